From an optimization exercise on the open Yosys and OpenROAD flow, aimed at small area, a short achievable clock period and few clock cycles; shortcuts taken in it are not production practice. In this exercise RTL edits were held to simulation tests only and were not proved equivalent to the original. Runs are listed by start time; runs that overlapped did not see each other's results, and the first one shown may already differ from the original design. The series may have gaps, and a smaller design here may also do less where the tests do not look. Power is estimated from default activity; no workload was simulated.

$ cat config.mk
export PLATFORM = sky130hd
export DESIGN_NAME = mbuf_adapter_top
export DESIGN_NICKNAME = mbuf_adapter_top
export VERILOG_FILES = /design/flow/design.v
export SDC_FILE = /design/flow/constraint.sdc
export NUM_CORES = 4
export LEC_CHECK = 0
export CAP_MARGIN = 20
export CORE_MARGIN = 2
export CORE_UTILIZATION = 40
export SLEW_MARGIN = 20
$ cat constraint.sdc
create_clock -name core_clock -period 5.0 [get_ports {acc_clk}]
set_input_delay 1.0000 -clock core_clock [delete_from_list [all_inputs] [get_ports {acc_clk}]]
set_output_delay 1.0000 -clock core_clock [all_outputs]
set_load 0.01 [all_outputs]
$ cat design.v
`timescale 1ns/1ps
package mbuf_pkg;
    localparam int DEF_NUM_BANKS  = 4;
    localparam int DEF_BANK_DEPTH = 16;
    localparam int DEF_DATA_W     = 32;
    typedef enum logic [1:0] {
        BANK_FREE      = 2'd0,
        BANK_FILLED    = 2'd1,
        BANK_PROCESSED = 2'd2
    } bank_state_e;
endpackage
`timescale 1ns/1ps
module stream_writer #(
    parameter int BANK_DEPTH = mbuf_pkg::DEF_BANK_DEPTH,
    parameter int DATA_W     = mbuf_pkg::DEF_DATA_W,
    localparam int ADDR_W    = (BANK_DEPTH > 1) ? $clog2(BANK_DEPTH) : 1,
    localparam int LEN_W     = $clog2(BANK_DEPTH + 1)
) (
    input  logic              acc_clk,
    input  logic              aresetn,
    input  logic [DATA_W-1:0] s_tdata,
    input  logic              s_tvalid,
    input  logic              s_tlast,
    output logic              s_tready,
    input  logic              fill_allow,
    output logic              fill_done,
    output logic [LEN_W-1:0]  fill_len,
    output logic              mem_en,
    output logic [DATA_W/8-1:0] mem_we,
    output logic [ADDR_W-1:0] mem_addr,
    output logic [DATA_W-1:0] mem_wdata
);
    logic [LEN_W-1:0] count;
    logic             beat;
    assign s_tready = fill_allow;
    assign beat     = s_tvalid && fill_allow;
    assign mem_en    = beat;
    assign mem_we    = {(DATA_W/8){beat}};
    assign mem_addr  = count[ADDR_W-1:0];
    assign mem_wdata = s_tdata;
    always_ff @(posedge acc_clk) begin
        if (!aresetn) begin
            count     <= '0;
            fill_done <= 1'b0;
        end else begin
            fill_done <= beat && s_tlast;
            if (beat) begin
                count <= s_tlast ? '0 : count + 1'b1;
            end
        end
    end
    always_ff @(posedge acc_clk) begin
        if (beat && s_tlast) begin
            fill_len <= count + 1'b1;
        end
    end
endmodule
`timescale 1ns/1ps
module buffer_ring_ctrl #(
    parameter int NUM_BANKS  = mbuf_pkg::DEF_NUM_BANKS,
    parameter int BANK_DEPTH = mbuf_pkg::DEF_BANK_DEPTH,
    localparam int SEL_W     = (NUM_BANKS > 1) ? $clog2(NUM_BANKS) : 1,
    localparam int LEN_W     = $clog2(BANK_DEPTH + 1)
) (
    input  logic             acc_clk,
    input  logic             aresetn,
    input  logic             fill_done,
    input  logic [LEN_W-1:0] fill_len,
    input  logic             acc_done,
    input  logic             drain_done,
    output logic [SEL_W-1:0] fill_sel,
    output logic [SEL_W-1:0] acc_sel,
    output logic [SEL_W-1:0] drain_sel,
    output logic             fill_allow,
    output logic             acc_start_ready,
    output logic             drain_go,
    output logic [LEN_W-1:0] drain_len
);
    mbuf_pkg::bank_state_e bank_state [NUM_BANKS];
    logic [LEN_W-1:0] bank_len   [NUM_BANKS];
    logic [SEL_W-1:0] fill_ptr;
    logic [SEL_W-1:0] acc_ptr;
    logic [SEL_W-1:0] drain_ptr;
    function automatic logic [SEL_W-1:0] next_ptr(input logic [SEL_W-1:0] ptr);
        if (ptr == SEL_W'(NUM_BANKS - 1)) begin
            next_ptr = {SEL_W{1'b0}};
        end else begin
            next_ptr = ptr + 1'b1;
        end
    endfunction
    always_ff @(posedge acc_clk) begin
        if (!aresetn) begin
            fill_ptr  <= '0;
            acc_ptr   <= '0;
            drain_ptr <= '0;
            for (int i = 0; i < NUM_BANKS; i++) begin
                bank_state[i] <= mbuf_pkg::BANK_FREE;
            end
        end else begin
            if (fill_done) begin
                bank_state[fill_ptr] <= mbuf_pkg::BANK_FILLED;
                fill_ptr             <= next_ptr(fill_ptr);
            end
            if (acc_done) begin
                bank_state[acc_ptr] <= mbuf_pkg::BANK_PROCESSED;
                acc_ptr             <= next_ptr(acc_ptr);
            end
            if (drain_done) begin
                bank_state[drain_ptr] <= mbuf_pkg::BANK_FREE;
                drain_ptr             <= next_ptr(drain_ptr);
            end
        end
    end
    always_ff @(posedge acc_clk) begin
        if (fill_done) begin
            bank_len[fill_ptr] <= fill_len;
        end
    end
    assign fill_sel  = fill_ptr;
    assign acc_sel   = acc_ptr;
    assign drain_sel = drain_ptr;
    assign drain_len = bank_len[drain_ptr];
    assign fill_allow      = (bank_state[fill_ptr] == mbuf_pkg::BANK_FREE) && !fill_done;
    assign acc_start_ready = (bank_state[acc_ptr] == mbuf_pkg::BANK_FILLED);
    assign drain_go        = (bank_state[drain_ptr] == mbuf_pkg::BANK_PROCESSED) && !drain_done;
endmodule
`timescale 1ns/1ps
module bank_router #(
    parameter int NUM_BANKS = mbuf_pkg::DEF_NUM_BANKS,
    parameter int DATA_W    = mbuf_pkg::DEF_DATA_W,
    parameter int ADDR_W    = 4,
    localparam int SEL_W    = (NUM_BANKS > 1) ? $clog2(NUM_BANKS) : 1,
    localparam int BE_W     = DATA_W / 8
) (
    input  logic                          acc_clk,
    input  logic [SEL_W-1:0]              fill_sel,
    input  logic [SEL_W-1:0]              acc_sel,
    input  logic [SEL_W-1:0]              drain_sel,
    input  logic                          wr_en,
    input  logic [BE_W-1:0]               wr_we,
    input  logic [ADDR_W-1:0]             wr_addr,
    input  logic [DATA_W-1:0]             wr_wdata,
    input  logic                          acc_en,
    input  logic [BE_W-1:0]               acc_we,
    input  logic [ADDR_W-1:0]             acc_addr,
    input  logic [DATA_W-1:0]             acc_wdata,
    output logic [DATA_W-1:0]             acc_rdata,
    input  logic                          rd_en,
    input  logic [BE_W-1:0]               rd_we,
    input  logic [ADDR_W-1:0]             rd_addr,
    input  logic [DATA_W-1:0]             rd_wdata,
    output logic [DATA_W-1:0]             rd_rdata,
    output logic [NUM_BANKS-1:0]          bank_en,
    output logic [NUM_BANKS*BE_W-1:0]     bank_we,
    output logic [NUM_BANKS*ADDR_W-1:0]   bank_addr,
    output logic [NUM_BANKS*DATA_W-1:0]   bank_wdata,
    input  logic [NUM_BANKS*DATA_W-1:0]   bank_rdata
);
    logic [SEL_W-1:0]  acc_sel_q;
    logic [SEL_W-1:0]  drain_sel_q;
    for (genvar i = 0; i < NUM_BANKS; i++) begin : g_bank
        logic wr_hit;
        logic acc_hit;
        logic rd_hit;
        assign wr_hit  = wr_en && (fill_sel == SEL_W'(i));
        assign acc_hit = acc_en && (acc_sel == SEL_W'(i));
        assign rd_hit  = rd_en && (drain_sel == SEL_W'(i));
        always_comb begin
            bank_en[i]                      = 1'b0;
            bank_we[i*BE_W +: BE_W]         = '0;
            bank_addr[i*ADDR_W +: ADDR_W]   = '0;
            bank_wdata[i*DATA_W +: DATA_W]  = '0;
            if (wr_hit) begin
                bank_en[i]                     = 1'b1;
                bank_we[i*BE_W +: BE_W]        = wr_we;
                bank_addr[i*ADDR_W +: ADDR_W]  = wr_addr;
                bank_wdata[i*DATA_W +: DATA_W] = wr_wdata;
            end else if (acc_hit) begin
                bank_en[i]                     = 1'b1;
                bank_we[i*BE_W +: BE_W]        = acc_we;
                bank_addr[i*ADDR_W +: ADDR_W]  = acc_addr;
                bank_wdata[i*DATA_W +: DATA_W] = acc_wdata;
            end else if (rd_hit) begin
                bank_en[i]                     = 1'b1;
                bank_we[i*BE_W +: BE_W]        = rd_we;
                bank_addr[i*ADDR_W +: ADDR_W]  = rd_addr;
                bank_wdata[i*DATA_W +: DATA_W] = rd_wdata;
            end
        end
    end
    always_ff @(posedge acc_clk) begin
        acc_sel_q   <= acc_sel;
        drain_sel_q <= drain_sel;
    end
    assign acc_rdata = bank_rdata[acc_sel_q*DATA_W +: DATA_W];
    assign rd_rdata  = bank_rdata[drain_sel_q*DATA_W +: DATA_W];
endmodule
`timescale 1ns/1ps
module buffer_bank #(
    parameter int BANK_DEPTH = mbuf_pkg::DEF_BANK_DEPTH,
    parameter int DATA_W     = mbuf_pkg::DEF_DATA_W,
    localparam int ADDR_W    = (BANK_DEPTH > 1) ? $clog2(BANK_DEPTH) : 1
) (
    input  logic                acc_clk,
    input  logic                mem_en,
    input  logic [DATA_W/8-1:0] mem_we,
    input  logic [ADDR_W-1:0]   mem_addr,
    input  logic [DATA_W-1:0]   mem_wdata,
    output logic [DATA_W-1:0]   mem_rdata
);
    logic [DATA_W-1:0] ram [BANK_DEPTH];
    always_ff @(posedge acc_clk) begin
        if (mem_en) begin
            for (int b = 0; b < DATA_W / 8; b++) begin
                if (mem_we[b]) begin
                    ram[mem_addr][b*8 +: 8] <= mem_wdata[b*8 +: 8];
                end
            end
            mem_rdata <= ram[mem_addr];
        end
    end
endmodule
`timescale 1ns/1ps
module stream_reader #(
    parameter int BANK_DEPTH = mbuf_pkg::DEF_BANK_DEPTH,
    parameter int DATA_W     = mbuf_pkg::DEF_DATA_W,
    localparam int ADDR_W    = (BANK_DEPTH > 1) ? $clog2(BANK_DEPTH) : 1,
    localparam int LEN_W     = $clog2(BANK_DEPTH + 1)
) (
    input  logic              acc_clk,
    input  logic              aresetn,
    input  logic              drain_go,
    input  logic [LEN_W-1:0]  drain_len,
    output logic              drain_done,
    output logic [DATA_W-1:0] m_tdata,
    output logic              m_tvalid,
    output logic              m_tlast,
    input  logic              m_tready,
    output logic              mem_en,
    output logic [DATA_W/8-1:0] mem_we,
    output logic [ADDR_W-1:0] mem_addr,
    output logic [DATA_W-1:0] mem_wdata,
    input  logic [DATA_W-1:0] mem_rdata
);
    logic              busy;
    logic              start;
    logic [LEN_W-1:0]  len_q;
    logic [LEN_W-1:0]  rd_addr;
    logic              rd_pend;
    logic              pend_last;
    logic              issue;
    logic              pop;
    logic [1:0]        cnt;
    logic              wr_idx;
    logic              rd_idx;
    logic [DATA_W-1:0] skid_data [2];
    logic              skid_last [2];
    assign start    = !busy && drain_go;
    assign m_tvalid = (cnt != 2'd0);
    assign m_tdata  = skid_data[rd_idx];
    assign m_tlast  = m_tvalid && skid_last[rd_idx];
    assign pop      = m_tvalid && m_tready;
    assign issue = busy && (rd_addr < len_q) && (((cnt + 2'(rd_pend)) < 2'd2) || pop);
    assign mem_en    = issue;
    assign mem_we    = '0;
    assign mem_addr  = rd_addr[ADDR_W-1:0];
    assign mem_wdata = '0;
    always_ff @(posedge acc_clk) begin
        if (!aresetn) begin
            busy       <= 1'b0;
            rd_addr    <= '0;
            rd_pend    <= 1'b0;
            cnt        <= 2'd0;
            wr_idx     <= 1'b0;
            rd_idx     <= 1'b0;
            drain_done <= 1'b0;
        end else begin
            drain_done <= pop && m_tlast;
            rd_pend    <= issue;
            cnt        <= cnt + 2'(rd_pend) - 2'(pop);
            if (start) begin
                busy    <= 1'b1;
                rd_addr <= '0;
            end else if (pop && m_tlast) begin
                busy <= 1'b0;
            end
            if (issue) begin
                rd_addr <= rd_addr + 1'b1;
            end
            if (rd_pend) begin
                wr_idx <= ~wr_idx;
            end
            if (pop) begin
                rd_idx <= ~rd_idx;
            end
        end
    end
    always_ff @(posedge acc_clk) begin
        if (start) begin
            len_q <= drain_len;
        end
        if (issue) begin
            pend_last <= (rd_addr == len_q - 1'b1);
        end
        if (rd_pend) begin
            skid_data[wr_idx] <= mem_rdata;
            skid_last[wr_idx] <= pend_last;
        end
    end
endmodule
`timescale 1ns/1ps
module mbuf_adapter_top #(
    parameter int NUM_BANKS  = mbuf_pkg::DEF_NUM_BANKS,
    parameter int BANK_DEPTH = mbuf_pkg::DEF_BANK_DEPTH,
    parameter int DATA_W     = mbuf_pkg::DEF_DATA_W,
    localparam int ADDR_W    = (BANK_DEPTH > 1) ? $clog2(BANK_DEPTH) : 1
) (
    input  logic                acc_clk,
    input  logic                aresetn,
    input  logic [DATA_W-1:0]   s_axis_tdata,
    input  logic                s_axis_tvalid,
    input  logic                s_axis_tlast,
    output logic                s_axis_tready,
    output logic [DATA_W-1:0]   m_axis_tdata,
    output logic                m_axis_tvalid,
    output logic                m_axis_tlast,
    input  logic                m_axis_tready,
    output logic                acc_start_ready,
    input  logic                acc_done,
    input  logic                acc_en,
    input  logic [DATA_W/8-1:0] acc_we,
    input  logic [ADDR_W-1:0]   acc_addr,
    input  logic [DATA_W-1:0]   acc_wdata,
    output logic [DATA_W-1:0]   acc_rdata
);
    localparam int SEL_W = (NUM_BANKS > 1) ? $clog2(NUM_BANKS) : 1;
    localparam int LEN_W = $clog2(BANK_DEPTH + 1);
    localparam int BE_W  = DATA_W / 8;
    logic [SEL_W-1:0] fill_sel;
    logic [SEL_W-1:0] acc_sel;
    logic [SEL_W-1:0] drain_sel;
    logic             fill_allow;
    logic             fill_done;
    logic [LEN_W-1:0] fill_len;
    logic             drain_go;
    logic             drain_done;
    logic [LEN_W-1:0] drain_len;
    logic              wr_en;
    logic [BE_W-1:0]   wr_we;
    logic [ADDR_W-1:0] wr_addr;
    logic [DATA_W-1:0] wr_wdata;
    logic              rd_en;
    logic [BE_W-1:0]   rd_we;
    logic [ADDR_W-1:0] rd_addr;
    logic [DATA_W-1:0] rd_wdata;
    logic [DATA_W-1:0] rd_rdata;
    logic [NUM_BANKS-1:0]        bank_en;
    logic [NUM_BANKS*BE_W-1:0]   bank_we;
    logic [NUM_BANKS*ADDR_W-1:0] bank_addr;
    logic [NUM_BANKS*DATA_W-1:0] bank_wdata;
    logic [NUM_BANKS*DATA_W-1:0] bank_rdata;
    stream_writer #(.BANK_DEPTH(BANK_DEPTH), .DATA_W(DATA_W)) u_stream_writer (
        .acc_clk    (acc_clk),
        .aresetn    (aresetn),
        .s_tdata    (s_axis_tdata),
        .s_tvalid   (s_axis_tvalid),
        .s_tlast    (s_axis_tlast),
        .s_tready   (s_axis_tready),
        .fill_allow (fill_allow),
        .fill_done  (fill_done),
        .fill_len   (fill_len),
        .mem_en     (wr_en),
        .mem_we     (wr_we),
        .mem_addr   (wr_addr),
        .mem_wdata  (wr_wdata)
    );
    buffer_ring_ctrl #(.NUM_BANKS(NUM_BANKS), .BANK_DEPTH(BANK_DEPTH)) u_ring_ctrl (
        .acc_clk         (acc_clk),
        .aresetn         (aresetn),
        .fill_done       (fill_done),
        .fill_len        (fill_len),
        .acc_done        (acc_done),
        .drain_done      (drain_done),
        .fill_sel        (fill_sel),
        .acc_sel         (acc_sel),
        .drain_sel       (drain_sel),
        .fill_allow      (fill_allow),
        .acc_start_ready (acc_start_ready),
        .drain_go        (drain_go),
        .drain_len       (drain_len)
    );
    bank_router #(.NUM_BANKS(NUM_BANKS), .DATA_W(DATA_W), .ADDR_W(ADDR_W)) u_bank_router (
        .acc_clk    (acc_clk),
        .fill_sel   (fill_sel),
        .acc_sel    (acc_sel),
        .drain_sel  (drain_sel),
        .wr_en      (wr_en),
        .wr_we      (wr_we),
        .wr_addr    (wr_addr),
        .wr_wdata   (wr_wdata),
        .acc_en     (acc_en),
        .acc_we     (acc_we),
        .acc_addr   (acc_addr),
        .acc_wdata  (acc_wdata),
        .acc_rdata  (acc_rdata),
        .rd_en      (rd_en),
        .rd_we      (rd_we),
        .rd_addr    (rd_addr),
        .rd_wdata   (rd_wdata),
        .rd_rdata   (rd_rdata),
        .bank_en    (bank_en),
        .bank_we    (bank_we),
        .bank_addr  (bank_addr),
        .bank_wdata (bank_wdata),
        .bank_rdata (bank_rdata)
    );
    for (genvar i = 0; i < NUM_BANKS; i++) begin : g_bank
        buffer_bank #(.BANK_DEPTH(BANK_DEPTH), .DATA_W(DATA_W)) u_buffer_bank (
            .acc_clk   (acc_clk),
            .mem_en    (bank_en[i]),
            .mem_we    (bank_we[i*BE_W +: BE_W]),
            .mem_addr  (bank_addr[i*ADDR_W +: ADDR_W]),
            .mem_wdata (bank_wdata[i*DATA_W +: DATA_W]),
            .mem_rdata (bank_rdata[i*DATA_W +: DATA_W])
        );
    end
    stream_reader #(.BANK_DEPTH(BANK_DEPTH), .DATA_W(DATA_W)) u_stream_reader (
        .acc_clk    (acc_clk),
        .aresetn    (aresetn),
        .drain_go   (drain_go),
        .drain_len  (drain_len),
        .drain_done (drain_done),
        .m_tdata    (m_axis_tdata),
        .m_tvalid   (m_axis_tvalid),
        .m_tlast    (m_axis_tlast),
        .m_tready   (m_axis_tready),
        .mem_en     (rd_en),
        .mem_we     (rd_we),
        .mem_addr   (rd_addr),
        .mem_wdata  (rd_wdata),
        .mem_rdata  (rd_rdata)
    );
endmodule
$ cat run.sh
#!/bin/bash
# synth_recipe.tcl (not shown) runs the flow's synth.tcl, then flattens the netlist and writes it again
# the make line also repeats each setting of config.mk as NAME=value (left out here)
make -C /OpenROAD-flow-scripts/flow DESIGN_CONFIG=/design/flow/config.mk WORK_HOME=/design/flow/orfs CLKGATE_MAP_FILE= SYNTH_SCRIPT=/design/flow/synth_recipe.tcl finish
==> results of run 1 <==
==> Yosys cell counts (all sizes together) (2+ instances only) <==
library cell and n:
edfxtp 2273, a211oi 1027, nand2 894, a21oi 548
and3 518, clkbuf 383, nor2 301, nand3 181
buf 176, or4 129, mux4 71, dfxtp 43
mux2 32, inv 28, ha 22, and2 19
o211ai 10, xnor2 10, nand2b 9, nand4 8
nor3 8, o2bb2ai 8, or3 6, nor2b 5
nor3b 5, mux2i 4, o21ai 4, or2 4
a221oi 3, a22oi 3, a31oi 3, a311oi 2
==> layout make-up <==
type | instances | area, um^2 | share of cell area
Clock inverter | 151 | 1433 | 0.01305
Timing Repair Buffer | 585 | 5470 | 0.04983
Sequential cell | 2316 | 69120 | 0.6297
Clock buffer | 274 | 5952 | 0.05422
Multi-Input combinational cell | 3841 | 23700 | 0.2159
Tap cell | 3167 | 3963 | 0.03610
Inverter | 28 | 105.1 | 0.0009574
Antenna cell | 14 | 35.03 | 0.0003191
==> state kept, by name, summed over array words and instances (netlist names), 2 cells and up, named ones only <==
register                        flops
u_bank_router.acc_sel_q             2
u_stream_reader.len_q               5
u_ring_ctrl.bank_len               20
g_bank.u_buffer_bank.mem_rdata    128
u_ring_ctrl.bank_state              8
u_bank_router.drain_sel_q           2
u_stream_writer.fill_len            5
u_stream_writer.count               5
u_stream_reader.skid_data          64
u_ring_ctrl.fill_ptr                2
g_bank.u_buffer_bank.ram         2048
u_stream_reader.skid_last           2
u_ring_ctrl.acc_ptr                 2
u_stream_reader.rd_addr             5
u_ring_ctrl.drain_ptr               2
u_stream_reader.cnt                 2
==> worst reg2reg max path, stage by stage (launching register included) <==
cell and delay (ns):
dfxtp_1 0.59, ha_1 0.31, nand2b_1 0.08, a21oi_1 0.10, or4_1 0.55, buf_4 0.25, o211ai_1 0.38, nand2_4 0.24
nor2_1 0.36, buf_4 0.21, nand2_1 0.10, nor2_1 0.80
==> per-layer routing <==
| metal | global-route usage | up-vias | routed length, um |
|---|---|---|---|
| li1 | - | 26790 | - |
| met1 | 0.3221 | 31230 | 117500 |
| met2 | 0.3600 | 2859 | 133700 |
| met3 | 0.04078 | 549 | 23520 |
| met4 | 0.1319 | 0 | 17750 |
| met5 | 0 | - | 0 |
==> worst paths after layout <==
kind,depth (start not counted),end,startpoint,slack [ns]
worst max-delay path,11,g_bank[1].u_buffer_bank.ram[14][17]$_DFFE_PP_,u_stream_reader.rd_addr[1]$_SDFFE_PN0P_,0.59
worst min-delay path,0,u_bank_router.acc_sel_q[1]$_DFF_P_,u_ring_ctrl.acc_ptr[1]$_SDFFE_PN0P_,0.41
worst max register to register,11,g_bank[1].u_buffer_bank.ram[14][17]$_DFFE_PP_,u_stream_reader.rd_addr[1]$_SDFFE_PN0P_,0.59
worst min register to register,0,u_bank_router.acc_sel_q[1]$_DFF_P_,u_ring_ctrl.acc_ptr[1]$_SDFFE_PN0P_,0.41
==> cell families after synthesis <==
logic type,after synthesis
adders and majority gates,22
AOI/OAI and AO/OA,1609
DFF,2316
muxes,107
and+or+nand+nor,2092
xor gates and xnor gates,11
buffers and inverters,587
==> cell usage in the layout (no fill, tap or decap), drive strengths merged, types with 4 or more instances in the layout <==
| master | n |
|---|---|
| a211oi | 1027 |
| a21oi | 548 |
| and2 | 19 |
| and3 | 518 |
| buf | 439 |
| bufinv | 18 |
| clkbuf | 274 |
| clkdlybuf4s50 | 146 |
| clkinv | 117 |
| clkinvlp | 11 |
| dfxtp | 43 |
| diode | 14 |
| edfxtp | 2273 |
| ha | 22 |
| inv | 33 |
| mux2 | 32 |
| mux2i | 4 |
| mux4 | 71 |
| nand2 | 894 |
| nand2b | 9 |
| nand3 | 181 |
| nand4 | 8 |
| nor2 | 301 |
| nor2b | 5 |
| nor3 | 8 |
| nor3b | 5 |
| o211ai | 10 |
| o21ai | 4 |
| o2bb2ai | 8 |
| or2 | 4 |
| or3 | 6 |
| or4 | 129 |
| xnor2 | 10 |
==> power by group through the flow <==
stage | logic, mW | registers (mW) | clock network (mW)
finish | 4.59 | 22.2 | 17.0
global route | 4.79 | 22.3 | 17.9
CTS | 4.55 | 22.2 | 17.1
detailed placement | 4.52 | 22.6 | 0
global placement | 4.47 | 22.6 | 0
floorplan | 2.41 | 22.3 | 0
==> impl_metrics.ini, run 1 <==
[yosys]
ys.flop_type = edfxtp_1
muxShareOfSynthArea = 0.02102
synth-simple-area-share = 0.1059
synth-seq-cells = 2316
synth_area_leader_cell = edfxtp_1
async_reset_ff_frac = 0
synth_comb_area_leader = compound AO/OA/AOI/OAI gates
synth_xor_area_frac = 0.001013
synthTopCellsByArea = edfxtp_1, a211oi_1, nand2_1, and3_1, a21oi_1
syn_nets = 6845
yosysSeqAreaShare = 0.7265
synth_edf_count = 2273
syn_inst = 6744
ys.warnings.count = 5
syn-cell-area_um2 = 95140
yosysTopAreaCellShare = 0.7174
synthAdderAreaFrac = 0.002893
synth_compound_area_frac = 0.1160
synth_area_per_cell_um2 = 14.11
yosysUniqueCellTypes = 49

[clock_network]
cts_max_path_buffers = 3
ctsHoldBuffers = 0
cts_buffers = 230
postCtsSetupRepairBufs = 0
cts_tree = done
cts_root_buf = clkbuf_16
cts_sinks = 2316
clk_pin_slew_ns = 0.07
htree_levels = 4
cts_resized = 0
worstSkewPairLatency_ns = 0.92

[place]
port_buffers = 146
placedCellCount = 9937
gp_congestion = 0.9496
dp.final_hpwl_um = 195300
preCtsSetupSlack_ns = 0.1911
placed_area_um2 = 102400

[power_and_ir_drop]
total_power_mw = 43.81
combPwrFrac = 0.105
ir_worst_vdd_mv = 0.3279
p_switching_mw = 10.95
netSwitchingFraction = 0.2500
power_density_nw_per_um2 = 399.0
p_seq_frac = 0.508
p_clk_frac = 0.387
p_leak_nw = 39.56
p_int_mw = 32.86

[timing]
hold_viol_final = 0
fin_setup_tns_ns = 0
fin_crit_ns = 4.414
max_clock_freq_mhz = 226.5
relSlewSlack = 0.2684
min_period_over_period = 0.8829
rsz0062_at_grt = false
whs_ns = 0.4107
setup_ws_ns = 0.5857
slew_viol_final = 0
skew_ns = 0.08455
worst_pin_slew_ns = 1.093
setup_viol = 0

[critical_path]
arrival_ns = 4.89
crit_required_ns = 5.48
cp_max_fo = 17
crit_family = simple AND/OR/NAND/NOR gates
crit_path_top_delay_cell = nor2_1
end_kind = register
cp-start-kind = register
path_cells = ha_1 > nand2b_1 > a21oi_1 > or4_1 > buf_4 > o211ai_1 > nand2_4 > nor2_1 > buf_4 > nand2_1 > nor2_1
path_buf_inv = 2
worstSetupPathType = register to register
crit_path_max_incr_delay_ns = 0.80

[route]
ant_nets = 0
avgViaCountPerCell = 5.921
firstDrtPassIters = 6
drc = 0
via_count = 61430
post_drt_wl_per_cell_um = 28.18
wl_um = 292400
first_iter_violations = 7866

[final_layout]
fillCellCount = 20470
layout-drive-gt1-share = 0.1380
syn2layout_area_growth_pct = 15.38
utilization = 0.4628
nets = 7103
fin_cells = 10380
finalInstanceArea_um2 = 109800

[floorplanning]
num_rows = 179
ioPinCount = 147
die_y_um = 491.7
die_x_um = 491.7
start_util = 0.4011
dieArea_um2 = 241800
core-area_um2 = 237200

[flow_run]
maxCapViolations = 0

[outcome]
status = no timing/DRC/antenna violations

[global_route]
overflow = 0
grt_pass1_vias = 58940
grt_first_pass_wirelength_um = 422800
antenna_found_initial = 16
grt.total_usage = 0.2365
grt_start_max_net_pins = 124

[hold_path]
hold_path.class = register to register
Testbench counts, summed over its fixed seeds: cycles 5,003.
==> run 2, diff against run 1 <==
==> design.v (replaced) <==
`timescale 1ns/1ps
package mbuf_pkg;
    localparam int DEF_NUM_BANKS  = 4;
    localparam int DEF_BANK_DEPTH = 16;
    localparam int DEF_DATA_W     = 32;
    typedef enum logic [1:0] {
        BANK_FREE      = 2'd0,
        BANK_FILLED    = 2'd1,
        BANK_PROCESSED = 2'd2
    } bank_state_e;
endpackage
`timescale 1ns/1ps
`timescale 1ns/1ps
`timescale 1ns/1ps
module mbuf_onehot_mux #(
    parameter int N = 4,
    parameter int W = 32
) (
    input  logic [N-1:0]   sel,
    input  logic [N*W-1:0] din,
    output logic [W-1:0]   dout
);
    always_comb begin
        dout = '0;
        for (int i = 0; i < N; i++) begin
            dout = dout | (din[i*W +: W] & {W{sel[i]}});
        end
    end
endmodule
module mbuf_sel2 #(
    parameter int N = 16
) (
    input  logic         a,
    input  logic [N-1:0] x,
    input  logic         b,
    input  logic [N-1:0] y,
    output logic [N-1:0] sel
);
    assign sel = ({N{a}} & x) | ({N{b}} & y);
endmodule
`timescale 1ns/1ps
`timescale 1ns/1ps
`timescale 1ns/1ps
module mbuf_adapter_top #(
    parameter int NUM_BANKS  = mbuf_pkg::DEF_NUM_BANKS,
    parameter int BANK_DEPTH = mbuf_pkg::DEF_BANK_DEPTH,
    parameter int DATA_W     = mbuf_pkg::DEF_DATA_W,
    localparam int ADDR_W    = (BANK_DEPTH > 1) ? $clog2(BANK_DEPTH) : 1
) (
    input  logic                acc_clk,
    input  logic                aresetn,
    input  logic [DATA_W-1:0]   s_axis_tdata,
    input  logic                s_axis_tvalid,
    input  logic                s_axis_tlast,
    output logic                s_axis_tready,
    output logic [DATA_W-1:0]   m_axis_tdata,
    output logic                m_axis_tvalid,
    output logic                m_axis_tlast,
    input  logic                m_axis_tready,
    output logic                acc_start_ready,
    input  logic                acc_done,
    input  logic                acc_en,
    input  logic [DATA_W/8-1:0] acc_we,
    input  logic [ADDR_W-1:0]   acc_addr,
    input  logic [DATA_W-1:0]   acc_wdata,
    output logic [DATA_W-1:0]   acc_rdata
);
    localparam int SEL_W = (NUM_BANKS > 1) ? $clog2(NUM_BANKS) : 1;
    localparam int CNT_W = $clog2(NUM_BANKS + 1);
    localparam int BE_W  = DATA_W / 8;
    logic [DATA_W-1:0] mem [NUM_BANKS][BANK_DEPTH];
    logic [ADDR_W-1:0] last_idx [NUM_BANKS];
    logic              s_rdy_q;
    logic              in_mid_q;
    logic [ADDR_W-1:0] wr_cnt;
    logic [SEL_W-1:0]  wr_bank;
    logic [CNT_W-1:0]  n_full;      
    logic [NUM_BANKS-1:0]  wr_b_oh;     
    logic [BANK_DEPTH-1:0] wr_w_oh;
    logic              s_take;
    logic              s_take_last;
    assign s_axis_tready = s_rdy_q;
    assign s_take        = s_axis_tvalid && s_rdy_q;
    assign s_take_last   = s_take && s_axis_tlast;
    logic              acc_rdy_q;
    logic [SEL_W-1:0]  acc_ptr;
    logic [CNT_W-1:0]  n_wr;        
    logic [NUM_BANKS-1:0] acc_b_oh;    
    logic [NUM_BANKS-1:0] acc_own;     
    logic [NUM_BANKS-1:0] dr_ok;       
    logic              acc_fin;
    logic [DATA_W-1:0] rdata_q;
    assign acc_start_ready = acc_rdy_q;
    assign acc_rdata       = rdata_q;
    assign acc_fin         = acc_done && acc_rdy_q;
    logic                  m_v_q;
    logic                  m_last_q;
    logic [DATA_W-1:0]     m_data_q;
    logic [SEL_W-1:0]      dr_bank;
    logic [ADDR_W-1:0]     dr_ptr;
    logic [NUM_BANKS-1:0]  dr_b_oh;     
    logic [BANK_DEPTH-1:0] dr_w_oh;
    logic                  dr_lst_q;    
    logic                  dr_any_q;    
    logic [CNT_W-1:0]      n_dn;        
    logic                  dr_load;
    logic                  dr_free;
    logic [BE_W-1:0]       dr_fwd;      
    assign m_axis_tvalid = m_v_q;
    assign m_axis_tlast  = m_last_q;
    assign m_axis_tdata  = m_data_q;
    assign dr_load = (dr_any_q || acc_fin) && (!m_v_q || m_axis_tready);
    assign dr_free = dr_load && dr_lst_q;
    assign dr_fwd  = (!dr_any_q && acc_en && acc_addr == '0) ? acc_we : '0;
    logic [SEL_W-1:0] dr_bank_p1;
    logic             full3;
    logic             full4;
    logic             s_rdy_nx;
    logic             in_mid_nx;
    logic             lst_stay;     
    logic             lst_step;
    logic             lst_next;
    logic             acc_rdy_nx;
    always_comb begin
        case ({s_take_last, acc_fin})
            2'b10:   acc_rdy_nx = 1'b1;
            2'b01:   acc_rdy_nx = (n_wr != CNT_W'(1));
            default: acc_rdy_nx = acc_rdy_q;
        endcase
    end
    assign dr_bank_p1 = dr_bank + 1'b1;
    assign full3      = (n_full == CNT_W'(NUM_BANKS - 1));
    assign full4      = (n_full == CNT_W'(NUM_BANKS));
    assign in_mid_nx  = s_take ? !s_axis_tlast : in_mid_q;
    always_comb begin
        case ({s_take_last, dr_free})
            2'b10:   s_rdy_nx = !full3 && !full4;
            2'b01:   s_rdy_nx = 1'b1;
            default: s_rdy_nx = !full4;
        endcase
        s_rdy_nx = s_rdy_nx || in_mid_nx;
    end
    assign lst_stay = (s_take_last && wr_bank == dr_bank) ? (wr_cnt == dr_ptr)
                                                          : (last_idx[dr_bank] == dr_ptr);
    assign lst_step = (dr_ptr + 1'b1 == last_idx[dr_bank]);
    assign lst_next = (s_take_last && wr_bank == dr_bank_p1) ? (wr_cnt == '0)
                                                             : (last_idx[dr_bank_p1] == '0);
    always_ff @(posedge acc_clk) begin
        if (!aresetn) begin
            s_rdy_q   <= 1'b1;
            in_mid_q  <= 1'b0;
            wr_cnt    <= '0;
            wr_bank   <= '0;
            wr_b_oh   <= NUM_BANKS'(1);
            wr_w_oh   <= BANK_DEPTH'(1);
            n_full    <= '0;
            acc_rdy_q <= 1'b0;
            acc_ptr   <= '0;
            acc_b_oh  <= NUM_BANKS'(1);
            acc_own   <= '0;
            dr_ok     <= '1;
            n_wr      <= '0;
            m_v_q     <= 1'b0;
            dr_bank   <= '0;
            dr_ptr    <= '0;
            dr_b_oh   <= NUM_BANKS'(1);
            dr_w_oh   <= BANK_DEPTH'(1);
            dr_any_q  <= 1'b0;
            dr_lst_q  <= 1'b0;
            n_dn      <= '0;
        end else begin
            in_mid_q <= in_mid_nx;
            s_rdy_q  <= s_rdy_nx;
            case ({s_take_last, dr_free})
                2'b10:   n_full <= n_full + 1'b1;
                2'b01:   n_full <= n_full - 1'b1;
                default: ;
            endcase
            if (s_take) begin
                wr_cnt  <= s_axis_tlast ? '0 : wr_cnt + 1'b1;
                wr_w_oh <= s_axis_tlast ? BANK_DEPTH'(1) : {wr_w_oh[BANK_DEPTH-2:0], 1'b0};
            end
            if (s_take_last) begin
                wr_bank <= wr_bank + 1'b1;
                wr_b_oh <= {wr_b_oh[NUM_BANKS-2:0], wr_b_oh[NUM_BANKS-1]};
            end
            acc_rdy_q <= acc_rdy_nx;
            case ({s_take_last, acc_fin})
                2'b10:   n_wr <= n_wr + 1'b1;
                2'b01:   n_wr <= n_wr - 1'b1;
                default: ;
            endcase
            if (acc_fin) begin
                acc_ptr  <= acc_ptr + 1'b1;
                acc_b_oh <= {acc_b_oh[NUM_BANKS-2:0], acc_b_oh[NUM_BANKS-1]};
            end
            acc_own <= acc_rdy_nx ? (acc_fin ? {acc_b_oh[NUM_BANKS-2:0], acc_b_oh[NUM_BANKS-1]}
                                             : acc_b_oh)
                                  : '0;
            dr_ok   <= acc_rdy_nx ? ~(acc_fin ? {acc_b_oh[NUM_BANKS-2:0], acc_b_oh[NUM_BANKS-1]}
                                              : acc_b_oh)
                                  : '1;
            case ({acc_fin, dr_free})
                2'b10: begin
                    n_dn     <= n_dn + 1'b1;
                    dr_any_q <= 1'b1;
                end
                2'b01: begin
                    n_dn     <= n_dn - 1'b1;
                    dr_any_q <= (n_dn != CNT_W'(1));
                end
                default: ;
            endcase
            if (dr_load) begin
                m_v_q <= 1'b1;
            end else if (m_axis_tready) begin
                m_v_q <= 1'b0;
            end
            if (!dr_load) begin
                dr_lst_q <= lst_stay;
            end else if (dr_lst_q) begin
                dr_lst_q <= lst_next;
                dr_ptr   <= '0;
                dr_w_oh  <= BANK_DEPTH'(1);
                dr_bank  <= dr_bank_p1;
                dr_b_oh  <= {dr_b_oh[NUM_BANKS-2:0], dr_b_oh[NUM_BANKS-1]};
            end else begin
                dr_lst_q <= lst_step;
                dr_ptr   <= dr_ptr + 1'b1;
                dr_w_oh  <= {dr_w_oh[BANK_DEPTH-2:0], 1'b0};
            end
        end
    end
    always_ff @(posedge acc_clk) begin
        if (s_take_last) begin
            last_idx[wr_bank] <= wr_cnt;
        end
        if (dr_load) begin
            for (int y = 0; y < BE_W; y++) begin
                m_data_q[y*8 +: 8] <= dr_any_q  ? dr_word[y*8 +: 8]   :
                                      dr_fwd[y] ? acc_wdata[y*8 +: 8] : w0_word[y*8 +: 8];
            end
            m_last_q <= dr_lst_q;
        end
    end
    logic [DATA_W-1:0]     acc_word;
    logic [DATA_W-1:0]     dr_word;
    logic [DATA_W-1:0]     w0_word;
    logic [NUM_BANKS*DATA_W-1:0] bank_words;
    logic [NUM_BANKS*DATA_W-1:0] bank_w0;
    logic [BANK_DEPTH-1:0] acc_dec;
    always_comb begin
        for (int w = 0; w < BANK_DEPTH; w++) begin
            acc_dec[w] = (acc_addr == ADDR_W'(w));
        end
    end
    for (genvar b = 0; b < NUM_BANKS; b++) begin : g_rd
        logic [BANK_DEPTH*DATA_W-1:0] words;
        logic [BANK_DEPTH-1:0]        sel;
        for (genvar w = 0; w < BANK_DEPTH; w++) begin : g_w
            assign words[w*DATA_W +: DATA_W] = mem[b][w];
        end
        mbuf_sel2 #(.N(BANK_DEPTH)) u_sel (
            .a (acc_own[b]), .x (acc_dec), .b (dr_ok[b]), .y (dr_w_oh), .sel (sel)
        );
        assign bank_w0[b*DATA_W +: DATA_W] = mem[b][0];
        mbuf_onehot_mux #(.N(BANK_DEPTH), .W(DATA_W)) u_rd (
            .sel  (sel),
            .din  (words),
            .dout (bank_words[b*DATA_W +: DATA_W])
        );
    end
    mbuf_onehot_mux #(.N(NUM_BANKS), .W(DATA_W)) u_acc_rd (
        .sel (acc_b_oh), .din (bank_words), .dout (acc_word)
    );
    mbuf_onehot_mux #(.N(NUM_BANKS), .W(DATA_W)) u_dr_rd (
        .sel (dr_b_oh), .din (bank_words), .dout (dr_word)
    );
    mbuf_onehot_mux #(.N(NUM_BANKS), .W(DATA_W)) u_w0_rd (
        .sel (acc_b_oh), .din (bank_w0), .dout (w0_word)
    );
    always_ff @(posedge acc_clk) begin
        rdata_q <= acc_word;
    end
    for (genvar b = 0; b < NUM_BANKS; b++) begin : g_bank
        logic              fill_bank;
        logic              acc_bank;
        logic [DATA_W-1:0] wdata;
        assign fill_bank = wr_b_oh[b];
        assign acc_bank  = acc_own[b];
        assign wdata     = acc_bank ? acc_wdata : s_axis_tdata;
        logic [BE_W-1:0]   acc_by;
        assign acc_by = (acc_en && acc_bank) ? acc_we : '0;
        for (genvar w = 0; w < BANK_DEPTH; w++) begin : g_word
            logic fill_hit;
            assign fill_hit = s_take && fill_bank && wr_w_oh[w];
            for (genvar y = 0; y < BE_W; y++) begin : g_byte
                logic [7:0] q;
                always_ff @(posedge acc_clk) begin
                    if (fill_hit || (acc_dec[w] && acc_by[y])) begin
                        q <= wdata[y*8 +: 8];
                    end
                end
                assign mem[b][w][y*8 +: 8] = q;
            end
        end
    end
endmodule
==> flow/run.sh (new file) <==
#!/bin/bash
# Standard layout with the port buffers made from plain buffers and the
# resizer free to change a cell's footprint. Every tool's output goes to
# flow_make.log in this folder; ORFS keeps its own per-step logs in orfs/logs.
set -euo pipefail
bash standard.sh \
  MATCH_CELL_FOOTPRINT=0 \
  "BUFFER_PORTS_ARGS=-buffer_cell sky130_fd_sc_hd__buf_4" \
  finish > flow_make.log 2>&1
==> standard.sh (new file) <==
#!/bin/bash
# synth_recipe.tcl (not shown) runs the flow's synth.tcl, then flattens the netlist and writes it again
# the make line also repeats each setting of config.mk as NAME=value (left out here)
make -C /OpenROAD-flow-scripts/flow DESIGN_CONFIG=/design/flow/config.mk WORK_HOME=/design/flow/orfs CLKGATE_MAP_FILE= SYNTH_SCRIPT=/design/flow/synth_recipe.tcl "${@:-finish}"
--- a/config.mk
+++ b/config.mk
@@ -9,3 +9,6 @@
 export CORE_MARGIN = 2
-export CORE_UTILIZATION = 40
+export CORE_UTILIZATION = 50
+export SETUP_SLACK_MARGIN = 2.4
 export SLEW_MARGIN = 20
+export SYNTH_HIERARCHICAL = 1
+export SYNTH_MINIMUM_KEEP_SIZE = 0
removed: run.sh
==> run 2 against run 1 <==
Still clean on timing, DRC and antenna. Combinational power down 32%. Clock skew is 0.039 ns lower. Final cell count is 24% lower. Critical endpoint is now m_data_q[7]$_DFFE_PN_.
==> impl_metrics.ini, run 2 <==
[clock_network]
cts_root_buf = clkbuf_16
cts_tree = done
cts_buffers = 218
worstSkewPairLatency_ns = 0.90
cts_max_path_buffers = 3
clk_pin_slew_ns = 0.06
htree_levels = 4
cts_sinks = 2210

[floorplanning]
dieArea_um2 = 174500
core-area_um2 = 169700
die_y_um = 417.7
num_rows = 151
start_util = 0.5043
die_x_um = 417.7
ioPinCount = 147

[timing]
hold_viol_final = 0
fin_crit_ns = 3.193
slew_viol_final = 0
rsz0062_at_grt = true
fin_setup_tns_ns = 0
max_clock_freq_mhz = 313.2
min_period_over_period = 0.6387
worst_pin_slew_ns = 1.141
skew_ns = 0.04573
setup_viol = 0
relSlewSlack = 0.2395

[critical_path]
cp_max_fo = 32
crit_required_ns = 5.61
end_kind = register
worstSetupPathType = register to register
r2r_cells = 8
cp-start-kind = register
arrival_ns = 3.81

[place]
dp.final_hpwl_um = 193600
placedCellCount = 7211
port_buffers = 146
gp_congestion = 0.9624
placed_area_um2 = 90170

[flow_run]
maxCapViolations = 0

[route]
avgViaCountPerCell = 7.230
ant_nets = 0
post_drt_wl_per_cell_um = 41.54
drc = 0
via_count = 56880
wl_um = 326800
first_iter_violations = 9677
firstDrtPassIters = 9

[outcome]
status = no timing/DRC/antenna violations

[final_layout]
largest-register = g_bank.g_word.g_byte.q
utilization = 0.6056
nets = 5549
layout.cells.most_common_list = edfxtp_1, a22o_1, buf_4
largest_register_ff_count = 2048
fin_cells = 7867
finalInstanceArea_um2 = 102700
final_common_cell = edfxtp_1
layout-drive-gt1-share = 0.2937
syn2layout_area_growth_pct = 20.08
top_regs = g_bank.g_word.g_byte.q x2048, m_data_q x32, rdata_q x32

[hold_path]
hold_depth = 3
hold_path.class = primary input to register

[yosys]
yosysUniqueCellTypes = 51
syn_nets = 5028
ys.flop_type = edfxtp_1
async_reset_ff_frac = 0
synth_area_leader_cell = edfxtp_1
syn_inst = 4931
ys.warnings.count = 10
synth-seq-cells = 2210
syn-cell-area_um2 = 85570
synth_common_cells = edfxtp_1, a22o_1, a221oi_1, o21ai_0, nand2_1
synth_edf_count = 2097
synthTopCellsByArea = edfxtp_1, a22o_1, a221oi_1, dfxtp_1, mux2_2
yosysMostFrequentCell = edfxtp_1
synth_area_per_cell_um2 = 17.35
yosysSeqAreaShare = 0.7624
yosysTopAreaCellShare = 0.7359

[power_and_ir_drop]
p_switching_mw = 9.329
combPwrFrac = 0.078
power_density_nw_per_um2 = 389.4
netSwitchingFraction = 0.2331
p_seq_frac = 0.518
ir_worst_vdd_mv = 0.3596
p_int_mw = 30.68
p_clk_frac = 0.404
p_leak_nw = 33.98

[global_route]
grt.total_usage = 0.3634
grt_pass1_vias = 52630
overflow = 0
grt_first_pass_wirelength_um = 434000
antenna_found_initial = 17
grt_start_max_net_pins = 65
## run 2: cell count changes in the layout (fill, tap and decap cells not counted), sizes merged, moves of 189 or more
cell    before  now
nor2       301   21
a221oi       3  512
and3       518   21
a211oi    1027    0
a22oi        3  192
a21oi      548   36
a22o         0  669
nand2      894  233
o21ai        4  265
## run 2: final cells by class
| type | instances | area [um^2] |
|---|---|---|
| antenna | 17 | 42.54 |
| clock buffer | 281 | 5847 |
| clock inverter | 119 | 1120 |
| fill | 12270 | 66910 |
| inverter | 35 | 211.5 |
| multi-input combinational | 2416 | 22530 |
| sequential | 2210 | 65290 |
| tap | 2218 | 2775 |
| timing repair buffer | 570 | 4925 |
| timing repair inverter | 1 | 8.758 |
## run 2: kinds of logic (layout without fill, tap and decap cells)
family / Yosys count / in the layout / synth area share
AO/OA/AOI/OAI: 1669 / 1730 / 0.1551
XOR/XNOR: 24 / 24 / 0.002457
adder cells (fa/ha/maj): 18 / 18 / 0.002632
buffers and inverters: 366 / 1006 / 0.02887
flip-flops: 2210 / 2210 / 0.7624
multiplexers: 145 / 145 / 0.01958
other: 0 / 17 / 0
AND/OR/NAND/NOR: 499 / 499 / 0.02898
## run 2: critical path: stages, from the launching register on
cell	delay (ns)
dfxtp_1	0.60
a22o_1	0.38
buf_12	0.20
a221oi_4	0.38
nand4_1	0.27
a22oi_2	0.53
nand2_1	0.10
a22o_1	0.23
a21o_1	0.16
## run 2: power groups by stage
stage	clock network (mW)	registers [mW]	logic (mW)
after global routing	16.9	20.7	3.13
after floorplan	0	21.0	1.28
after detailed placement	0	21.1	2.42
final	16.2	20.7	3.10
after CTS	16.2	20.7	2.79
after global placement	0	21.1	2.40
## run 2: worst paths after layout
path                                               from                      end  slack [ns]
worst min register to register  wr_b_oh[3]$_SDFFE_PN0P_  wr_b_oh[3]$_SDFFE_PN0P_        0.48
worst max register to register  dr_w_oh[8]$_SDFFE_PN0N_    m_data_q[7]$_DFFE_PN_        1.81
worst min-delay path                      m_axis_tready       m_v_q$_SDFFE_PN0P_        0.47
worst max-delay path            dr_w_oh[8]$_SDFFE_PN0N_    m_data_q[7]$_DFFE_PN_        1.81
## run 2: repair_timing
| action | 4_1_cts | 5_1_grt |
|---|---|---|
| setup buffers | 113 | 63 |
| hold endpoints to repair | 0 | 0 |
| endpoints found under the setup margin | 1509 | 382 |
| resized for setup | 385 | 177 |
| cloned | 53 | 9 |
| pin swaps | 117 | 90 |
| hold buffers | 0 | 0 |
## run 2: stage by stage
step | hold WS (ns) | worst slack [ns] | total power [mW]
CTS | 0.4352 | 2.004 | 39.73
finish | 0.4738 | 1.807 | 40.01
floorplan | 0.4417 | 1.832 | 22.33
global route | 0.4834 | 1.874 | 40.78
detailed placement | 0.4749 | 0.5523 | 23.54
global placement | 0.4515 | 0.5181 | 23.51
## run 2: routing by layer
layer / track usage / vias up / routed length [um]
met3: 0.1174 / 1098 / 44190
met2: 0.5271 / 4657 / 141300
li1: - / 22190 / -
met4: 0.2183 / 18 / 24750
met5: 0 / - / 483
met1: 0.4791 / 28920 / 116100
Testbench counts for the RTL of run 2, summed over its fixed seeds: cycles 3,630.
==> run 3, diff against run 2 <==
--- a/design.v
+++ b/design.v
@@ -239,4 +239,3 @@
             for (int y = 0; y < BE_W; y++) begin
-                m_data_q[y*8 +: 8] <= dr_any_q  ? dr_word[y*8 +: 8]   :
-                                      dr_fwd[y] ? acc_wdata[y*8 +: 8] : w0_word[y*8 +: 8];
+                m_data_q[y*8 +: 8] <= dr_word[y*8 +: 8];
             end
@@ -275,4 +274,10 @@
     );
-    mbuf_onehot_mux #(.N(NUM_BANKS), .W(DATA_W)) u_dr_rd (
-        .sel (dr_b_oh), .din (bank_words), .dout (dr_word)
+    logic [DATA_W-1:0] dr_alt;
+    for (genvar y = 0; y < BE_W; y++) begin : g_alt
+        assign dr_alt[y*8 +: 8] = dr_fwd[y] ? acc_wdata[y*8 +: 8] : w0_word[y*8 +: 8];
+    end
+    mbuf_onehot_mux #(.N(NUM_BANKS + 1), .W(DATA_W)) u_dr_rd (
+        .sel  ({!dr_any_q, dr_b_oh & {NUM_BANKS{dr_any_q}}}),
+        .din  ({dr_alt, bank_words}),
+        .dout (dr_word)
     );
--- a/config.mk
+++ b/config.mk
@@ -10,3 +10,5 @@
 export CORE_UTILIZATION = 50
-export SETUP_SLACK_MARGIN = 2.4
+export CTS_CLUSTER_DIAMETER = 90
+export CTS_CLUSTER_SIZE = 26
+export SETUP_SLACK_MARGIN = 2.5
 export SLEW_MARGIN = 20
==> run 3 against run 2 <==
Sequential share of layout area increased by 2.2 points. Via count shrank 3.7%. Sequential power hardly changed. Largest power group unchanged. Highest routed layer unchanged.
==> impl_metrics.ini, run 3 <==
[final_layout]
largest-register = g_bank.g_word.g_byte.q
syn2layout_area_growth_pct = 16.18
layout.cells.most_common_list = edfxtp_1, buf_4, a22o_1
nets = 5436
top_regs = g_bank.g_word.g_byte.q x2048, m_data_q x32, rdata_q x32
finalInstanceArea_um2 = 99250
utilization = 0.5856
layout-drive-gt1-share = 0.2884
fin_cells = 7630
largest_register_ff_count = 2048
final_common_cell = edfxtp_1

[power_and_ir_drop]
p_int_mw = 25.42
p_clk_frac = 0.287
total_power_mw = 33.34
netSwitchingFraction = 0.2374
p_seq_frac = 0.622
combPwrFrac = 0.091
power_density_nw_per_um2 = 335.9
p_leak_nw = 32.23
ir_worst_vdd_mv = 0.2803
p_switching_mw = 7.915

[critical_path]
crit_required_ns = 5.52
crit_path_max_incr_delay_ns = 0.40
cp-start-kind = primary input
worstSetupPathType = primary input to register
arrival_ns = 3.36
path_cells = buf_12 > nor2b_4 > nand3_4 > clkinv_8 > buf_12 > a22o_4 > buf_12 > a22o_1 > a221oi_2 > nand4_1 > a222oi_1 > nand2_1
end_kind = register
crit_path_top_delay_cell = a222oi_1
cp_max_fo = 8
worst_path_most_repeated_cell = buf_12

[floorplanning]
core-area_um2 = 169500
num_rows = 151
die_y_um = 417.3
ioPinCount = 147
start_util = 0.5041
dieArea_um2 = 174200
die_x_um = 417.3

[clock_network]
clk_pin_slew_ns = 0.11
cts_max_path_buffers = 3
worstSkewPairLatency_ns = 0.77
cts_sinks = 2210
htree_levels = 3
cts_buffers = 97
cts_root_buf = clkbuf_16
cts_tree = done

[timing]
fin_crit_ns = 2.844
skew_ns = 0.03507
max_clock_freq_mhz = 351.7
setup_viol = 0
setup_ws_ns = 2.156
relSlewSlack = 0.2054
min_period_over_period = 0.5687
worst_pin_slew_ns = 1.192
rsz0062_at_grt = true
hold_viol_final = 0
whs_ns = 0.4805
fin_setup_tns_ns = 0
slew_viol_final = 0

[yosys]
ys.warnings.count = 11
yosysMostFrequentCell = edfxtp_1
yosysSeqAreaShare = 0.7636
synth_common_cells = edfxtp_1, a22o_1, a221oi_1, o21ai_0, nand2_1
synth-seq-cells = 2210
synth_area_per_cell_um2 = 17.46
synth_edf_count = 2097
synthTopCellsByArea = edfxtp_1, a22o_1, a221oi_1, dfxtp_1, mux2_2
yosysTopAreaCellShare = 0.7371
ys.flop_type = edfxtp_1
syn_nets = 4991
syn_inst = 4894
yosysUniqueCellTypes = 51
synth_area_leader_cell = edfxtp_1
async_reset_ff_frac = 0
syn-cell-area_um2 = 85430

[global_route]
overflow = 0
grt_first_pass_wirelength_um = 416500
grt_pass1_vias = 50490
antenna_found_initial = 20
grt.total_usage = 0.3460
grt_start_max_net_pins = 54

[route]
firstDrtPassIters = 7
avgViaCountPerCell = 7.179
drc = 0
via_count = 54770
post_drt_wl_per_cell_um = 41.10
wl_um = 313600
first_iter_violations = 9224
ant_nets = 0

[outcome]
status = no timing/DRC/antenna violations

[place]
port_buffers = 146
placed_area_um2 = 90390
preCtsSetupSlack_ns = 0.9073
placedCellCount = 7176
dp.final_hpwl_um = 194800
gp_congestion = 0.9800

[hold_path]
hold_path.class = register to register

[flow_run]
maxCapViolations = 0
## run 3: cell types whose count changed in the layout (fill, tap and decap cells not counted), moves of 20 or more
cell	before	now
mux2_2	129	161
a22o_1	543	502
a222oi_1	0	32
clkbuf_16	223	105
clkinv_1	43	2
a221oi_1	232	171
clkinv_2	43	1
buf_4	502	523
buf_6	24	49
a21o_1	34	1
a221oi_2	243	298
a22oi_2	73	21
a22oi_1	119	139
## run 3: worst max-delay path, delay by kind of cell
kind	cells	cell delay (ns)
buf+inv	4	0.59
simple gates	4	0.60
compound gates	4	1.15
## run 3: layout make-up
type | instances | area, um^2
clock buffers | 154 | 2761
clock inverters | 12 | 111.4
well taps | 2218 | 2775
diodes | 6 | 15.01
inverters | 36 | 212.7
repair buffers | 621 | 5439
multi-input cells | 2373 | 22650
flip-flops and latches | 2210 | 65280
fillers | 12590 | 70230
## run 3: what timing repair did
item	in CTS	in global routing
hold buffers	0	0
cloned	40	13
setup endpoints to repair	1868	301
setup buffers	169	60
pin swaps	139	118
gates resized for setup	373	215
## run 3: layer usage
metal	vias to the layer above	share of wire	global-route usage
li1	21690	-	-
met5	-	0.0014	0.003890
met3	786	0.13	0.09735
met2	3798	0.45	0.5275
met1	28470	0.37	0.4670
met4	30	0.057	0.1494
## run 3: logic make-up (layout without fill, tap and decap cells)
kind of cell / after synthesis / in the layout / synth area share
compound gates: 1601 / 1651 / 0.1499
xor+xnor: 24 / 24 / 0.002461
fa+ha+maj: 18 / 18 / 0.002636
buf+inv: 361 / 823 / 0.02837
flops: 2210 / 2210 / 0.7636
mux: 178 / 178 / 0.02395
other cells: 0 / 6 / 0
simple gates: 502 / 502 / 0.02903
## run 3: final timing paths
kind	startpoint	depth (start not counted)	slack, ns	endpoint
max reg2reg	dr_w_oh[11]$_SDFFE_PN0N_	6	2.19	m_data_q[0]$_DFFE_PN_
max	acc_addr[3]	12	2.16	m_data_q[1]$_DFFE_PN_
min	dr_b_oh[0]$_SDFFE_PN1P_	2	0.48	dr_b_oh[1]$_SDFFE_PN0P_
min reg2reg	dr_b_oh[0]$_SDFFE_PN1P_	2	0.48	dr_b_oh[1]$_SDFFE_PN0P_
## run 3: power by group through the flow
stage | Sequential [mW] | Clock, mW | Combinational, mW
final | 20.7 | 9.58 | 3.02
after global routing | 20.7 | 10.2 | 3.07
after CTS | 20.7 | 9.59 | 2.77
after detailed placement | 21.1 | 0 | 2.39
after global placement | 21.1 | 0 | 2.36
after floorplan | 21.0 | 0 | 1.25
Testbench counts for the RTL of run 3, summed over its fixed seeds: cycles 3,630.
==> run 4, diff against run 3 <==
--- a/design.v
+++ b/design.v
@@ -40,2 +40,17 @@
 endmodule
+module mbuf_sel_pd #(
+    parameter int NLO = 4,
+    parameter int NHI = 4
+) (
+    input  logic               own,
+    input  logic [NLO-1:0]     lo,
+    input  logic [NHI-1:0]     hi,
+    input  logic               dok,
+    input  logic [NLO*NHI-1:0] y,
+    output logic [NLO*NHI-1:0] sel
+);
+    for (genvar w = 0; w < NLO * NHI; w++) begin : g_w
+        assign sel[w] = (own && hi[w / NLO] && lo[w % NLO]) || (dok && y[w]);
+    end
+endmodule
 `timescale 1ns/1ps
@@ -249,6 +264,16 @@
     logic [NUM_BANKS*DATA_W-1:0] bank_w0;
+    localparam int LO_W = ADDR_W / 2;
+    localparam int HI_W = ADDR_W - LO_W;
     logic [BANK_DEPTH-1:0] acc_dec;
+    logic [(1<<LO_W)-1:0]  acc_lo;      
+    logic [(1<<HI_W)-1:0]  acc_hi;
     always_comb begin
+        for (int i = 0; i < (1 << LO_W); i++) begin
+            acc_lo[i] = (acc_addr[LO_W-1:0] == LO_W'(i));
+        end
+        for (int i = 0; i < (1 << HI_W); i++) begin
+            acc_hi[i] = (acc_addr[ADDR_W-1:LO_W] == HI_W'(i));
+        end
         for (int w = 0; w < BANK_DEPTH; w++) begin
-            acc_dec[w] = (acc_addr == ADDR_W'(w));
+            acc_dec[w] = acc_hi[w >> LO_W] && acc_lo[w % (1 << LO_W)];
         end
@@ -261,4 +286,5 @@
         end
-        mbuf_sel2 #(.N(BANK_DEPTH)) u_sel (
-            .a (acc_own[b]), .x (acc_dec), .b (dr_ok[b]), .y (dr_w_oh), .sel (sel)
+        mbuf_sel_pd #(.NLO(1 << LO_W), .NHI(1 << HI_W)) u_sel (
+            .own (acc_own[b]), .lo (acc_lo), .hi (acc_hi),
+            .dok (dr_ok[b]), .y (dr_w_oh), .sel (sel)
         );
--- a/config.mk
+++ b/config.mk
@@ -12,3 +12,3 @@
 export CTS_CLUSTER_SIZE = 26
-export SETUP_SLACK_MARGIN = 2.5
+export SETUP_SLACK_MARGIN = 2.6
 export SLEW_MARGIN = 20
==> run 4 against run 3 <==
Sequential share of layout area decreased by 1.3 points. Wire length decreased by 8.7%. Non-clock buffer count decreased by 35. Combinational power increased by 2%. Largest cell class unchanged. Critical endpoint is now m_data_q[12]$_DFFE_PN_. Still clean on timing, DRC and antenna. Sequential power about the same.
==> impl_metrics.ini, run 4 <==
[global_route]
antenna_found_initial = 19
overflow = 0
grt_start_max_net_pins = 67
grt_first_pass_wirelength_um = 388700
grt.total_usage = 0.3170
grt_pass1_vias = 49770

[final_layout]
largest-register = g_bank.g_word.g_byte.q
syn2layout_area_growth_pct = 18.61
layout-drive-gt1-share = 0.3250
final_common_cell = edfxtp_1
layout.cells.most_common_list = edfxtp_1, a22o_1, buf_4
top_regs = g_bank.g_word.g_byte.q x2048, m_data_q x32, rdata_q x32
largest_register_ff_count = 2048
nets = 5395

[route]
drc = 0
post_drt_wl_per_cell_um = 37.65
wl_um = 286300
firstDrtPassIters = 8
avgViaCountPerCell = 6.856
ant_nets = 0
first_iter_violations = 7111
via_count = 52140

[critical_path]
timing.rr.end = m_data_q[3]$_DFFE_PN_
cp-start-kind = primary input
r2r_cells = 8
crit_path_max_incr_delay_ns = 0.36
end_kind = register
reg2reg_setup_slack_ns = 2.30
arrival_ns = 3.30
crit_family = compound AO/OA/AOI/OAI gates
crit_path_top_delay_cell = a32o_2
path_cells = buf_12 > buf_4 > and2_4 > a32o_2 > buf_12 > a221oi_4 > nand4_1 > buf_4 > a222oi_1 > nand2_1
crit_required_ns = 5.50
path_buf_inv = 4
cp_max_fo = 32
worstSetupPathType = primary input to register
crit_start = acc_addr[0]
r2r-start = dr_w_oh[11]$_SDFFE_PN0N_

[floorplanning]
die_x_um = 417.3
num_rows = 151
start_util = 0.5039
dieArea_um2 = 174100
core-area_um2 = 169500
ioPinCount = 147
die_y_um = 417.3

[timing]
whs_ns = 0.4890
slew_viol_final = 0
fin_crit_ns = 2.798
min_period_over_period = 0.5595
setup_viol = 0
relSlewSlack = 0.2341
fin_setup_tns_ns = 0
hold_viol_final = 0
skew_ns = 0.02690
max_clock_freq_mhz = 357.4
worst_pin_slew_ns = 1.146
rsz0062_at_grt = true

[yosys]
synthTopCellsByArea = edfxtp_1, a221oi_1, a22o_1, dfxtp_1, mux2_2
synth-seq-cells = 2210
async_reset_ff_frac = 0
yosysUniqueCellTypes = 63
yosysTopAreaCellShare = 0.7373
yosysSeqAreaShare = 0.7638
synth_area_leader_cell = edfxtp_1
ys.flop_type = edfxtp_1
ys.warnings.count = 11
synth_area_per_cell_um2 = 17.49
yosysMostFrequentCell = edfxtp_1
synth_edf_count = 2097
syn-cell-area_um2 = 85400
syn_nets = 4982
syn_inst = 4884
synth_common_cells = edfxtp_1, a221oi_1, a22o_1, o21ai_0, nand2_1

[clock_network]
cts_tree = done
htree_levels = 3
cts_root_buf = clkbuf_16
cts_max_path_buffers = 3
clk_pin_slew_ns = 0.11
cts_sinks = 2210
ctsHoldBuffers = 0
cts_buffers = 102
worstSkewPairLatency_ns = 0.76

[place]
gp_congestion = 0.9821
dp.final_hpwl_um = 190000
port_buffers = 146

[power_and_ir_drop]
ir_worst_vdd_mv = 0.2646
p_leak_nw = 32.30
power_density_nw_per_um2 = 334.3

[hold_path]
hold_depth = 2
hold_path.class = register to register
whs_endpoint = dr_b_oh[2]$_SDFFE_PN0P_
hold_start = dr_b_oh[2]$_SDFFE_PN0P_

[outcome]
status = no timing/DRC/antenna violations

[flow_run]
maxCapViolations = 0
[run 4: how the worst max path moves through the flow]
stage                             endpoint  slack [ns]  depth (start not counted)
finish              m_data_q[12]$_DFFE_PN_        2.20                         10
floorplan           m_data_q[20]$_DFFE_PN_        2.18                          9
CTS                 m_data_q[30]$_DFFE_PN_        2.33                         10
global placement    m_data_q[27]$_DFFE_PN_        1.11                          9
global route        m_data_q[25]$_DFFE_PN_        2.18                          9
detailed placement  m_data_q[31]$_DFFE_PN_        1.10                          9
[run 4: area by class of cell]
class | instances | area (um^2)
Antenna cell | 18 | 45.04
Clock buffer | 150 | 2838
Clock inverter | 26 | 297.8
Fill cell | 12400 | 68170
Inverter | 23 | 105.1
Multi-Input combinational cell | 2374 | 24270
Sequential cell | 2210 | 65300
Tap cell | 2218 | 2775
Timing Repair Buffer | 586 | 5664
[run 4: report_power, final]
part,leakage [nW],switching [mW],internal [mW],total (mW)
registers,19.8,0.265,20.5,20.8
clock network,1.51,5.84,4.16,10.0
logic,11.0,1.96,1.11,3.07
total,32.3,8.06,25.8,33.9
[run 4: cells by family after synthesis]
logic type / share of synthesized area
buffers and inverters: 0.02697
DFF: 0.7638
adders and majority gates: 0.002872
xor gates and xnor gates: 0.002344
and+or+nand+nor: 0.02885
AOI/OAI and AO/OA: 0.1517
muxes: 0.02348
[run 4: per-layer routing]
| layer | up-vias | track usage | routed length [um] |
|---|---|---|---|
| li1 | 21690 | - | - |
| met2 | 2679 | 0.5108 | 136200 |
| met4 | 6 | 0.1185 | 13440 |
| met1 | 27260 | 0.4322 | 111100 |
| met5 | - | 0 | 173 |
| met3 | 504 | 0.05733 | 25430 |
[run 4: stage by stage]
| stage | total power, mW | util | area (um^2) | worst slack, ns | cells |
|---|---|---|---|---|---|
| 6_report | 33.86 | 0.5977 | 101300 | 2.202 | 7605 |
| 3_3_place_gp | 23.61 | 0.5456 | 92470 | 1.107 | 7135 |
| 4_1_cts | 33.73 | 0.5877 | 99600 | 2.334 | 7514 |
| 5_1_grt | 34.66 | 0.5976 | 101300 | 2.179 | 7599 |
| 3_5_place_dp | 23.65 | 0.5458 | 92490 | 1.098 | 7137 |
| 2_1_floorplan | 22.42 | - | 89200 | 2.183 | 4884 |
[run 4: worst reg2reg max path: cells and delay by family (launching register included)]
family,cells,cell delay [ns]
DFF,1,0.55
AOI/OAI and AO/OA,4,1.27
and+or+nand+nor,2,0.23
buffers and inverters,2,0.41
[run 4: repair_timing]
item | 4_1_cts | 5_1_grt
resized for setup | 372 | 129
setup endpoints to repair | 2123 | 495
setup buffers | 161 | 54
cloned | 40 | 19
pin swaps | 205 | 142
Testbench counts for the RTL of run 4, summed over its fixed seeds: cycles 3,630.
==> run 5, diff against run 4 <==
--- a/design.v
+++ b/design.v
@@ -280,17 +280,30 @@
     end
+    localparam int HW = DATA_W / 2;
     for (genvar b = 0; b < NUM_BANKS; b++) begin : g_rd
-        logic [BANK_DEPTH*DATA_W-1:0] words;
-        logic [BANK_DEPTH-1:0]        sel;
+        logic [BANK_DEPTH*HW-1:0] words_lo;
+        logic [BANK_DEPTH*HW-1:0] words_hi;
+        logic [BANK_DEPTH-1:0]    sel_lo;
+        logic [BANK_DEPTH-1:0]    sel_hi;
         for (genvar w = 0; w < BANK_DEPTH; w++) begin : g_w
-            assign words[w*DATA_W +: DATA_W] = mem[b][w];
+            assign words_lo[w*HW +: HW] = mem[b][w][HW-1:0];
+            assign words_hi[w*HW +: HW] = mem[b][w][DATA_W-1:HW];
         end
-        mbuf_sel_pd #(.NLO(1 << LO_W), .NHI(1 << HI_W)) u_sel (
+        mbuf_sel_pd #(.NLO(1 << LO_W), .NHI(1 << HI_W)) u_sel_lo (
             .own (acc_own[b]), .lo (acc_lo), .hi (acc_hi),
-            .dok (dr_ok[b]), .y (dr_w_oh), .sel (sel)
+            .dok (dr_ok[b]), .y (dr_w_oh), .sel (sel_lo)
+        );
+        mbuf_sel_pd #(.NLO(1 << LO_W), .NHI(1 << HI_W)) u_sel_hi (
+            .own (acc_own[b]), .lo (acc_lo), .hi (acc_hi),
+            .dok (dr_ok[b]), .y (dr_w_oh), .sel (sel_hi)
         );
         assign bank_w0[b*DATA_W +: DATA_W] = mem[b][0];
-        mbuf_onehot_mux #(.N(BANK_DEPTH), .W(DATA_W)) u_rd (
-            .sel  (sel),
-            .din  (words),
-            .dout (bank_words[b*DATA_W +: DATA_W])
+        mbuf_onehot_mux #(.N(BANK_DEPTH), .W(HW)) u_rd_lo (
+            .sel  (sel_lo),
+            .din  (words_lo),
+            .dout (bank_words[b*DATA_W +: HW])
+        );
+        mbuf_onehot_mux #(.N(BANK_DEPTH), .W(HW)) u_rd_hi (
+            .sel  (sel_hi),
+            .din  (words_hi),
+            .dout (bank_words[b*DATA_W + HW +: HW])
         );
--- a/config.mk
+++ b/config.mk
@@ -10,5 +10,5 @@
 export CORE_UTILIZATION = 50
-export CTS_CLUSTER_DIAMETER = 90
-export CTS_CLUSTER_SIZE = 26
-export SETUP_SLACK_MARGIN = 2.6
+export CTS_CLUSTER_DIAMETER = 80
+export CTS_CLUSTER_SIZE = 24
+export SETUP_SLACK_MARGIN = 2.5
 export SLEW_MARGIN = 20
==> run 5 against run 4 <==
Flip-flop and latch count is the same. Sequential share of layout area rose by 0.37 points. First-iteration DRC count increased by 9.8%. Clock-buffer cell count increased by 3. Register-to-register slack got worse by 0.05 ns. Maximum frequency up 1.3%. Setup slack improved by 0.036 ns. Largest cell class unchanged. Core utilization down 1.2 points. Largest power group unchanged. Clock power rose by 9%. Wire length is 4.2% lower. Clock skew is 0.021 ns higher. Synthesized area up 1.4%.
==> impl_metrics.ini, run 5 <==
[outcome]
status = no timing/DRC/antenna violations

[clock_network]
cts_tree = done
cts_sinks = 2210
htree_levels = 3
cts_root_buf = clkbuf_16
clk_pin_slew_ns = 0.10
worstSkewPairLatency_ns = 0.80
cts_buffers = 115
cts_max_path_buffers = 3
ctsHoldBuffers = 0

[timing]
rsz0062_at_grt = true
worst_pin_slew_ns = 0.9654
max_clock_freq_mhz = 362.0
min_period_over_period = 0.5524
relSlewSlack = 0.3564
fin_crit_ns = 2.762
hold_viol_final = 0
slew_viol_final = 0
setup_viol = 0
fin_setup_tns_ns = 0
skew_ns = 0.04795

[global_route]
grt_first_pass_wirelength_um = 380600
overflow = 0
grt_pass1_vias = 50840
grt_start_max_net_pins = 54
grt.total_usage = 0.3024
antenna_found_initial = 7

[critical_path]
cp_max_fo = 16
crit_required_ns = 5.52
reg2reg_setup_slack_ns = 2.25
r2r-start = dr_w_oh[8]$_SDFFE_PN0N_
arrival_ns = 3.28
end_kind = register
worstSetupPathType = primary input to register
cp-start-kind = primary input
r2r_cells = 6
timing.rr.end = m_data_q[8]$_DFFE_PN_

[power_and_ir_drop]
ir_worst_vdd_mv = 0.2787
power_density_nw_per_um2 = 342.8
p_leak_nw = 32.71

[floorplanning]
start_util = 0.5039
ioPinCount = 147
core-area_um2 = 171900
num_rows = 152
dieArea_um2 = 176600
die_y_um = 420.3
die_x_um = 420.3

[yosys]
synthTopCellsByArea = edfxtp_1, a22o_1, a221oi_1, dfxtp_1, mux2_2
synth-seq-cells = 2210
syn_inst = 5024
yosysSeqAreaShare = 0.7530
syn_nets = 5122
ys.warnings.count = 11
yosysUniqueCellTypes = 63
ys.flop_type = edfxtp_1
synth_area_per_cell_um2 = 17.24
yosysTopAreaCellShare = 0.7269
synth_edf_count = 2097
async_reset_ff_frac = 0
synth_common_cells = edfxtp_1, a22o_1, a221oi_1, o21ai_0, nand2_1
synth_area_leader_cell = edfxtp_1
syn-cell-area_um2 = 86630
yosysMostFrequentCell = edfxtp_1

[hold_path]
hold_path.class = register to register
whs_endpoint = wr_b_oh[2]$_SDFFE_PN0P_
hold_depth = 2
hold_start = wr_b_oh[1]$_SDFFE_PN0P_

[route]
avgViaCountPerCell = 6.778
via_count = 53250
first_iter_violations = 7806
wl_um = 274300
ant_nets = 0
firstDrtPassIters = 12
post_drt_wl_per_cell_um = 34.92
drc = 0

[place]
port_buffers = 146
gp_congestion = 1.021
placed_area_um2 = 92620
dp.final_hpwl_um = 190600

[final_layout]
layout-drive-gt1-share = 0.3021
nets = 5554
largest_register_ff_count = 2048
fillCellCount = 13030
top_regs = g_bank.g_word.g_byte.q x2048, m_data_q x32, rdata_q x32
largest-register = g_bank.g_word.g_byte.q
final_common_cell = edfxtp_1
layout.cells.most_common_list = edfxtp_1, buf_4, a22o_1
finalInstanceArea_um2 = 100700
syn2layout_area_growth_pct = 16.24

[flow_run]
maxCapViolations = 0
## run 5: cell types whose count changed after synthesis, sizes merged
| cell | before | now |
|---|---|---|
| buf | 167 | 259 |
| a32o | 64 | 128 |
| clkbuf | 157 | 141 |
## run 5: how the worst max path moves through the flow
stage,slack [ns],start,to,cells after the start
finish,2.24,acc_addr[0],m_data_q[8]$_DFFE_PN_,10
global route,2.22,acc_addr[1],m_data_q[13]$_DFFE_PN_,11
CTS,2.33,acc_addr[0],m_data_q[28]$_DFFE_PN_,11
detailed placement,0.90,acc_addr[0],g_bank[1].g_word[12].g_byte[2].q[0]$_DFFE_PP_,4
global placement,1.02,acc_addr[2],rdata_q[5]$_DFF_P_,8
floorplan,2.06,acc_addr[3],g_bank[1].g_word[10].g_byte[3].q[0]$_DFFE_PP_,4
## run 5: power breakdown
part           leakage (nW)  switching [mW]  internal (mW)
clock                  1.81            6.02           4.87
sequential             19.8           0.248           20.5
combinational          11.1            1.83           1.04
## run 5: per-layer routing
metal / wire length (um) / global-route usage / vias to the layer above
li1: - / - / 22200
met1: 107000 / 0.4090 / 27760
met2: 128600 / 0.4793 / 2710
met3: 25990 / 0.06883 / 562
met4: 12090 / 0.1121 / 24
met5: 624 / 0.01195 / -
## run 5: repair_timing
action                      CTS  global route
pin swaps                   140           103
gates resized for setup     322            97
cloned                       20             9
setup buffers               147            63
setup endpoints to repair  1978           419
## run 5: kinds of logic after synthesis
| family | synth area share |
|---|---|
| flops | 0.7530 |
| compound gates | 0.1568 |
| simple gates | 0.02844 |
| buf+inv | 0.03352 |
| mux | 0.02315 |
| xor+xnor | 0.002311 |
| fa+ha+maj | 0.002831 |
## run 5: critical path, stage by stage
cell and delay (ns):
buf_12 0.12, buf_12 0.14, nor2b_4 0.18, buf_12 0.17, a32o_1 0.29, buf_12 0.18, a221oi_4 0.38, nand4_1 0.29
a222oi_1 0.38, nand2_1 0.11
## run 5: through the flow
| step | utilization | setup slack (ns) | cells | total power, mW | hold WS, ns |
|---|---|---|---|---|---|
| final | 0.5857 | 2.238 | 7857 | 34.52 | 0.4785 |
| after global placement | 0.5387 | 1.021 | 7410 | 23.50 | 0.4517 |
| after global routing | 0.5857 | 2.222 | 7852 | 35.40 | 0.4991 |
| after floorplan | - | 2.059 | 5024 | 22.45 | 0.4417 |
| after CTS | 0.5781 | 2.334 | 7779 | 34.47 | 0.4810 |
| after detailed placement | 0.5387 | 0.9001 | 7410 | 23.55 | 0.4590 |
## run 5: layout make-up
type / instances / area (um^2) / share of cell area
Sequential cell: 2210 / 65290 / 0.6483
Multi-Input combinational cell: 2417 / 22870 / 0.2271
Timing Repair Buffer: 688 / 5764 / 0.05724
Clock buffer: 153 / 3134 / 0.03112
Tap cell: 2310 / 2890 / 0.02870
Clock inverter: 49 / 603.1 / 0.005989
Inverter: 23 / 132.6 / 0.001317
Antenna cell: 6 / 15.01 / 0.0001491
Timing Repair inverter: 1 / 11.26 / 0.0001118
Testbench counts for the RTL of run 5, summed over its fixed seeds: cycles 3,630.
==> run 6, diff against run 5 <==
--- a/design.v
+++ b/design.v
@@ -280,30 +280,17 @@
     end
-    localparam int HW = DATA_W / 2;
     for (genvar b = 0; b < NUM_BANKS; b++) begin : g_rd
-        logic [BANK_DEPTH*HW-1:0] words_lo;
-        logic [BANK_DEPTH*HW-1:0] words_hi;
-        logic [BANK_DEPTH-1:0]    sel_lo;
-        logic [BANK_DEPTH-1:0]    sel_hi;
+        logic [BANK_DEPTH*DATA_W-1:0] words;
+        logic [BANK_DEPTH-1:0]        sel;
         for (genvar w = 0; w < BANK_DEPTH; w++) begin : g_w
-            assign words_lo[w*HW +: HW] = mem[b][w][HW-1:0];
-            assign words_hi[w*HW +: HW] = mem[b][w][DATA_W-1:HW];
+            assign words[w*DATA_W +: DATA_W] = mem[b][w];
         end
-        mbuf_sel_pd #(.NLO(1 << LO_W), .NHI(1 << HI_W)) u_sel_lo (
+        mbuf_sel_pd #(.NLO(1 << LO_W), .NHI(1 << HI_W)) u_sel (
             .own (acc_own[b]), .lo (acc_lo), .hi (acc_hi),
-            .dok (dr_ok[b]), .y (dr_w_oh), .sel (sel_lo)
-        );
-        mbuf_sel_pd #(.NLO(1 << LO_W), .NHI(1 << HI_W)) u_sel_hi (
-            .own (acc_own[b]), .lo (acc_lo), .hi (acc_hi),
-            .dok (dr_ok[b]), .y (dr_w_oh), .sel (sel_hi)
+            .dok (dr_ok[b]), .y (dr_w_oh), .sel (sel)
         );
         assign bank_w0[b*DATA_W +: DATA_W] = mem[b][0];
-        mbuf_onehot_mux #(.N(BANK_DEPTH), .W(HW)) u_rd_lo (
-            .sel  (sel_lo),
-            .din  (words_lo),
-            .dout (bank_words[b*DATA_W +: HW])
-        );
-        mbuf_onehot_mux #(.N(BANK_DEPTH), .W(HW)) u_rd_hi (
-            .sel  (sel_hi),
-            .din  (words_hi),
-            .dout (bank_words[b*DATA_W + HW +: HW])
+        mbuf_onehot_mux #(.N(BANK_DEPTH), .W(DATA_W)) u_rd (
+            .sel  (sel),
+            .din  (words),
+            .dout (bank_words[b*DATA_W +: DATA_W])
         );
--- a/config.mk
+++ b/config.mk
@@ -7,3 +7,3 @@
 export LEC_CHECK = 0
-export CAP_MARGIN = 20
+export CAP_MARGIN = 10
 export CORE_MARGIN = 2
@@ -12,4 +12,4 @@
 export CTS_CLUSTER_SIZE = 24
-export SETUP_SLACK_MARGIN = 2.5
-export SLEW_MARGIN = 20
+export SETUP_SLACK_MARGIN = 2.4
+export SLEW_MARGIN = 10
 export SYNTH_HIERARCHICAL = 1
==> run 6 against run 5 <==
Clock power decreased by 6%. Flip-flop and latch count unchanged. Core utilization decreased by 0.54 points. Sequential share of layout area increased by 1.5 points. Total power decreased by 1.5%. Synthesized area decreased by 1.4%. Clock-buffer cell count increased by 3. Sequential power about the same. Combinational power about the same. Worst hold slack improved by 0.0018 ns. Critical path type unchanged. Cell area decreased by 2.3%. Via count decreased by 1.7%.
==> impl_metrics.ini, run 6 <==
[global_route]
grt.total_usage = 0.3135
grt_pass1_vias = 49660
grt_start_max_net_pins = 62
grt_first_pass_wirelength_um = 386000
overflow = 0
antenna_found_initial = 20

[final_layout]
final_common_cell = edfxtp_1
finalInstanceArea_um2 = 98350
largest-register = g_bank.g_word.g_byte.q
largest_register_ff_count = 2048
syn2layout_area_growth_pct = 15.16
layout.cells.most_common_list = edfxtp_1, a22o_1, buf_4
utilization = 0.5803
layout-drive-gt1-share = 0.2783
fillCellCount = 12720
top_regs = g_bank.g_word.g_byte.q x2048, m_data_q x32, rdata_q x32
nets = 5354

[yosys]
syn_inst = 4884
synth_area_leader_cell = edfxtp_1
synthTopCellsByArea = edfxtp_1, a221oi_1, a22o_1, dfxtp_1, mux2_2
yosysMostFrequentCell = edfxtp_1
synth_area_per_cell_um2 = 17.49
synth-seq-cells = 2210
ys.flop_type = edfxtp_1
syn-cell-area_um2 = 85400
yosysSeqAreaShare = 0.7638
yosysUniqueCellTypes = 63
synth_common_cells = edfxtp_1, a221oi_1, a22o_1, o21ai_0, nand2_1
syn_nets = 4982
synth_edf_count = 2097
ys.warnings.count = 11
async_reset_ff_frac = 0
yosysTopAreaCellShare = 0.7373

[critical_path]
crit_required_ns = 5.51
end_kind = register
r2r_cells = 7
cp-start-kind = primary input
arrival_ns = 3.39
cp_max_fo = 11
worstSetupPathType = primary input to register

[timing]
fin_setup_tns_ns = 0
hold_viol_final = 0
fin_crit_ns = 2.882
skew_ns = 0.03099
min_period_over_period = 0.5764
rsz0062_at_grt = true
slew_viol_final = 0
relSlewSlack = 0.1992
max_clock_freq_mhz = 347.0
setup_viol = 0
worst_pin_slew_ns = 1.201

[route]
via_count = 52330
first_iter_violations = 7514
drc = 0
ant_nets = 0
avgViaCountPerCell = 6.916
post_drt_wl_per_cell_um = 37.41
wl_um = 283000
firstDrtPassIters = 8

[power_and_ir_drop]
p_int_mw = 26.01
power_density_nw_per_um2 = 345.6
total_power_mw = 33.99
p_clk_frac = 0.303
netSwitchingFraction = 0.2347
p_leak_nw = 31.36
combPwrFrac = 0.085
p_seq_frac = 0.612
ir_worst_vdd_mv = 0.2756
p_switching_mw = 7.976

[clock_network]
cts_sinks = 2210
htree_levels = 3
cts_max_path_buffers = 3
clk_pin_slew_ns = 0.10
worstSkewPairLatency_ns = 0.77
cts_buffers = 109
cts_root_buf = clkbuf_16
cts_tree = done

[floorplanning]
dieArea_um2 = 174100
start_util = 0.5039
ioPinCount = 147
core-area_um2 = 169500
die_y_um = 417.3
num_rows = 151
die_x_um = 417.3

[hold_path]
hold_path.class = register to register
hold_depth = 2

[place]
dp.final_hpwl_um = 190200
port_buffers = 146
placed_area_um2 = 90600
gp_congestion = 0.9838

[outcome]
status = no timing/DRC/antenna violations

[flow_run]
maxCapViolations = 0
run 6: logic make-up after synthesis:
| logic type | Yosys count | share of synthesized area |
|---|---|---|
| DFF | 2210 | 0.7638 |
| AOI/OAI and AO/OA | 1609 | 0.1517 |
| and+or+nand+nor | 502 | 0.02885 |
| buffers and inverters | 347 | 0.02697 |
| muxes | 175 | 0.02348 |
| xor gates and xnor gates | 22 | 0.002344 |
| adders and majority gates | 19 | 0.002872 |
run 6: cell type report:
| cell class | instances | area (um^2) | area share |
|---|---|---|---|
| Antenna cell | 21 | 52.55 | 0.0005343 |
| Sequential cell | 2210 | 65280 | 0.6637 |
| Multi-Input combinational cell | 2352 | 21890 | 0.2226 |
| Clock inverter | 27 | 241.5 | 0.002455 |
| Inverter | 23 | 125.1 | 0.001272 |
| Clock buffer | 156 | 3107 | 0.03159 |
| Tap cell | 2218 | 2775 | 0.02822 |
| Timing Repair Buffer | 558 | 4862 | 0.04944 |
| Timing Repair inverter | 2 | 17.52 | 0.0001781 |
run 6: path summary, 6_finish.rpt:
check	from	endpoint	slack [ns]
worst min-delay path	in_mid_q$_SDFF_PN0_	in_mid_q$_SDFF_PN0_	0.48
worst min register to register	in_mid_q$_SDFF_PN0_	in_mid_q$_SDFF_PN0_	0.48
worst max register to register	dr_w_oh[11]$_SDFFE_PN0N_	m_data_q[9]$_DFFE_PN_	2.20
worst max-delay path	acc_addr[1]	m_data_q[31]$_DFFE_PN_	2.12
run 6: per-layer routing:
layer	GRT usage	routed length (um)
met1	0.4290	107800
met2	0.4936	132900
met3	0.05952	28200
met4	0.1345	14050
met5	0	18
run 6: repair_timing:
action	CTS	global route
pin swaps	131	73
hold buffers	0	0
resized for setup	328	107
endpoints found under the setup margin	1185	316
gates cloned	20	9
setup buffers	137	41
run 6: power by group through the flow:
stage	registers [mW]	clock network [mW]	logic, mW
global placement	21.2	0	2.35
global route	20.8	11.0	2.98
finish	20.8	10.3	2.88
detailed placement	21.2	0	2.40
floorplan	21.1	0	1.31
CTS	20.8	10.4	2.72
run 6: metrics by stage:
step / hold slack, ns / cells / setup slack, ns
floorplan: 0.4417 / 4884 / 2.183
global placement: 0.4589 / 7156 / 0.5530
detailed placement: 0.4639 / 7156 / 0.6374
CTS: 0.4848 / 7496 / 2.227
global route: 0.5023 / 7563 / 2.125
finish: 0.4803 / 7567 / 2.118
run 6: worst max-delay path, cell delays in order:
cell	delay, ns
buf_6	0.13
and2_4	0.25
buf_4	0.22
a32o_4	0.38
buf_6	0.18
a22o_1	0.25
a221oi_2	0.19
nand4_1	0.27
a222oi_1	0.40
nand2_1	0.09
Testbench counts for the RTL of run 6, summed over its fixed seeds: cycles 3,630.
==> run 7, diff against run 6 <==
--- a/design.v
+++ b/design.v
@@ -253,5 +253,2 @@
         if (dr_load) begin
-            for (int y = 0; y < BE_W; y++) begin
-                m_data_q[y*8 +: 8] <= dr_word[y*8 +: 8];
-            end
             m_last_q <= dr_lst_q;
@@ -259,2 +256,5 @@
     end
+    always_ff @(posedge acc_clk) begin
+        m_data_q <= dr_word;
+    end
     logic [DATA_W-1:0]     acc_word;
@@ -304,5 +304,7 @@
     end
-    mbuf_onehot_mux #(.N(NUM_BANKS + 1), .W(DATA_W)) u_dr_rd (
-        .sel  ({!dr_any_q, dr_b_oh & {NUM_BANKS{dr_any_q}}}),
-        .din  ({dr_alt, bank_words}),
+    logic m_hold;
+    assign m_hold = m_v_q && !m_axis_tready;
+    mbuf_onehot_mux #(.N(NUM_BANKS + 2), .W(DATA_W)) u_dr_rd (
+        .sel  ({m_hold, dr_load && !dr_any_q, dr_b_oh & {NUM_BANKS{dr_load && dr_any_q}}}),
+        .din  ({m_data_q, dr_alt, bank_words}),
         .dout (dr_word)
--- a/config.mk
+++ b/config.mk
@@ -7,3 +7,3 @@
 export LEC_CHECK = 0
-export CAP_MARGIN = 10
+export CAP_MARGIN = 20
 export CORE_MARGIN = 2
@@ -12,4 +12,4 @@
 export CTS_CLUSTER_SIZE = 24
-export SETUP_SLACK_MARGIN = 2.4
-export SLEW_MARGIN = 10
+export SETUP_SLACK_MARGIN = 2.5
+export SLEW_MARGIN = 20
 export SYNTH_HIERARCHICAL = 1
==> run 7 against run 6 <==
Still clean. Clock skew fell by 0.0034 ns. Sequential share of layout area fell by 3.0 points. Die area fell by 0.29%. Critical path depth rose by 1. Worst hold slack got worse by 0.0032 ns. Setup slack improved by 0.15 ns. Core utilization rose by 2.5 points.
==> impl_metrics.ini, run 7 <==
[final_layout]
layout.cells.most_common_list = edfxtp_1, a22o_1, buf_4
largest-register = g_bank.g_word.g_byte.q
top_regs = g_bank.g_word.g_byte.q x2048, m_data_q x32, rdata_q x32
syn2layout_area_growth_pct = 20.32
nets = 5465
final_common_cell = edfxtp_1
finalInstanceArea_um2 = 102500
fin_cells = 7676
largest_register_ff_count = 2048
layout-drive-gt1-share = 0.3512

[timing]
slew_viol_final = 0
min_period_over_period = 0.5455
fin_crit_ns = 2.727
setup_viol = 0
max_clock_freq_mhz = 366.7
rsz0062_at_grt = true
hold_viol_final = 0
relSlewSlack = 0.09175
worst_pin_slew_ns = 1.362
skew_ns = 0.02761
fin_setup_tns_ns = 0

[yosys]
synth-seq-cells = 2210
synthTopCellsByArea = edfxtp_1, a221oi_1, a22o_1, dfxtp_1, mux2_2
ys.flop_type = edfxtp_1
syn-cell-area_um2 = 85150
yosysMostFrequentCell = edfxtp_1
synth_area_per_cell_um2 = 17.34
syn_inst = 4911
async_reset_ff_frac = 0
syn_nets = 5009
synth_area_leader_cell = edfxtp_1
yosysTopAreaCellShare = 0.7282
ys.warnings.count = 11
synth_edf_count = 2065
yosysUniqueCellTypes = 50
synth_common_cells = edfxtp_1, a221oi_1, a22o_1, o21ai_0, a22oi_1
yosysSeqAreaShare = 0.7623

[critical_path]
r2r-start = dr_w_oh[9]$_SDFFE_PN0N_
crit_required_ns = 5.66
timing.rr.end = rdata_q[23]$_DFF_P_
reg2reg_setup_slack_ns = 2.35
cp_max_fo = 7
r2r_cells = 6
arrival_ns = 3.39
crit_path_top_delay_cell = a22oi_2
worst_path_most_repeated_cell = buf_12
crit_start = acc_addr[3]
path_buf_inv = 4
cp-start-kind = primary input
end_kind = register
path_cells = buf_16 > and2_4 > a32o_4 > buf_12 > buf_12 > a22o_1 > a221oi_2 > nand4_1 > buf_6 > a22oi_2 > nand3_1
crit_path_max_incr_delay_ns = 0.41
path_depth = 11
worstSetupPathType = primary input to register
crit_family = compound AO/OA/AOI/OAI gates
cp-endpoint = m_data_q[22]$_DFF_P_

[global_route]
antenna_found_initial = 7
overflow = 0
grt_first_pass_wirelength_um = 407100
grt_start_max_net_pins = 46
grt.total_usage = 0.3369
grt_pass1_vias = 50040

[clock_network]
htree_levels = 3
cts_tree = done
clk_pin_slew_ns = 0.10
worstSkewPairLatency_ns = 0.80
ctsHoldBuffers = 0
cts_root_buf = clkbuf_16
cts_max_path_buffers = 3
cts_sinks = 2210
cts_buffers = 117

[power_and_ir_drop]
p_leak_nw = 33.04
combPwrFrac = 0.093
ir_worst_vdd_mv = 0.3624
netSwitchingFraction = 0.2450
p_clk_frac = 0.315
p_int_mw = 26.41
p_seq_frac = 0.592
power_density_nw_per_um2 = 341.4
p_switching_mw = 8.569

[outcome]
status = no timing/DRC/antenna violations

[floorplanning]
start_util = 0.5030
die_x_um = 416.7
die_y_um = 416.7
ioPinCount = 147
core-area_um2 = 169300
dieArea_um2 = 173600
num_rows = 151

[route]
first_iter_violations = 8007
firstDrtPassIters = 6
drc = 0
post_drt_wl_per_cell_um = 39.63
avgViaCountPerCell = 7.061
wl_um = 304200
ant_nets = 0
via_count = 54200

[flow_run]
maxCapViolations = 0

[place]
dp.final_hpwl_um = 204200
port_buffers = 146
placed_area_um2 = 92490
gp_congestion = 0.9364
placedCellCount = 7095

[hold_path]
hold_path.class = register to register
hold_depth = 2
run 7: area by class of cell:
class / instances / area, um^2
diodes: 3 / 7.507
well taps: 2218 / 2775
multi-input cells: 2378 / 24610
fillers: 12400 / 66830
repair buffers: 638 / 6213
inverters: 22 / 107.6
flip-flops and latches: 2210 / 64960
clock buffers: 151 / 3181
clock inverters: 56 / 598.1
run 7: layer usage:
| metal | part of all wire | track usage |
|---|---|---|
| met1 | 0.39 | 0.4776 |
| met2 | 0.44 | 0.5069 |
| met3 | 0.12 | 0.08065 |
| met4 | 0.049 | 0.1293 |
| met5 | 0.00014 | 0.001667 |
run 7: tightest hold or removal path: stages, from the launching register on:
cell and delay (ns):
dfxtp_1 0.33, nand2_1 0.05, a21oi_1 0.05
run 7: per-stage QoR:
| stage | util | hold WS [ns] | worst slack [ns] | power [mW] |
|---|---|---|---|---|
| final | 0.6052 | 0.4771 | 2.273 | 34.98 |
| after global routing | 0.6052 | 0.5023 | 2.299 | 35.72 |
| after CTS | 0.5891 | 0.4748 | 2.396 | 34.68 |
| after detailed placement | 0.5464 | 0.4622 | 0.9155 | 23.76 |
| after global placement | 0.5462 | 0.4544 | 0.9146 | 23.73 |
| after floorplan | - | 0.4406 | 2.321 | 22.38 |
run 7: power by group through the flow:
stage | clock (mW) | sequential [mW] | combinational, mW
after floorplan | 0 | 21.0 | 1.35
after global placement | 0 | 21.1 | 2.59
after detailed placement | 0 | 21.1 | 2.62
after CTS | 11.0 | 20.7 | 2.93
after global routing | 11.7 | 20.7 | 3.31
final | 11.0 | 20.7 | 3.25
run 7: what timing repair did:
item / CTS / global route
setup endpoints to repair: 1799 / 611
gates resized for setup: 259 / 174
setup buffers: 174 / 165
gates cloned: 19 / 12
endpoints found under the hold margin: 0 / 0
pin swaps: 135 / 124
run 7: cells by family after synthesis:
group           count (synthesis)  share of synthesized area
compound gates               1633                     0.1525
mux                           178                    0.02414
fa+ha+maj                      19                   0.002792
simple gates                  504                    0.02914
buf+inv                       345                    0.02682
flops                        2210                     0.7623
xor+xnor                       22                   0.002263
run 7: worst min path at each step:
stage | to | slack, ns | start
after global placement | wr_b_oh[1]$_SDFFE_PN0P_ | 0.45 | wr_b_oh[0]$_SDFFE_PN1P_
after CTS | wr_b_oh[3]$_SDFFE_PN0P_ | 0.47 | wr_b_oh[3]$_SDFFE_PN0P_
after detailed placement | wr_b_oh[3]$_SDFFE_PN0P_ | 0.46 | wr_b_oh[3]$_SDFFE_PN0P_
after floorplan | dr_b_oh[1]$_SDFFE_PN0P_ | 0.44 | dr_b_oh[0]$_SDFFE_PN1P_
final | wr_b_oh[3]$_SDFFE_PN0P_ | 0.48 | wr_b_oh[3]$_SDFFE_PN0P_
after global routing | wr_b_oh[2]$_SDFFE_PN0P_ | 0.50 | wr_b_oh[2]$_SDFFE_PN0P_
Testbench counts for the RTL of run 7, summed over its fixed seeds: cycles 3,630.
==> run 8, diff against run 7 <==
--- a/design.v
+++ b/design.v
@@ -280,17 +280,30 @@
     end
+    localparam int HW = DATA_W / 2;
     for (genvar b = 0; b < NUM_BANKS; b++) begin : g_rd
-        logic [BANK_DEPTH*DATA_W-1:0] words;
-        logic [BANK_DEPTH-1:0]        sel;
+        logic [BANK_DEPTH*HW-1:0] words_lo;
+        logic [BANK_DEPTH*HW-1:0] words_hi;
+        logic [BANK_DEPTH-1:0]    sel_lo;
+        logic [BANK_DEPTH-1:0]    sel_hi;
         for (genvar w = 0; w < BANK_DEPTH; w++) begin : g_w
-            assign words[w*DATA_W +: DATA_W] = mem[b][w];
+            assign words_lo[w*HW +: HW] = mem[b][w][HW-1:0];
+            assign words_hi[w*HW +: HW] = mem[b][w][DATA_W-1:HW];
         end
-        mbuf_sel_pd #(.NLO(1 << LO_W), .NHI(1 << HI_W)) u_sel (
+        mbuf_sel_pd #(.NLO(1 << LO_W), .NHI(1 << HI_W)) u_sel_lo (
             .own (acc_own[b]), .lo (acc_lo), .hi (acc_hi),
-            .dok (dr_ok[b]), .y (dr_w_oh), .sel (sel)
+            .dok (dr_ok[b]), .y (dr_w_oh), .sel (sel_lo)
+        );
+        mbuf_sel_pd #(.NLO(1 << LO_W), .NHI(1 << HI_W)) u_sel_hi (
+            .own (acc_own[b]), .lo (acc_lo), .hi (acc_hi),
+            .dok (dr_ok[b]), .y (dr_w_oh), .sel (sel_hi)
         );
         assign bank_w0[b*DATA_W +: DATA_W] = mem[b][0];
-        mbuf_onehot_mux #(.N(BANK_DEPTH), .W(DATA_W)) u_rd (
-            .sel  (sel),
-            .din  (words),
-            .dout (bank_words[b*DATA_W +: DATA_W])
+        mbuf_onehot_mux #(.N(BANK_DEPTH), .W(HW)) u_rd_lo (
+            .sel  (sel_lo),
+            .din  (words_lo),
+            .dout (bank_words[b*DATA_W +: HW])
+        );
+        mbuf_onehot_mux #(.N(BANK_DEPTH), .W(HW)) u_rd_hi (
+            .sel  (sel_hi),
+            .din  (words_hi),
+            .dout (bank_words[b*DATA_W + HW +: HW])
         );
==> run 8 against run 7 <==
Synthesized area grew 1.4%. Non-clock buffer count down 59. Wire length grew 1.1%. Critical path depth shrank 1. Worst hold slack worse by 0.025 ns. Via count is 1.2% higher. Final cell count up 1.4%. Clock power is 4% higher. Register-to-register slack got worse by 0.07 ns. Clock-buffer cell count increased by 9. Core utilization is 0.64 points lower. Largest power group unchanged.
==> impl_metrics.ini, run 8 <==
[outcome]
status = no timing/DRC/antenna violations

[yosys]
ys.warnings.count = 11
yosysUniqueCellTypes = 50
synthTopCellsByArea = edfxtp_1, a22o_1, a221oi_1, dfxtp_1, mux2_2
synth_common_cells = edfxtp_1, a22o_1, a221oi_1, o21ai_0, a22oi_1
syn_nets = 5149
synth_area_per_cell_um2 = 17.10
yosysTopAreaCellShare = 0.7179
synth-seq-cells = 2210
yosysMostFrequentCell = edfxtp_1
yosysSeqAreaShare = 0.7515
syn_inst = 5051
syn-cell-area_um2 = 86380
synth_edf_count = 2065
synth_area_leader_cell = edfxtp_1
async_reset_ff_frac = 0
ys.flop_type = edfxtp_1

[final_layout]
nets = 5466
syn2layout_area_growth_pct = 18.93
multi_input_area_um2 = 25380
regArea_um2 = 64980
top_regs = g_bank.g_word.g_byte.q x2048, m_data_q x32, rdata_q x32
largest_register_ff_count = 2048
layout.cells.most_common_list = edfxtp_1, a22o_1, buf_4
fillCellCount = 12800
final_common_cell = edfxtp_1
layout-drive-gt1-share = 0.3513
largest-register = g_bank.g_word.g_byte.q

[timing]
setup_viol = 0
min_period_over_period = 0.5517
relSlewSlack = 0.2167
rsz0062_at_grt = true
max_clock_freq_mhz = 362.5
slew_viol_final = 0
fin_setup_tns_ns = 0
hold_viol_final = 0
worst_pin_slew_ns = 1.175
skew_ns = 0.05034
fin_crit_ns = 2.759

[hold_path]
hold_path.class = primary input to register

[route]
ant_nets = 0
via_count = 54830
avgViaCountPerCell = 7.043
firstDrtPassIters = 7
drc = 0
wl_um = 307500
first_iter_violations = 7362
post_drt_wl_per_cell_um = 39.49

[global_route]
grt.total_usage = 0.3423
grt_pass1_vias = 52060
grt_first_pass_wirelength_um = 417500
grt_start_max_net_pins = 46
overflow = 0
antenna_found_initial = 8

[critical_path]
worstSetupPathType = primary input to register
cp_max_fo = 10
arrival_ns = 3.43
cp-start-kind = primary input
end_kind = register
crit_required_ns = 5.67
reg2reg_setup_slack_ns = 2.28

[power_and_ir_drop]
combPwrFrac = 0.087
ir_worst_vdd_mv = 0.3834
p_seq_frac = 0.589
p_switching_mw = 8.571
p_clk_frac = 0.324
total_power_mw = 35.25
p_int_mw = 26.68
netSwitchingFraction = 0.2431
p_leak_nw = 33.11
power_density_nw_per_um2 = 343.1

[floorplanning]
dieArea_um2 = 176100
die_y_um = 419.6
num_rows = 152
ioPinCount = 147
start_util = 0.5036
core-area_um2 = 171500
die_x_um = 419.6

[clock_network]
worstSkewPairLatency_ns = 0.83
cts_sinks = 2210
cts_buffers = 119
clk_pin_slew_ns = 0.09
htree_levels = 3
cts_max_path_buffers = 3
ctsHoldBuffers = 0
cts_tree = done
cts_root_buf = clkbuf_16

[place]
port_buffers = 146
gp_congestion = 0.9647
dp.final_hpwl_um = 208400

[flow_run]
maxCapViolations = 0
run 8: cell count changes in the layout (fill, tap and decap cells not counted), sizes merged, moves of 3 or more:
cell,before,now
a32o,71,138
buf,629,572
inv,38,48
clkbuf,160,167
nor2b,12,5
clkinv,28,23
diode,3,7
bufinv,3,6
run 8: path summary, 6_finish.rpt:
path | startpoint | depth (start not counted) | to
hold reg to reg | dr_b_oh[2]$_SDFFE_PN0P_ | 2 | dr_b_oh[3]$_SDFFE_PN0P_
setup / recovery | acc_addr[1] | 10 | rdata_q[13]$_DFF_P_
setup reg to reg | dr_ok[2]$_SDFF_PN1_ | 9 | rdata_q[13]$_DFF_P_
hold / removal | aresetn | 2 | acc_b_oh[0]$_SDFF_PN1_
run 8: per-layer routing:
metal  wire length, um  global-route usage  vias to the layer above  share of wire
li1                  -                   -                    22120              -
met1            115100              0.4463                    28540           0.37
met2            139000              0.5294                     3313           0.45
met3             29740             0.07222                      861          0.097
met4             23710              0.2070                        4          0.077
met5                30                   0                        -       0.000098
run 8: worst max-delay path, cell delays in order:
cell	delay, ns
buf_4	0.17
nor2b_4	0.19
buf_4	0.23
a32o_2	0.44
buf_4	0.24
a221oi_2	0.31
nand4_1	0.15
buf_6	0.16
a22oi_2	0.39
nand2_1	0.13
run 8: power by group through the flow:
stage	registers (mW)	logic (mW)	clock network [mW]
2_1_floorplan	21.0	1.43	0
3_3_place_gp	21.2	2.54	0
3_5_place_dp	21.2	2.57	0
4_1_cts	20.7	2.86	11.5
5_1_grt	20.8	3.15	12.1
6_report	20.8	3.08	11.4
run 8: layout make-up:
cell class | count | area share
diodes | 7 | 0.0001705
clock buffers | 160 | 0.03179
clock inverters | 62 | 0.007308
inverters | 22 | 0.0009744
multi-input cells | 2436 | 0.2471
flip-flops and latches | 2210 | 0.6326
well taps | 2310 | 0.02813
repair buffers | 579 | 0.05198
run 8: logic make-up (layout without fill, tap and decap cells):
| group | after synthesis | in the layout | synth area share |
|---|---|---|---|
| adders and majority gates | 19 | 19 | 0.002752 |
| xor gates and xnor gates | 22 | 22 | 0.002231 |
| DFF | 2210 | 2210 | 0.7515 |
| buffers and inverters | 421 | 823 | 0.03339 |
| and+or+nand+nor | 504 | 510 | 0.02872 |
| AOI/OAI and AO/OA | 1697 | 1707 | 0.1577 |
| muxes | 178 | 178 | 0.02380 |
| other | 0 | 7 | 0 |
run 8: metrics by stage:
stage | cell area (um^2) | util | hold slack (ns) | instances | setup slack [ns]
2_1_floorplan | 91180 | - | 0.4406 | 5051 | 2.267
3_3_place_gp | 93560 | 0.5454 | 0.4501 | 7291 | 0.9676
3_5_place_dp | 93590 | 0.5456 | 0.4602 | 7294 | 0.9526
4_1_cts | 100800 | 0.5878 | 0.4134 | 7699 | 2.310
5_1_grt | 102700 | 0.5988 | 0.4349 | 7781 | 2.269
6_report | 102700 | 0.5989 | 0.4523 | 7786 | 2.241
run 8: what timing repair did:
| action | in CTS | in global routing |
|---|---|---|
| gates cloned | 14 | 8 |
| resized for setup | 359 | 172 |
| setup endpoints to repair | 2102 | 543 |
| setup buffers | 169 | 72 |
| pin swaps | 152 | 169 |
Testbench counts for the RTL of run 8, summed over its fixed seeds: cycles 3,630.
==> run 9, diff against run 8 <==
--- a/design.v
+++ b/design.v
@@ -280,30 +280,17 @@
     end
-    localparam int HW = DATA_W / 2;
     for (genvar b = 0; b < NUM_BANKS; b++) begin : g_rd
-        logic [BANK_DEPTH*HW-1:0] words_lo;
-        logic [BANK_DEPTH*HW-1:0] words_hi;
-        logic [BANK_DEPTH-1:0]    sel_lo;
-        logic [BANK_DEPTH-1:0]    sel_hi;
+        logic [BANK_DEPTH*DATA_W-1:0] words;
+        logic [BANK_DEPTH-1:0]        sel;
         for (genvar w = 0; w < BANK_DEPTH; w++) begin : g_w
-            assign words_lo[w*HW +: HW] = mem[b][w][HW-1:0];
-            assign words_hi[w*HW +: HW] = mem[b][w][DATA_W-1:HW];
+            assign words[w*DATA_W +: DATA_W] = mem[b][w];
         end
-        mbuf_sel_pd #(.NLO(1 << LO_W), .NHI(1 << HI_W)) u_sel_lo (
+        mbuf_sel_pd #(.NLO(1 << LO_W), .NHI(1 << HI_W)) u_sel (
             .own (acc_own[b]), .lo (acc_lo), .hi (acc_hi),
-            .dok (dr_ok[b]), .y (dr_w_oh), .sel (sel_lo)
-        );
-        mbuf_sel_pd #(.NLO(1 << LO_W), .NHI(1 << HI_W)) u_sel_hi (
-            .own (acc_own[b]), .lo (acc_lo), .hi (acc_hi),
-            .dok (dr_ok[b]), .y (dr_w_oh), .sel (sel_hi)
+            .dok (dr_ok[b]), .y (dr_w_oh), .sel (sel)
         );
         assign bank_w0[b*DATA_W +: DATA_W] = mem[b][0];
-        mbuf_onehot_mux #(.N(BANK_DEPTH), .W(HW)) u_rd_lo (
-            .sel  (sel_lo),
-            .din  (words_lo),
-            .dout (bank_words[b*DATA_W +: HW])
-        );
-        mbuf_onehot_mux #(.N(BANK_DEPTH), .W(HW)) u_rd_hi (
-            .sel  (sel_hi),
-            .din  (words_hi),
-            .dout (bank_words[b*DATA_W + HW +: HW])
+        mbuf_onehot_mux #(.N(BANK_DEPTH), .W(DATA_W)) u_rd (
+            .sel  (sel),
+            .din  (words),
+            .dout (bank_words[b*DATA_W +: DATA_W])
         );
--- a/config.mk
+++ b/config.mk
@@ -12,3 +12,3 @@
 export CTS_CLUSTER_SIZE = 24
-export SETUP_SLACK_MARGIN = 2.5
+export SETUP_SLACK_MARGIN = 2.3
 export SLEW_MARGIN = 20
==> run 9 against run 8 <==
Wire length down 12%. Core utilization decreased by 3.4 points. Final cell count fell by 2.5%. First-iteration DRC count increased by 0.26%. Synthesized area shrank 1.4%. Clock skew decreased by 0.012 ns. Combinational power fell by 13%. Setup slack got worse by 0.12 ns. Maximum frequency shrank 4.3%. Flip-flop and latch count is the same. Critical path type unchanged. Largest power group unchanged.
==> impl_metrics.ini, run 9 <==
[outcome]
status = no timing/DRC/antenna violations

[yosys]
syn-cell-area_um2 = 85150
muxShareOfSynthArea = 0.02414
synth-simple-area-share = 0.02914
synth_area_per_cell_um2 = 17.34
yosysSeqAreaShare = 0.7623
synth_common_cells = edfxtp_1, a221oi_1, a22o_1, o21ai_0, a22oi_1
async_reset_ff_frac = 0
synth_xor_area_frac = 0.002263
synth_comb_area_leader = compound AO/OA/AOI/OAI gates
synth_compound_area_frac = 0.1525
yosysUniqueCellTypes = 50
synthAdderAreaFrac = 0.002792
yosysMostFrequentCell = edfxtp_1
synthTopCellsByArea = edfxtp_1, a221oi_1, a22o_1, dfxtp_1, mux2_2
yosysTopAreaCellShare = 0.7282
synth-seq-cells = 2210
synth_edf_count = 2065
syn_nets = 5009
synth_area_leader_cell = edfxtp_1
syn_inst = 4911
ys.warnings.count = 11
ys.flop_type = edfxtp_1

[timing]
fin_setup_tns_ns = 0
max_clock_freq_mhz = 347.1
worst_pin_slew_ns = 1.070
fin_crit_ns = 2.881
slew_viol_final = 0
min_period_over_period = 0.5763
skew_ns = 0.03860
relSlewSlack = 0.2817
setup_viol = 0
hold_viol_final = 0
rsz0062_at_grt = true

[final_layout]
final_common_cell = edfxtp_1
largest-register = g_bank.g_word.g_byte.q
layout.cells.most_common_list = edfxtp_1, buf_4, a22o_1
fillCellCount = 12980
regArea_um2 = 64940
largest_register_ff_count = 2048
syn2layout_area_growth_pct = 12.32
nets = 5369
fin_cells = 7591
multi_input_area_um2 = 19920
layout-drive-gt1-share = 0.2225
top_regs = g_bank.g_word.g_byte.q x2048, m_data_q x32, rdata_q x32

[hold_path]
hold_path.class = register to register
whs_endpoint = wr_b_oh[1]$_SDFFE_PN0P_
hold_start = wr_b_oh[0]$_SDFFE_PN1P_
hold_depth = 2

[global_route]
grt_start_max_net_pins = 67
top_usage_layer = met2
antenna_found_initial = 5
grtUsageMet3 = 0.06277
met2_usage = 0.4611
met1_usage = 0.4206
grt_first_pass_wirelength_um = 372900
overflow = 0
grt_pass1_vias = 48460
grt.total_usage = 0.3026

[floorplanning]
die_x_um = 416.7
dieArea_um2 = 173600
ioPinCount = 147
start_util = 0.5030
num_rows = 151
die_y_um = 416.7
core-area_um2 = 169300

[critical_path]
worstSetupPathType = primary input to register
path_buf_inv = 2
crit_path_max_incr_delay_ns = 0.74
r2r-start = acc_own[3]$_SDFF_PN0_
cp_max_fo = 10
r2r_cells = 2
timing.rr.end = g_bank[3].g_word[14].g_byte[1].q[7]$_DFFE_PP_
crit_required_ns = 5.46
path_depth = 5
crit_path_top_delay_cell = nor2b_2
worst_path_most_repeated_cell = buf_4
crit_family = simple AND/OR/NAND/NOR gates
path_cells = buf_4 > nor2b_2 > nand2_1 > o21ai_0 > buf_4
end_kind = register
reg2reg_setup_slack_ns = 2.24
arrival_ns = 3.34
cp-start-kind = primary input

[clock_network]
worstSkewPairLatency_ns = 0.78
cts_buffers = 110
ctsHoldBuffers = 0
cts_sinks = 2210
cts_max_path_buffers = 3
htree_levels = 3
cts_tree = done
clk_pin_slew_ns = 0.10
cts_root_buf = clkbuf_16

[route]
wl_um = 270700
ant_nets = 0
firstDrtPassIters = 14
drc = 0
first_iter_violations = 7381
post_drt_wl_per_cell_um = 35.66
avgViaCountPerCell = 6.821
via_count = 51780

[power_and_ir_drop]
power_density_nw_per_um2 = 354.1
p_switching_mw = 7.913
ir_worst_vdd_mv = 0.2940
combPwrFrac = 0.079
p_int_mw = 25.95
p_seq_frac = 0.615
p_clk_frac = 0.307
p_leak_nw = 30.62
netSwitchingFraction = 0.2336

[flow_run]
maxCapViolations = 0

[place]
port_buffers = 146
dp.final_hpwl_um = 193800
placedCellCount = 7269
gp_congestion = 1.074
==> run 9: cell type report <==
cell class              instances  share of cell area
flip-flops and latches       2210              0.6789
diodes                         10           0.0002616
multi-input cells            2364              0.2083
clock buffers                 177             0.03261
repair buffers                563             0.04661
well taps                    2218             0.02902
inverters                      22           0.0009288
clock inverters                27            0.003375
==> run 9: timing repair <==
action	4_1_cts	5_1_grt
setup endpoints to repair	1225	599
gates resized for setup	164	146
pin swaps	84	45
gates cloned	1	8
setup buffers	76	23
endpoints found under the hold margin	0	0
==> run 9: logic make-up (layout without fill, tap and decap cells) <==
group                      count (synthesis)  count (layout)
adders and majority gates                 19              19
xor gates and xnor gates                  22              22
AOI/OAI and AO/OA                       1633            1637
buffers and inverters                    345             789
other                                      0              10
DFF                                     2210            2210
and+or+nand+nor                          504             508
muxes                                    178             178
==> run 9: power groups by stage <==
| stage | clock (mW) | sequential (mW) | combinational [mW] |
|---|---|---|---|
| after floorplan | 0 | 21.0 | 1.24 |
| after global placement | 0 | 21.2 | 2.30 |
| after detailed placement | 0 | 21.2 | 2.34 |
| after CTS | 10.5 | 20.8 | 2.51 |
| after global routing | 11.1 | 20.8 | 2.79 |
| final | 10.4 | 20.8 | 2.67 |
==> run 9: routing by layer <==
metal,vias up,part of all wire
li1,21540,-
met1,26800,0.39
met2,2906,0.46
met3,519,0.096
met4,10,0.055
met5,-,0.0015
==> run 9: worst max-delay path by stage <==
stage / slack (ns) / from / endpoint
6_report: 2.12 / acc_addr[2] / g_bank[0].g_word[5].g_byte[1].q[5]$_DFFE_PP_
5_1_grt: 2.15 / acc_addr[1] / m_data_q[30]$_DFF_P_
4_1_cts: 2.09 / acc_own[2]$_SDFF_PN0_ / g_bank[2].g_word[12].g_byte[1].q[1]$_DFFE_PP_
3_5_place_dp: 0.84 / acc_addr[0] / m_data_q[23]$_DFF_P_
3_3_place_gp: 0.87 / acc_addr[0] / m_data_q[7]$_DFF_P_
2_1_floorplan: 2.09 / acc_en / g_bank[1].g_word[0].g_byte[0].q[0]$_DFFE_PP_
==> run 9: worst register-to-register path: stages, from the launching register on <==
cell	delay, ns
dfxtp_4	0.77
nand3_1	0.87
o21ai_2	0.76
==> run 9: stage by stage <==
stage                     cell area (um^2)  total power, mW    util  hold WS (ns)  setup slack, ns
after floorplan                      85350            22.26       -        0.4406            2.085
after global placement               89490            23.52  0.5286        0.4479           0.8699
after detailed placement             89490            23.56  0.5286        0.4611           0.8394
after CTS                            94430            33.77  0.5579        0.4453            2.089
after global routing                 95620            34.65  0.5649        0.4863            2.145
final                                95640            33.87  0.5650        0.4749            2.119
Testbench counts for the RTL of run 9, summed over its fixed seeds: cycles 3,630.

## re-timing with driven ports
In the flow no input, the clock included, has a driving cell. The finished layouts below were timed again as built, in two steps.
Step 1 assumes that a clkbuf_16 drives the clock port and a buf_2 every other input.
Step 2 moves the port delays by t, midway between the first and last clock arrival at a register: inputs arrive t later, outputs are due t later. That takes back most of the time a late clock gives input paths.
Three values: ideal ports, drivers, drivers and shift; two values: the first two.
run	shift t [ns]	slack for setup (ns)	latest minus earliest clock arrival (ns)	worst slew at a driven data input, ns
run 1	0.958	0.586 / 0.586 / 0.106	0.093 / 0.093	0.17
run 2	0.967	1.807 / 1.735 / 0.768	0.060 / 0.060	0.23
run 3	0.833	2.156 / 2.071 / 1.239	0.040 / 0.039	0.21
run 4	0.831	2.202 / 2.155 / 1.324	0.031 / 0.031	0.20
run 5	0.857	2.238 / 2.155 / 1.298	0.050 / 0.049	0.22
run 6	0.833	2.118 / 2.165 / 1.332	0.036 / 0.036	0.23
run 7	0.868	2.273 / 2.158 / 1.290	0.036 / 0.036	0.28
run 8	0.893	2.241 / 2.221 / 1.328	0.055 / 0.056	0.13
run 9	0.855	2.119 / 2.049 / 1.195	0.045 / 0.045	0.18
After both steps setup and hold are still met in every run listed. For run 2, which loses most, drivers alone change the setup slack by -0.072 ns; drivers and shift together by -1.039 ns.
